Source: an optimization exercise on an open RTL-to-GDS flow (aim: small area, a short achievable clock period and few clock cycles per item). Production flows keep margins and buffers that such runs may drop. The RTL was checked by simulation tests, not by an equivalence proof against the original design. The runs stand in the order in which they began. Some may have run side by side, so a run need not build on the results above it, and the first need not be the original design. The series may have gaps, and a smaller design here may also do less where the tests do not look. Power and IR drop assume default switching activity.

==> design.v <==
package rspt_pkg;
    localparam logic [1:0] SIGN_ZERO = 2'd0;
    localparam logic [1:0] SIGN_POS  = 2'd1;
    localparam logic [1:0] SIGN_NEG  = 2'd2;
    localparam logic CMD_CHANGE  = 1'b0;
    localparam logic CMD_PRODUCT = 1'b1;
    localparam int unsigned ELEM_W        = 11;
    localparam logic        REG_ELEMENTS  = 1'b0;
    localparam logic [ELEM_W-1:0] ELEMENTS_RESET = 11'd1024;
    localparam int unsigned POS_W = 10;
    localparam int unsigned VAL_W = 8;
    typedef struct packed {
        logic                    cmd;
        logic [POS_W-1:0]        first;
        logic [POS_W-1:0]        last;
        logic signed [VAL_W-1:0] value;
    } t_item;
    typedef enum logic [3:0] {
        ST_CLEAR,
        ST_IDLE,
        ST_UPD_WR,
        ST_UPD_CMB,
        ST_Q_L,
        ST_Q_LD,
        ST_Q_R,
        ST_Q_RD,
        ST_DONE
    } t_state;
    function automatic logic [1:0] sign_of(input logic signed [VAL_W-1:0] v);
        logic [1:0] s;
        if (v == '0) begin
            s = SIGN_ZERO;
        end else if (v[VAL_W-1]) begin
            s = SIGN_NEG;
        end else begin
            s = SIGN_POS;
        end
        sign_of = s;
    endfunction
    function automatic logic [1:0] sign_combine(input logic [1:0] a, input logic [1:0] b);
        logic [1:0] s;
        if (a == SIGN_ZERO || b == SIGN_ZERO) begin
            s = SIGN_ZERO;
        end else if (a == b) begin
            s = SIGN_POS;
        end else begin
            s = SIGN_NEG;
        end
        sign_combine = s;
    endfunction
endpackage
module rspt_cfg (
    input  logic                        i_clk,
    input  logic                        i_rst_n,
    input  logic                        i_psel,
    input  logic                        i_penable,
    input  logic                        i_pwrite,
    input  logic [2:0]                  i_paddr,
    input  logic [31:0]                 i_pwdata,
    output logic [31:0]                 o_prdata,
    output logic                        o_pready,
    output logic [rspt_pkg::ELEM_W-1:0] o_elements
);
    logic [rspt_pkg::ELEM_W-1:0] r_elements;
    logic                        w_wr;
    assign o_pready = 1'b1;
    assign w_wr     = i_psel && i_penable && i_pwrite && (i_paddr[2] == rspt_pkg::REG_ELEMENTS);
    always_ff @(posedge i_clk) begin
        if (!i_rst_n) begin
            r_elements <= rspt_pkg::ELEMENTS_RESET;
        end else if (w_wr) begin
            r_elements <= i_pwdata[rspt_pkg::ELEM_W-1:0];
        end
    end
    always_comb begin
        if (i_paddr[2] == rspt_pkg::REG_ELEMENTS) begin
            o_prdata = {{(32 - rspt_pkg::ELEM_W){1'b0}}, r_elements};
        end else begin
            o_prdata = '0;
        end
    end
    assign o_elements = r_elements;
endmodule
module rspt_ram #(
    parameter int unsigned WIDTH = 2,
    parameter int unsigned DEPTH = 2048
) (
    input  logic                     i_clk,
    input  logic                     i_we,
    input  logic [$clog2(DEPTH)-1:0] i_waddr,
    input  logic [WIDTH-1:0]         i_wdata,
    input  logic [$clog2(DEPTH)-1:0] i_raddr,
    output logic [WIDTH-1:0]         o_rdata
);
    logic [WIDTH-1:0] r_mem [DEPTH];
    logic [WIDTH-1:0] r_rdata;
    always_ff @(posedge i_clk) begin
        if (i_we) begin
            r_mem[i_waddr] <= i_wdata;
        end
    end
    always_ff @(posedge i_clk) begin
        r_rdata <= r_mem[i_raddr];
    end
    assign o_rdata = r_rdata;
endmodule
module rspt_engine #(
    parameter int unsigned MAX_ELEMENTS = 1024
) (
    input  logic                                  i_clk,
    input  logic                                  i_rst_n,
    input  logic [rspt_pkg::ELEM_W-1:0]           i_elements,
    input  logic                                  i_in_valid,
    output logic                                  o_in_ready,
    input  rspt_pkg::t_item                       i_item,
    output logic                                  o_out_valid,
    input  logic                                  i_out_ready,
    output logic [1:0]                            o_out_sign,
    output logic                                  o_out_err,
    output logic                                  o_ram_we,
    output logic [$clog2(2*MAX_ELEMENTS)-1:0]     o_ram_waddr,
    output logic [1:0]                            o_ram_wdata,
    output logic [$clog2(2*MAX_ELEMENTS)-1:0]     o_ram_raddr,
    input  logic [1:0]                            i_ram_rdata
);
    localparam int unsigned IW  = $clog2(2*MAX_ELEMENTS);
    localparam int unsigned LW  = $clog2(2*MAX_ELEMENTS + 1);
    localparam int unsigned NW  = $clog2(MAX_ELEMENTS + 1);
    localparam int unsigned AW  = (NW > rspt_pkg::ELEM_W) ? NW : rspt_pkg::ELEM_W;
    localparam logic [IW-1:0] LAST_NODE = IW'(2*MAX_ELEMENTS - 1);
    localparam logic [LW-1:0] LEAF_BASE = LW'(MAX_ELEMENTS);
    localparam logic [AW-1:0] MAX_CNT   = AW'(MAX_ELEMENTS);
    rspt_pkg::t_state r_state, n_state;
    logic [IW-1:0] r_clr, n_clr;
    logic [LW-1:0] r_p, n_p;
    logic [1:0]    r_val, n_val;
    logic [LW-1:0] r_l, n_l;
    logic [LW-1:0] r_r, n_r;
    logic [1:0]    r_acc, n_acc;
    logic          r_err, n_err;
    logic          r_out_valid;
    logic [1:0]    r_out_sign;
    logic          r_out_err;
    logic [AW-1:0] w_active;
    logic [AW-1:0] w_elem_ext;
    logic          w_accept;
    logic          w_chg_ok;
    logic          w_q_bad;
    logic          w_out_free;
    assign w_elem_ext = AW'(i_elements);
    assign w_active   = (w_elem_ext > MAX_CNT) ? MAX_CNT : w_elem_ext;
    assign w_accept   = i_in_valid && o_in_ready;
    assign w_chg_ok   = (AW'(i_item.first) < w_active);
    assign w_q_bad    = (i_item.first > i_item.last) || (AW'(i_item.last) >= w_active);
    assign w_out_free = !r_out_valid || i_out_ready;
    always_comb begin
        n_state = r_state;
        unique case (r_state)
            rspt_pkg::ST_CLEAR: begin
                if (r_clr == LAST_NODE) begin
                    n_state = rspt_pkg::ST_IDLE;
                end
            end
            rspt_pkg::ST_IDLE: begin
                if (w_accept) begin
                    if (i_item.cmd == rspt_pkg::CMD_CHANGE) begin
                        if (w_chg_ok) begin
                            n_state = rspt_pkg::ST_UPD_WR;
                        end
                    end else if (w_q_bad) begin
                        n_state = rspt_pkg::ST_DONE;
                    end else begin
                        n_state = rspt_pkg::ST_Q_L;
                    end
                end
            end
            rspt_pkg::ST_UPD_WR: begin
                if (r_p == LW'(1)) begin
                    n_state = rspt_pkg::ST_IDLE;
                end else begin
                    n_state = rspt_pkg::ST_UPD_CMB;
                end
            end
            rspt_pkg::ST_UPD_CMB: n_state = rspt_pkg::ST_UPD_WR;
            rspt_pkg::ST_Q_L: begin
                if (!(r_l < r_r)) begin
                    n_state = rspt_pkg::ST_DONE;
                end else if (r_l[0]) begin
                    n_state = rspt_pkg::ST_Q_LD;
                end else begin
                    n_state = rspt_pkg::ST_Q_R;
                end
            end
            rspt_pkg::ST_Q_LD: n_state = rspt_pkg::ST_Q_R;
            rspt_pkg::ST_Q_R: begin
                if (r_r[0]) begin
                    n_state = rspt_pkg::ST_Q_RD;
                end else begin
                    n_state = rspt_pkg::ST_Q_L;
                end
            end
            rspt_pkg::ST_Q_RD: n_state = rspt_pkg::ST_Q_L;
            rspt_pkg::ST_DONE: begin
                if (w_out_free) begin
                    n_state = rspt_pkg::ST_IDLE;
                end
            end
            default: n_state = rspt_pkg::ST_IDLE;
        endcase
    end
    always_comb begin
        o_in_ready  = 1'b0;
        o_ram_we    = 1'b0;
        o_ram_waddr = r_clr;
        o_ram_wdata = rspt_pkg::SIGN_ZERO;
        o_ram_raddr = '0;
        unique case (r_state)
            rspt_pkg::ST_CLEAR: begin
                o_ram_we = 1'b1;
            end
            rspt_pkg::ST_IDLE: begin
                o_in_ready = 1'b1;
            end
            rspt_pkg::ST_UPD_WR: begin
                o_ram_we    = 1'b1;
                o_ram_waddr = r_p[IW-1:0];
                o_ram_wdata = r_val;
                o_ram_raddr = r_p[IW-1:0] ^ IW'(1);
            end
            rspt_pkg::ST_Q_L: begin
                o_ram_raddr = r_l[IW-1:0];
            end
            rspt_pkg::ST_Q_R: begin
                o_ram_raddr = r_r[IW-1:0] - IW'(1);
            end
            rspt_pkg::ST_UPD_CMB, rspt_pkg::ST_Q_LD, rspt_pkg::ST_Q_RD,
            rspt_pkg::ST_DONE: begin
                o_ram_raddr = '0;
            end
            default: begin
                o_ram_we = 1'b0;
            end
        endcase
    end
    always_comb begin
        n_clr = r_clr;
        n_p   = r_p;
        n_val = r_val;
        n_l   = r_l;
        n_r   = r_r;
        n_acc = r_acc;
        n_err = r_err;
        case (r_state)
            rspt_pkg::ST_CLEAR: begin
                n_clr = r_clr + IW'(1);
            end
            rspt_pkg::ST_IDLE: begin
                n_p   = LEAF_BASE + LW'(i_item.first);
                n_val = rspt_pkg::sign_of(i_item.value);
                n_l   = LEAF_BASE + LW'(i_item.first);
                n_r   = LEAF_BASE + LW'(i_item.last) + LW'(1);
                n_acc = w_q_bad ? rspt_pkg::SIGN_ZERO : rspt_pkg::SIGN_POS;
                n_err = w_q_bad;
            end
            rspt_pkg::ST_UPD_CMB: begin
                n_val = rspt_pkg::sign_combine(r_val, i_ram_rdata);
                n_p   = r_p >> 1;
            end
            rspt_pkg::ST_Q_LD: begin
                n_acc = rspt_pkg::sign_combine(r_acc, i_ram_rdata);
                n_l   = r_l + LW'(1);
            end
            rspt_pkg::ST_Q_R: begin
                if (r_r[0]) begin
                    n_r = r_r - LW'(1);
                end else begin
                    n_l = r_l >> 1;
                    n_r = r_r >> 1;
                end
            end
            rspt_pkg::ST_Q_RD: begin
                n_acc = rspt_pkg::sign_combine(r_acc, i_ram_rdata);
                n_l   = r_l >> 1;
                n_r   = r_r >> 1;
            end
            default: begin
                n_clr = r_clr;
            end
        endcase
    end
    always_ff @(posedge i_clk) begin
        if (!i_rst_n) begin
            r_state <= rspt_pkg::ST_CLEAR;
            r_clr   <= '0;
        end else begin
            r_state <= n_state;
            r_clr   <= n_clr;
        end
    end
    always_ff @(posedge i_clk) begin
        r_p   <= n_p;
        r_val <= n_val;
        r_l   <= n_l;
        r_r   <= n_r;
        r_acc <= n_acc;
        r_err <= n_err;
    end
    always_ff @(posedge i_clk) begin
        if (!i_rst_n) begin
            r_out_valid <= 1'b0;
        end else if (r_state == rspt_pkg::ST_DONE && w_out_free) begin
            r_out_valid <= 1'b1;
        end else if (i_out_ready) begin
            r_out_valid <= 1'b0;
        end
    end
    always_ff @(posedge i_clk) begin
        if (r_state == rspt_pkg::ST_DONE && w_out_free) begin
            r_out_sign <= r_acc;
            r_out_err  <= r_err;
        end
    end
    assign o_out_valid = r_out_valid;
    assign o_out_sign  = r_out_sign;
    assign o_out_err   = r_out_err;
endmodule
module range_sign_product_tree #(
    parameter int unsigned MAX_ELEMENTS = 1024
) (
    input  logic        i_clk,
    input  logic        i_rst_n,
    input  logic        i_s_tvalid,
    output logic        o_s_tready,
    input  logic [31:0] i_s_tdata,    
    input  logic        i_s_tuser,    
    output logic        o_m_tvalid,
    input  logic        i_m_tready,
    output logic [7:0]  o_m_tdata,    
    output logic        o_m_tuser,    
    input  logic        i_psel,
    input  logic        i_penable,
    input  logic        i_pwrite,
    input  logic [2:0]  i_paddr,
    input  logic [31:0] i_pwdata,
    output logic [31:0] o_prdata,
    output logic        o_pready
);
    localparam int unsigned IW = $clog2(2*MAX_ELEMENTS);
    logic [rspt_pkg::ELEM_W-1:0] w_elements;
    rspt_pkg::t_item             w_item;
    logic [1:0]                  w_sign;
    logic                        w_ram_we;
    logic [IW-1:0]               w_ram_waddr;
    logic [1:0]                  w_ram_wdata;
    logic [IW-1:0]               w_ram_raddr;
    logic [1:0]                  w_ram_rdata;
    assign w_item.cmd   = i_s_tuser;
    assign w_item.first = i_s_tdata[9:0];
    assign w_item.last  = i_s_tdata[19:10];
    assign w_item.value = i_s_tdata[27:20];
    rspt_cfg u_cfg (
        .i_clk      (i_clk),
        .i_rst_n    (i_rst_n),
        .i_psel     (i_psel),
        .i_penable  (i_penable),
        .i_pwrite   (i_pwrite),
        .i_paddr    (i_paddr),
        .i_pwdata   (i_pwdata),
        .o_prdata   (o_prdata),
        .o_pready   (o_pready),
        .o_elements (w_elements)
    );
    rspt_ram #(
        .WIDTH (2),
        .DEPTH (2*MAX_ELEMENTS)
    ) u_nodes (
        .i_clk   (i_clk),
        .i_we    (w_ram_we),
        .i_waddr (w_ram_waddr),
        .i_wdata (w_ram_wdata),
        .i_raddr (w_ram_raddr),
        .o_rdata (w_ram_rdata)
    );
    rspt_engine #(
        .MAX_ELEMENTS (MAX_ELEMENTS)
    ) u_engine (
        .i_clk       (i_clk),
        .i_rst_n     (i_rst_n),
        .i_elements  (w_elements),
        .i_in_valid  (i_s_tvalid),
        .o_in_ready  (o_s_tready),
        .i_item      (w_item),
        .o_out_valid (o_m_tvalid),
        .i_out_ready (i_m_tready),
        .o_out_sign  (w_sign),
        .o_out_err   (o_m_tuser),
        .o_ram_we    (w_ram_we),
        .o_ram_waddr (w_ram_waddr),
        .o_ram_wdata (w_ram_wdata),
        .o_ram_raddr (w_ram_raddr),
        .i_ram_rdata (w_ram_rdata)
    );
    assign o_m_tdata = {6'b0, w_sign};
endmodule
==> run.sh <==
#!/bin/bash
# synth_recipe.tcl (not shown) runs the flow's synth.tcl, then flattens the netlist and writes it again
# the make line also repeats each setting of config.mk as NAME=value (left out here)
make -C /OpenROAD-flow-scripts/flow DESIGN_CONFIG=/design/flow/config.mk WORK_HOME=/design/flow/orfs CLKGATE_MAP_FILE= SYNTH_SCRIPT=/design/flow/synth_recipe.tcl finish
==> config.mk <==
export PLATFORM = sky130hd
export DESIGN_NAME = range_sign_product_tree
export DESIGN_NICKNAME = range_sign_product_tree
export VERILOG_FILES = /design/flow/design.v
export SDC_FILE = /design/flow/constraint.sdc
export NUM_CORES = 4
export LEC_CHECK = 0
export CAP_MARGIN = 20
export CELL_PAD_IN_SITES_DETAIL_PLACEMENT = 1
export CORE_MARGIN = 2
export CORE_UTILIZATION = 30
export PLACE_DENSITY = 0.4
export SLEW_MARGIN = 20
==> constraint.sdc <==
create_clock -name core_clock -period 8.0 [get_ports {i_clk}]
set_input_delay 1.6000 -clock core_clock [delete_from_list [all_inputs] [get_ports {i_clk}]]
set_output_delay 1.6000 -clock core_clock [all_outputs]
set_load 0.01 [all_outputs]
==> results of run 1 <==
layer usage:
layer | up-vias | routed length (um)
met3 | 1160 | 55300
met2 | 5141 | 357000
met1 | 64600 | 313000
met5 | - | 126
li1 | 49300 | -
met4 | 20 | 31800
critical path: cells and delay by family, from the launching register on:
| family | cells | cell delay, ns |
|---|---|---|
| flip-flops | 1 | 0.58 |
| AND/OR/NAND/NOR | 5 | 1.47 |
| buffers and inverters | 4 | 1.70 |
| AO/OA/AOI/OAI | 6 | 2.05 |
| adder cells (fa/ha/maj) | 1 | 0.38 |
registers in the layout, indices dropped and copies added (netlist names):
| register | count |
|---|---|
| u_cfg.r_elements | 11 |
| u_engine.r_acc | 2 |
| u_engine.r_clr | 11 |
| u_engine.r_err | 1 |
| u_engine.r_l | 12 |
| u_engine.r_out_err | 1 |
| u_engine.r_out_sign | 2 |
| u_engine.r_out_valid | 1 |
| u_engine.r_p | 11 |
| u_engine.r_r | 12 |
| u_engine.r_state | 4 |
| u_engine.r_val | 2 |
| u_nodes.r_mem | 4096 |
| u_nodes.r_rdata | 2 |
synthesized netlist by cell type (25+ instances only):
cell type / instances / area, um^2
a311oi_1: 125 / 1090
a31oi_1: 323 / 2020
a211oi_1: 382 / 2870
a32oi_1: 32 / 280
o211ai_1: 43 / 323
a221oi_1: 53 / 464
nor4_1: 28 / 175
o2111ai_1: 25 / 219
clkbuf_1: 555 / 2080
a2111oi_0: 44 / 385
edfxtp_1: 4139 / 124000
nor2_1: 2152 / 8080
o22ai_1: 96 / 601
nand2_1: 2022 / 7590
buf_2: 316 / 1580
nor3_1: 114 / 571
o221ai_1: 30 / 263
a21oi_1: 255 / 1280
a22oi_1: 118 / 886
buf_1: 129 / 484
mux2_2: 29 / 327
and3_1: 410 / 2560
nand3_1: 465 / 2330
mux2i_1: 214 / 2140
xnor2_1: 26 / 228
ha_1: 45 / 563
nand4_1: 75 / 469
dfxtp_1: 29 / 581
mux4_2: 269 / 6060
o21ai_0: 167 / 836
buf_4: 103 / 773
buf_6: 47 / 529
inv_1: 43 / 161
cell families after synthesis:
| group | synth area share, % |
|---|---|
| simple gates | 12.9 |
| mux | 4.85 |
| flops | 71.1 |
| buf+inv | 3.27 |
| fa+ha+maj | 0.320 |
| xor+xnor | 0.179 |
| other cells | 0.00427 |
| compound gates | 7.40 |
cell type report:
class | count | share of cell area [%]
antenna | 42 | 0.0521
clock buffer | 578 | 6.11
clock inverter | 282 | 1.35
inverter | 44 | 0.0843
multi-input combinational | 7866 | 22.8
sequential | 4168 | 61.9
tap | 7782 | 4.83
timing repair buffer | 568 | 2.86
worst max path at each step:
stage                                    end  slack, ns  cells after the start
2_1_floorplan  u_nodes.r_mem[0][0]$_DFFE_PP_      -2.61                      7
3_3_place_gp      u_nodes.r_rdata[0]$_DFF_P_       1.65                     13
3_5_place_dp      u_nodes.r_rdata[0]$_DFF_P_       1.61                     16
4_1_cts           u_nodes.r_rdata[0]$_DFF_P_       1.63                     16
5_1_grt           u_nodes.r_rdata[0]$_DFF_P_       1.49                     16
6_report          u_nodes.r_rdata[0]$_DFF_P_       1.52                     16
through the flow:
step	util, %	setup slack, ns
after CTS	34.5	1.63
after detailed placement	31.9	1.61
after floorplan	-	-2.61
after global routing	34.5	1.49
final	34.5	1.52
after global placement	31.9	1.65
==> flow_summary.yaml, run 1 <==
outcome:
  outcome: "timing/DRC/antenna clean"
routing:
  first_iter_violations: 14200
  drc: 0
  wl_mm: 757
  dr.pass1.iters: 5
  drt.antenna.violating_nets: 0
  vias: 120000
  wl_per_cell_um: 35.5
  vias_per_cell: 5.64
sta:
  rsz0062_at_grt: "no"
  setup_viol: 0
  fin_crit_ns: 6.48
  max_freq_ghz: 0.154
  fin_skew_ns: 0.0900
  period_share_pct: 81.0
  slew_viol_final: 0
  hold_viol: 0
  max_slew_margin_pct: 13.9
  tightest_slew_ns: 1.29
  final.setup.tns_ns: 0
  worst_hold_slack_ns: 0.441
placed_design:
  dpl_cell_area_um2: 187000
  routabilityCongestion: 0.836
  dp_cells: 20400
  io_buffers: 63
  dp.final_hpwl_mm: 435
critical_path:
  path_cells: "inv_1 -> ha_1 -> nand2_1 -> a32oi_4 -> buf_4 -> o21ai_4 -> nor2_4 -> buf_4 -> nand3_1 -> nand4_1 -> o211a_1 -> o41ai_1 -> buf_4 -> nor4bb_1 -> a311oi_1 -> o311a_1"
  startpoint_type: "flip-flop"
  crit_type: "reg -> reg"
  r2r_setup_slack_ns: 1.52
  r2r-start: "u_engine.r_r[0]$_DFFE_PP_"
  cp.required_ns: 8.95
  critical_path.max_fanout: 25
  cp.arrival_ns: 7.43
  crit_start: "u_engine.r_r[0]$_DFFE_PP_"
  timing.rr.end: "u_nodes.r_rdata[0]$_DFF_P_"
  crit_path_top_delay_cell: "a32oi_4"
  r2r_cells: 16
  crit_path_max_incr_delay_ns: 0.87
  endpoint_kind: "flip-flop"
  crit_top_cell: "buf_4"
job:
  cap_violations: 0
min_path:
  hold_end: "u_engine.r_out_err$_DFFE_PP_"
  hold_path.class: "reg -> reg"
  hold_depth: 0
  hp-start: "u_engine.r_err$_DFFE_PP_"
layout:
  final_common_cell: "edfxtp_1"
  drive_gt1_share_pct: 11.8
  seq_area_um2: 125000
  layout_common_cells: "4139 x edfxtp_1, 2121 x nor2_1, 1969 x nand2_1"
  multiInputGateArea_um2: 46000
  nFillCells: 60900
  fin_cells: 21300
  nNetsFinal: 13200
  final_cell_area_um2: 202000
  syn2layout_area_growth_pct: 14.8
cts:
  cts_tree: "built"
  clkLatencyLatePin_ns: 1.08
  cts_root_buf: "clkbuf_16"
  cts-resized-gates: 0
  cts_sinks: 4168
  clk_pin_slew_worst_paths_ns: 0.06
  cts_post_setup_buffers_inserted: 0
  cts_buffers: 468
  hold_buffers: 0
  cts_buffer_depth: 4
  h-tree-depth: 5
global_routing:
  grt_overflow: 0
  grt_first_pass_wirelength_mm: 1030
  busiest_layer: "met2"
  met2_usage_pct: 40.8
  grt_pass1_vias: 123000
  use_met3_pct: 3.93
  track_usage_pct: 24.8
  antenna_found_initial: 103
  met1_usage_pct: 33.2
  grt_max_degree: 231
logic_synthesis:
  synth_ff_type: "edfxtp_1"
  syn-mean-instance-area_um2: 13.3
  synth_seq_cells: 4168
  async_flop_share_pct: 0
  ys_warn_count: 3
  synth_edf_count: 4139
  yosysSeqAreaShare_pct: 71.1
  ys_types: 94
  syn-cell-area_um2: 176000
  syn_inst: 13200
floorplanning:
  boundaryPins: 119
  rows: 281
  fp.dieW_um: 769
  start_util_pct: 30.0
  dieHeight_um: 769
  dieArea_um2: 592000
  coreArea_um2: 585000
Testbench counts, summed over its fixed seeds: cycles 191,291, items 9,600.
Power of run 1 is not shown: the default activity estimate is doubtful for this run.
==> inputs of run 2 (changes only) <==
==> design.v (replaced) <==
package rspt_pkg;
    localparam logic [1:0] SIGN_ZERO = 2'd0;
    localparam logic [1:0] SIGN_POS  = 2'd1;
    localparam logic [1:0] SIGN_NEG  = 2'd2;
    localparam logic CMD_CHANGE  = 1'b0;
    localparam logic CMD_PRODUCT = 1'b1;
    localparam int unsigned ELEM_W        = 11;
    localparam logic        REG_ELEMENTS  = 1'b0;
    localparam logic [ELEM_W-1:0] ELEMENTS_RESET = 11'd1024;
    localparam int unsigned POS_W = 10;
    localparam int unsigned VAL_W = 8;
    localparam int unsigned LO_W = 5;
    localparam int unsigned HI_W = POS_W - LO_W;
    localparam int unsigned NL   = 1 << LO_W;
    localparam int unsigned NB   = 1 << HI_W;
    localparam int unsigned DEPTH = 4;
endpackage
module rspt_cfg (
    input  logic                        i_clk,
    input  logic                        i_rst_n,
    input  logic                        i_psel,
    input  logic                        i_penable,
    input  logic                        i_pwrite,
    input  logic [2:0]                  i_paddr,
    input  logic [31:0]                 i_pwdata,
    output logic [31:0]                 o_prdata,
    output logic                        o_pready,
    output logic [rspt_pkg::ELEM_W-1:0] o_elements
);
    logic [rspt_pkg::ELEM_W-1:0] r_elements;
    logic                        w_wr;
    assign o_pready = 1'b1;
    assign w_wr     = i_psel && i_penable && i_pwrite && (i_paddr[2] == rspt_pkg::REG_ELEMENTS);
    always_ff @(posedge i_clk) begin
        if (!i_rst_n) begin
            r_elements <= rspt_pkg::ELEMENTS_RESET;
        end else if (w_wr) begin
            r_elements <= i_pwdata[rspt_pkg::ELEM_W-1:0];
        end
    end
    always_comb begin
        if (i_paddr[2] == rspt_pkg::REG_ELEMENTS) begin
            o_prdata = {{(32 - rspt_pkg::ELEM_W){1'b0}}, r_elements};
        end else begin
            o_prdata = '0;
        end
    end
    assign o_elements = r_elements;
endmodule
module rspt_ram (
    input  logic                                         i_clk,
    input  logic                                         i_rst_n,
    input  logic                                         i_we,
    input  logic [rspt_pkg::NB-1:0]                      i_bsel,    
    input  logic [rspt_pkg::LO_W-1:0]                    i_lo,
    input  logic                                         i_nz,
    input  logic                                         i_nn,
    output logic [rspt_pkg::NB-1:0][rspt_pkg::NL-1:0]    o_nz,
    output logic [rspt_pkg::NB-1:0][rspt_pkg::NL-1:0]    o_nn
);
    localparam int unsigned LO_W = rspt_pkg::LO_W;
    localparam int unsigned NL   = rspt_pkg::NL;
    localparam int unsigned NB   = rspt_pkg::NB;
    logic [NB-1:0] w_bsel;
    logic [NL-1:0] w_lsel;
    logic          w_nz;
    logic          r_clr;
    always_ff @(posedge i_clk) begin
        r_clr <= !i_rst_n;
    end
    always_comb begin
        for (int b = 0; b < NB; b++) begin
            w_bsel[b] = r_clr || (i_we && i_bsel[b]);
        end
        for (int k = 0; k < NL; k++) begin
            w_lsel[k] = r_clr || (i_lo == k[LO_W-1:0]);
        end
    end
    assign w_nz = !r_clr && i_nz;
    for (genvar b = 0; b < NB; b++) begin : g_blk
        for (genvar k = 0; k < NL; k++) begin : g_leaf
            always_ff @(posedge i_clk) begin
                if (w_bsel[b] && w_lsel[k]) begin
                    o_nz[b][k] <= w_nz;
                    o_nn[b][k] <= i_nn;
                end
            end
        end
    end
endmodule
module rspt_engine_dec (
    input  logic [rspt_pkg::POS_W-1:0] i_first,
    input  logic [rspt_pkg::POS_W-1:0] i_last,
    output logic [rspt_pkg::NB-1:0]    o_b_in,
    output logic [rspt_pkg::NB-1:0]    o_b_f,
    output logic [rspt_pkg::NB-1:0]    o_b_l,
    output logic [rspt_pkg::NL-1:0]    o_k_f,
    output logic [rspt_pkg::NL-1:0]    o_k_l
);
    localparam int unsigned LO_W = rspt_pkg::LO_W;
    localparam int unsigned HI_W = rspt_pkg::HI_W;
    localparam int unsigned NL   = rspt_pkg::NL;
    localparam int unsigned NB   = rspt_pkg::NB;
    logic [HI_W-1:0] w_fb, w_lb;
    logic [LO_W-1:0] w_fl, w_ll;
    logic            w_same;
    assign w_fb   = i_first[rspt_pkg::POS_W-1:LO_W];
    assign w_fl   = i_first[LO_W-1:0];
    assign w_lb   = i_last[rspt_pkg::POS_W-1:LO_W];
    assign w_ll   = i_last[LO_W-1:0];
    assign w_same = (w_fb == w_lb);
    always_comb begin
        for (int b = 0; b < NB; b++) begin
            o_b_in[b] = (b[HI_W-1:0] > w_fb) && (b[HI_W-1:0] < w_lb);
            o_b_f[b]  = (b[HI_W-1:0] == w_fb);
            o_b_l[b]  = (b[HI_W-1:0] == w_lb) && !w_same;
        end
        for (int k = 0; k < NL; k++) begin
            o_k_l[k] = (k[LO_W-1:0] <= w_ll);
            o_k_f[k] = (k[LO_W-1:0] >= w_fl) && (!w_same || o_k_l[k]);
        end
    end
endmodule
module rspt_engine (
    input  logic [rspt_pkg::NB-1:0]                      i_b_in,
    input  logic [rspt_pkg::NB-1:0]                      i_b_f,
    input  logic [rspt_pkg::NB-1:0]                      i_b_l,
    input  logic [rspt_pkg::NL-1:0]                      i_k_f,
    input  logic [rspt_pkg::NL-1:0]                      i_k_l,
    input  logic [rspt_pkg::NB-1:0][rspt_pkg::NL-1:0]    i_nz,
    input  logic [rspt_pkg::NB-1:0][rspt_pkg::NL-1:0]    i_nn,
    output logic [rspt_pkg::NB-1:0]                      o_zero,
    output logic [rspt_pkg::NB-1:0]                      o_par
);
    localparam int unsigned NL = rspt_pkg::NL;
    localparam int unsigned NB = rspt_pkg::NB;
    for (genvar b = 0; b < NB; b++) begin : g_blk
        logic [NL-1:0]   w_out;      
        logic [NL/2-1:0] w_z;
        logic [NL-1:0]   w_n;
        for (genvar k = 0; k < NL; k++) begin : g_leaf
            assign w_out[k] = !(i_b_in[b] || (i_b_f[b] && i_k_f[k]) || (i_b_l[b] && i_k_l[k]));
            assign w_n[k]   = !(w_out[k] || i_nn[b][k]);
        end
        for (genvar k = 0; k < NL/2; k++) begin : g_pair
            assign w_z[k] = !((w_out[2*k] || i_nz[b][2*k]) && (w_out[2*k+1] || i_nz[b][2*k+1]));
        end
        assign o_zero[b] = |w_z;
        assign o_par[b]  = ^w_n;
    end
endmodule
module range_sign_product_tree #(
    parameter int unsigned MAX_ELEMENTS = 1024
) (
    input  logic        i_clk,
    input  logic        i_rst_n,
    input  logic        i_s_tvalid,
    output logic        o_s_tready,
    input  logic [31:0] i_s_tdata,    
    input  logic        i_s_tuser,    
    output logic        o_m_tvalid,
    input  logic        i_m_tready,
    output logic [7:0]  o_m_tdata,    
    output logic        o_m_tuser,    
    input  logic        i_psel,
    input  logic        i_penable,
    input  logic        i_pwrite,
    input  logic [2:0]  i_paddr,
    input  logic [31:0] i_pwdata,
    output logic [31:0] o_prdata,
    output logic        o_pready
);
    localparam int unsigned POS_W = rspt_pkg::POS_W;
    localparam int unsigned EW    = rspt_pkg::ELEM_W;
    localparam int unsigned NB    = rspt_pkg::NB;
    localparam int unsigned NL    = rspt_pkg::NL;
    localparam int unsigned DEPTH = rspt_pkg::DEPTH;
    localparam int unsigned CW    = $clog2(DEPTH + 1);
    logic [EW-1:0] w_elements;
    rspt_cfg u_cfg (
        .i_clk      (i_clk),
        .i_rst_n    (i_rst_n),
        .i_psel     (i_psel),
        .i_penable  (i_penable),
        .i_pwrite   (i_pwrite),
        .i_paddr    (i_paddr),
        .i_pwdata   (i_pwdata),
        .o_prdata   (o_prdata),
        .o_pready   (o_pready),
        .o_elements (w_elements)
    );
    logic [CW-1:0] r_cnt;       
    logic          w_accept;
    logic          w_out_xfer;
    assign o_s_tready = (r_cnt < CW'(DEPTH));
    assign w_accept   = i_s_tvalid && o_s_tready;
    always_ff @(posedge i_clk) begin
        if (!i_rst_n) begin
            r_cnt <= '0;
        end else begin
            r_cnt <= r_cnt + CW'(w_accept && (i_s_tuser == rspt_pkg::CMD_PRODUCT))
                           - CW'(w_out_xfer);
        end
    end
    logic [POS_W-1:0] w_f, w_l;
    logic [EW-1:0]    w_n;
    logic             w_chg_ok, w_q_bad;
    assign w_f      = i_s_tdata[9:0];
    assign w_l      = i_s_tdata[19:10];
    assign w_n      = w_elements;
    assign w_chg_ok = w_n[POS_W] || (w_f < w_n[POS_W-1:0]);
    assign w_q_bad  = (w_f > w_l) || (!w_n[POS_W] && (w_l >= w_n[POS_W-1:0]));
    logic [NB-1:0] w_b_in, w_b_f, w_b_l;
    logic [NL-1:0] w_k_f, w_k_l;
    rspt_engine_dec u_dec (
        .i_first (w_f),
        .i_last  (w_l),
        .o_b_in  (w_b_in),
        .o_b_f   (w_b_f),
        .o_b_l   (w_b_l),
        .o_k_f   (w_k_f),
        .o_k_l   (w_k_l)
    );
    logic                     r0_chg, r0_prod;
    logic                     r0_bad;
    logic [rspt_pkg::LO_W-1:0] r0_fl;
    logic                     r0_nz, r0_nn;
    logic [NB-1:0]            r0_b_in, r0_b_f, r0_b_l;
    logic [NL-1:0]            r0_k_f, r0_k_l;
    always_ff @(posedge i_clk) begin
        if (!i_rst_n) begin
            r0_chg  <= 1'b0;
            r0_prod <= 1'b0;
        end else begin
            r0_chg  <= w_accept && (i_s_tuser == rspt_pkg::CMD_CHANGE) && w_chg_ok;
            r0_prod <= w_accept && (i_s_tuser == rspt_pkg::CMD_PRODUCT);
        end
    end
    always_ff @(posedge i_clk) begin
        r0_bad  <= w_q_bad;
        r0_fl   <= w_f[rspt_pkg::LO_W-1:0];
        r0_nz   <= (i_s_tdata[27:20] != 8'd0);
        r0_nn   <= !i_s_tdata[27];
        r0_b_in <= w_b_in;
        r0_b_f  <= w_b_f;
        r0_b_l  <= w_b_l;
        r0_k_f  <= w_k_f;
        r0_k_l  <= w_k_l;
    end
    logic [NB-1:0][NL-1:0] w_nz, w_nn;
    rspt_ram u_leaves (
        .i_clk   (i_clk),
        .i_rst_n (i_rst_n),
        .i_we    (r0_chg),
        .i_bsel  (r0_b_f),
        .i_lo    (r0_fl),
        .i_nz    (r0_nz),
        .i_nn    (r0_nn),
        .o_nz    (w_nz),
        .o_nn    (w_nn)
    );
    logic [NB-1:0] w_bzero, w_bpar;
    rspt_engine u_range (
        .i_b_in  (r0_b_in),
        .i_b_f   (r0_b_f),
        .i_b_l   (r0_b_l),
        .i_k_f   (r0_k_f),
        .i_k_l   (r0_k_l),
        .i_nz    (w_nz),
        .i_nn    (w_nn),
        .o_zero  (w_bzero),
        .o_par   (w_bpar)
    );
    logic          r1_v;
    logic          r1_bad;
    logic [NB-1:0] r1_zero, r1_par;
    always_ff @(posedge i_clk) begin
        if (!i_rst_n) begin
            r1_v <= 1'b0;
        end else begin
            r1_v <= r0_prod;
        end
    end
    always_ff @(posedge i_clk) begin
        r1_bad  <= r0_bad;
        r1_zero <= w_bzero;
        r1_par  <= w_bpar;
    end
    logic [2:0] w_res;    
    always_comb begin
        if (r1_bad || (|r1_zero)) begin
            w_res = {r1_bad, rspt_pkg::SIGN_ZERO};
        end else if (^r1_par) begin
            w_res = {1'b0, rspt_pkg::SIGN_NEG};
        end else begin
            w_res = {1'b0, rspt_pkg::SIGN_POS};
        end
    end
    logic [DEPTH-1:0]      r_fv;
    logic [DEPTH-1:0][2:0] r_fd;
    logic [DEPTH-1:0]      w_fv_s;
    logic [DEPTH-1:0][2:0] w_fd_s;
    assign w_out_xfer = r_fv[0] && i_m_tready;
    always_comb begin
        for (int k = 0; k < DEPTH; k++) begin
            if (w_out_xfer) begin
                w_fv_s[k] = (k + 1 < DEPTH) ? r_fv[(k + 1) % DEPTH] : 1'b0;
                w_fd_s[k] = (k + 1 < DEPTH) ? r_fd[(k + 1) % DEPTH] : r_fd[k];
            end else begin
                w_fv_s[k] = r_fv[k];
                w_fd_s[k] = r_fd[k];
            end
        end
    end
    always_ff @(posedge i_clk) begin
        if (!i_rst_n) begin
            r_fv <= '0;
        end else begin
            for (int k = 0; k < DEPTH; k++) begin
                r_fv[k] <= w_fv_s[k] ||
                           (r1_v && ((k == 0) ? 1'b1 : w_fv_s[(k + DEPTH - 1) % DEPTH]));
            end
        end
    end
    always_ff @(posedge i_clk) begin
        for (int k = 0; k < DEPTH; k++) begin
            if (!w_fv_s[k] && ((k == 0) || w_fv_s[(k + DEPTH - 1) % DEPTH])) begin
                r_fd[k] <= w_res;
            end else begin
                r_fd[k] <= w_fd_s[k];
            end
        end
    end
    assign o_m_tvalid = r_fv[0];
    assign o_m_tdata  = {6'b0, r_fd[0][1:0]};
    assign o_m_tuser  = r_fd[0][2];
endmodule
--- a/config.mk
+++ b/config.mk
@@ -6,8 +6,8 @@
 export NUM_CORES = 4
 export LEC_CHECK = 0
 export CAP_MARGIN = 20
-export CELL_PAD_IN_SITES_DETAIL_PLACEMENT = 1
 export CORE_MARGIN = 2
-export CORE_UTILIZATION = 30
-export PLACE_DENSITY = 0.4
+export CORE_UTILIZATION = 40
+export PLACE_DENSITY = 0.5
+export SETUP_SLACK_MARGIN = 4.3
 export SLEW_MARGIN = 20
==> run 2 against run 1 <==
Compared with the run above: count of clock-buffer cells in the layout shrank 190; clock skew shrank 0.043 ns; sequential share of layout area shrank 7.2 points; first-iteration DRC count shrank 22%; maximum frequency grew 73%; cell count shrank 43%.
==> flow_summary.yaml, run 2 <==
logic_synthesis:
  ys_top_cells_by_count: "2123 x nor2_1, 2060 x edfxtp_1, 887 x a221oi_2, 756 x xnor2_1, 515 x o22ai_1"
  synth.top_cell.area_share_pct: 55.7
  post-synth-top-area-cell: "edfxtp_1"
  synth_ff_type: "edfxtp_1"
  syn-mean-instance-area_um2: 13.2
  synth_seq_cells: 2314
  ys_warn_count: 4
  synthMostInstantiatedCell: "nor2_1"
  ys_types: 58
  async_flop_share_pct: 0
  syn-cell-area_um2: 111000
  syn_inst: 8415
  synth_area_leaders: "edfxtp_1 56%, a221oi_2 12%, nor2_1 7.2%"
  synth_edf_count: 2060
  yosysSeqAreaShare_pct: 60.3
pwr:
  p_int_mw: 22.6
  switchingPower_mw: 9.18
  p_leak_nw: 41.1
  power_density_nw_per_um2: 258
  swShare_pct: 28.9
  pwr-share-seq_pct: 45.8
  p_clk_share_pct: 38.7
  ir_worst_vdd_uv: 364
  p_total_mw: 31.8
  p_comb_share_pct: 15.4
sta:
  max_freq_ghz: 0.268
  fin_skew_ns: 0.0472
  period_share_pct: 46.7
  max_slew_margin_pct: 13.3
  rsz0062_at_grt: "yes"
  fin_crit_ns: 3.74
  slew_viol_final: 0
  hold_viol: 0
  final.setup.tns_ns: 0
  tightest_slew_ns: 1.30
  setup_viol: 0
routing:
  drt.antenna.violating_nets: 0
  vias: 78700
  wl_per_cell_um: 39.7
  wl_mm: 485
  drc: 0
  vias_per_cell: 6.44
  dr.pass1.iters: 6
  first_iter_violations: 11100
global_routing:
  busiest_layer: "met2"
  grt_max_degree: 221
  grt_pass1_vias: 76100
  track_usage_pct: 33.6
  grt_first_pass_wirelength_mm: 649
  grt_overflow: 0
  met1_usage_pct: 44.5
  met2_usage_pct: 51.7
  antenna_found_initial: 30
  use_met3_pct: 7.02
layout:
  syn2layout_area_growth_pct: 10.8
  final_common_cell: "nor2_1"
  final_core_util_pct: 44.5
  drive_gt1_share_pct: 22.0
  nNetsFinal: 8391
  layout_common_cells: "2119 x nor2_1, 2060 x edfxtp_1, 887 x a221oi_2"
  reg_top3: "u_leaves.o_nn (1024), u_leaves.o_nz (1024)"
placed_design:
  routabilityCongestion: 0.891
  dp.final_hpwl_mm: 275
  io_buffers: 63
cts:
  cts_buffers: 271
  cts_buffer_depth: 4
  cts_sinks: 2314
  clk_pin_slew_worst_paths_ns: 0.06
  hold_buffers: 0
  clkLatencyLatePin_ns: 0.88
  cts_tree: "built"
  h-tree-depth: 5
  cts_root_buf: "clkbuf_16"
critical_path:
  critical_path.max_fanout: 20
  crit_start: "i_s_tdata[18]"
  r2r-start: "r1_zero[21]$_DFF_P_"
  cp.required_ns: 8.73
  r2r_setup_slack_ns: 4.30
  critical_path.endpoint: "r0_bad$_DFF_P_"
  startpoint_type: "primary input"
  r2r_cells: 5
  crit_type: "in -> reg"
  endpoint_kind: "flip-flop"
  timing.rr.end: "r_fd[0]$_DFFE_PP_"
  cp.arrival_ns: 4.47
floorplanning:
  fp.dieW_um: 531
  rows: 193
  boundaryPins: 119
  start_util_pct: 40.2
  coreArea_um2: 276000
  dieArea_um2: 282000
  dieHeight_um: 531
min_path:
  hold_path.class: "reg -> reg"
  hold_depth: 1
outcome:
  outcome: "timing/DRC/antenna clean"
job:
  cap_violations: 0
run 2: changes by cell type after synthesis, moves of 378 or more:
cell      previous run  this run
nand3_1            465        17
o22ai_1             96       515
edfxtp_1          4139      2060
nand2_1           2022        61
and3_1             410         4
xnor2_1             26       756
a221oi_2             0       887
a211oi_1           382         4
run 2: metrics by stage:
| stage | hold WS [ns] | std cells | area, um^2 | setup WS [ns] |
|---|---|---|---|---|
| 5_1_grt | 0.436 | 12200 | 123000 | 4.25 |
| 3_3_place_gp | 0.426 | 11700 | 114000 | 2.96 |
| 3_5_place_dp | 0.425 | 11700 | 114000 | 2.94 |
| 6_report | 0.448 | 12200 | 123000 | 4.26 |
| 4_1_cts | 0.448 | 12200 | 123000 | 4.25 |
| 2_1_floorplan | 0.310 | 8443 | 111000 | -2.45 |
run 2: final cells by class:
| class | instances | area (um^2) |
|---|---|---|
| Fill cell | 25300 | 153000 |
| Sequential cell | 2314 | 67300 |
| Multi-Input combinational cell | 5307 | 39300 |
| Clock buffer | 388 | 7760 |
| Tap cell | 3705 | 4640 |
| Timing Repair Buffer | 351 | 3040 |
| Clock inverter | 97 | 873 |
| Inverter | 39 | 146 |
| Antenna cell | 6 | 15.0 |
run 2: what timing repair did:
action,CTS,global route
gates resized for setup,63,6
gates cloned,1,0
setup endpoints to repair,12,20
setup buffers,0,0
endpoints found under the hold margin,0,0
pin swaps,3,0
run 2: logic make-up (layout without fill, tap and decap cells):
family                     count (synthesis)  count (layout)  share of synthesized area (%)
adders and majority gates                 32              32                          0.367
muxes                                      9               9                         0.0912
AOI/OAI and AO/OA                       1742            1742                           17.0
buffers and inverters                    822             875                           4.92
DFF                                     2314            2314                           60.3
and+or+nand+nor                         2469            2469                           8.96
other                                      2              36                        0.00676
xor gates and xnor gates                1025            1025                           8.36
run 2: worst min-delay path by stage:
| stage | end | slack, ns | start |
|---|---|---|---|
| 2_1_floorplan | r1_bad$_DFF_P_ | 0.31 | r0_bad$_DFF_P_ |
| 3_3_place_gp | r1_v$_SDFF_PN0_ | 0.43 | r0_prod$_SDFF_PN0_ |
| 3_5_place_dp | r1_bad$_DFF_P_ | 0.42 | r0_bad$_DFF_P_ |
| 4_1_cts | r1_bad$_DFF_P_ | 0.45 | r0_bad$_DFF_P_ |
| 5_1_grt | r1_bad$_DFF_P_ | 0.44 | r0_bad$_DFF_P_ |
| 6_report | r1_v$_SDFF_PN0_ | 0.45 | r0_prod$_SDFF_PN0_ |
run 2: critical path, stage by stage:
cell and delay [ns]:
clkdlybuf4s50_1 0.81, inv_1 0.31, ha_1 0.37, and4_1 0.23, nand2_1 0.16, buf_4 0.27
nor3_2 0.51, o22ai_1 0.17
run 2: power groups by stage:
stage / clock, mW / sequential (mW) / combinational (mW)
final: 12.3 / 14.6 / 4.90
after global routing: 12.9 / 14.6 / 5.04
after CTS: 12.4 / 14.5 / 4.82
after detailed placement: 0 / 14.8 / 4.80
after global placement: 0 / 14.8 / 4.78
after floorplan: 0 / 14.4 / 2.99
run 2: metal layers:
layer,part of all wire [%],wire length [um]
met1,39,188000
met2,45,216000
met3,10,49300
met4,6.5,31300
met5,0.014,70
Testbench counts for the RTL of run 2, summed over its fixed seeds: cycles 9,624, items 9,600.
==> inputs of run 3 (changes only) <==
--- a/design.v
+++ b/design.v
@@ -51,7 +51,7 @@
     input  logic                                         i_clk,
     input  logic                                         i_rst_n,
     input  logic                                         i_we,
-    input  logic [rspt_pkg::NB-1:0]                      i_bsel,    
+    input  logic [rspt_pkg::HI_W-1:0]                    i_hi,
     input  logic [rspt_pkg::LO_W-1:0]                    i_lo,
     input  logic                                         i_nz,
     input  logic                                         i_nn,
@@ -70,7 +70,7 @@
     end
     always_comb begin
         for (int b = 0; b < NB; b++) begin
-            w_bsel[b] = r_clr || (i_we && i_bsel[b]);
+            w_bsel[b] = r_clr || (i_we && (i_hi == b[rspt_pkg::HI_W-1:0]));
         end
         for (int k = 0; k < NL; k++) begin
             w_lsel[k] = r_clr || (i_lo == k[LO_W-1:0]);
@@ -91,9 +91,7 @@
 module rspt_engine_dec (
     input  logic [rspt_pkg::POS_W-1:0] i_first,
     input  logic [rspt_pkg::POS_W-1:0] i_last,
-    output logic [rspt_pkg::NB-1:0]    o_b_in,
-    output logic [rspt_pkg::NB-1:0]    o_b_f,
-    output logic [rspt_pkg::NB-1:0]    o_b_l,
+    output logic                       o_same,
     output logic [rspt_pkg::NL-1:0]    o_k_f,
     output logic [rspt_pkg::NL-1:0]    o_k_l
 );
@@ -109,12 +107,8 @@
     assign w_lb   = i_last[rspt_pkg::POS_W-1:LO_W];
     assign w_ll   = i_last[LO_W-1:0];
     assign w_same = (w_fb == w_lb);
+    assign o_same = w_same;
     always_comb begin
-        for (int b = 0; b < NB; b++) begin
-            o_b_in[b] = (b[HI_W-1:0] > w_fb) && (b[HI_W-1:0] < w_lb);
-            o_b_f[b]  = (b[HI_W-1:0] == w_fb);
-            o_b_l[b]  = (b[HI_W-1:0] == w_lb) && !w_same;
-        end
         for (int k = 0; k < NL; k++) begin
             o_k_l[k] = (k[LO_W-1:0] <= w_ll);
             o_k_f[k] = (k[LO_W-1:0] >= w_fl) && (!w_same || o_k_l[k]);
@@ -122,9 +116,9 @@
     end
 endmodule
 module rspt_engine (
-    input  logic [rspt_pkg::NB-1:0]                      i_b_in,
-    input  logic [rspt_pkg::NB-1:0]                      i_b_f,
-    input  logic [rspt_pkg::NB-1:0]                      i_b_l,
+    input  logic [rspt_pkg::HI_W-1:0]                    i_fb,
+    input  logic [rspt_pkg::HI_W-1:0]                    i_lb,
+    input  logic                                         i_same,
     input  logic [rspt_pkg::NL-1:0]                      i_k_f,
     input  logic [rspt_pkg::NL-1:0]                      i_k_l,
     input  logic [rspt_pkg::NB-1:0][rspt_pkg::NL-1:0]    i_nz,
@@ -132,14 +126,23 @@
     output logic [rspt_pkg::NB-1:0]                      o_zero,
     output logic [rspt_pkg::NB-1:0]                      o_par
 );
-    localparam int unsigned NL = rspt_pkg::NL;
-    localparam int unsigned NB = rspt_pkg::NB;
+    localparam int unsigned HI_W = rspt_pkg::HI_W;
+    localparam int unsigned NL   = rspt_pkg::NL;
+    localparam int unsigned NB   = rspt_pkg::NB;
+    logic [NB-1:0] w_b_in, w_b_f, w_b_l;
+    always_comb begin
+        for (int b = 0; b < NB; b++) begin
+            w_b_in[b] = (b[HI_W-1:0] > i_fb) && (b[HI_W-1:0] < i_lb);
+            w_b_f[b]  = (b[HI_W-1:0] == i_fb);
+            w_b_l[b]  = (b[HI_W-1:0] == i_lb) && !i_same;
+        end
+    end
     for (genvar b = 0; b < NB; b++) begin : g_blk
         logic [NL-1:0]   w_out;      
         logic [NL/2-1:0] w_z;
         logic [NL-1:0]   w_n;
         for (genvar k = 0; k < NL; k++) begin : g_leaf
-            assign w_out[k] = !(i_b_in[b] || (i_b_f[b] && i_k_f[k]) || (i_b_l[b] && i_k_l[k]));
+            assign w_out[k] = !(w_b_in[b] || (w_b_f[b] && i_k_f[k]) || (w_b_l[b] && i_k_l[k]));
             assign w_n[k]   = !(w_out[k] || i_nn[b][k]);
         end
         for (genvar k = 0; k < NL/2; k++) begin : g_pair
@@ -210,14 +213,12 @@
     assign w_n      = w_elements;
     assign w_chg_ok = w_n[POS_W] || (w_f < w_n[POS_W-1:0]);
     assign w_q_bad  = (w_f > w_l) || (!w_n[POS_W] && (w_l >= w_n[POS_W-1:0]));
-    logic [NB-1:0] w_b_in, w_b_f, w_b_l;
+    logic          w_same;
     logic [NL-1:0] w_k_f, w_k_l;
     rspt_engine_dec u_dec (
         .i_first (w_f),
         .i_last  (w_l),
-        .o_b_in  (w_b_in),
-        .o_b_f   (w_b_f),
-        .o_b_l   (w_b_l),
+        .o_same  (w_same),
         .o_k_f   (w_k_f),
         .o_k_l   (w_k_l)
     );
@@ -225,7 +226,8 @@
     logic                     r0_bad;
     logic [rspt_pkg::LO_W-1:0] r0_fl;
     logic                     r0_nz, r0_nn;
-    logic [NB-1:0]            r0_b_in, r0_b_f, r0_b_l;
+    logic [rspt_pkg::HI_W-1:0] r0_fb, r0_lb;
+    logic                     r0_same;
     logic [NL-1:0]            r0_k_f, r0_k_l;
     always_ff @(posedge i_clk) begin
         if (!i_rst_n) begin
@@ -241,9 +243,9 @@
         r0_fl   <= w_f[rspt_pkg::LO_W-1:0];
         r0_nz   <= (i_s_tdata[27:20] != 8'd0);
         r0_nn   <= !i_s_tdata[27];
-        r0_b_in <= w_b_in;
-        r0_b_f  <= w_b_f;
-        r0_b_l  <= w_b_l;
+        r0_fb   <= w_f[POS_W-1:rspt_pkg::LO_W];
+        r0_lb   <= w_l[POS_W-1:rspt_pkg::LO_W];
+        r0_same <= w_same;
         r0_k_f  <= w_k_f;
         r0_k_l  <= w_k_l;
     end
@@ -252,7 +254,7 @@
         .i_clk   (i_clk),
         .i_rst_n (i_rst_n),
         .i_we    (r0_chg),
-        .i_bsel  (r0_b_f),
+        .i_hi    (r0_fb),
         .i_lo    (r0_fl),
         .i_nz    (r0_nz),
         .i_nn    (r0_nn),
@@ -261,9 +263,9 @@
     );
     logic [NB-1:0] w_bzero, w_bpar;
     rspt_engine u_range (
-        .i_b_in  (r0_b_in),
-        .i_b_f   (r0_b_f),
-        .i_b_l   (r0_b_l),
+        .i_fb    (r0_fb),
+        .i_lb    (r0_lb),
+        .i_same  (r0_same),
         .i_k_f   (r0_k_f),
         .i_k_l   (r0_k_l),
         .i_nz    (w_nz),
--- a/config.mk
+++ b/config.mk
@@ -7,7 +7,9 @@
 export LEC_CHECK = 0
 export CAP_MARGIN = 20
 export CORE_MARGIN = 2
-export CORE_UTILIZATION = 40
-export PLACE_DENSITY = 0.5
+export CORE_UTILIZATION = 35
+export CTS_CLUSTER_DIAMETER = 60
+export CTS_CLUSTER_SIZE = 30
+export PLACE_DENSITY = 0.45
 export SETUP_SLACK_MARGIN = 4.3
 export SLEW_MARGIN = 20
==> run 3 against run 2 <==
Compared with the run above: still clean; sequential share of layout area rose by 1.0 points; hold slack got worse by 0.079 ns; sequential power barely moved; critical path type is now reg -> reg; critical endpoint is now u_leaves.o_nn[253]$_DFFE_PP_; largest cell class unchanged.
==> flow_summary.yaml, run 3 <==
layout:
  final_common_cell: "edfxtp_1"
  final_cell_area_um2: 118000
  syn2layout_area_growth_pct: 13.5
  nNetsFinal: 8663
  drive_gt1_share_pct: 11.9
  final_core_util_pct: 40.0
  nFillCells: 28200
  reg_top3: "u_leaves.o_nn (1024), u_leaves.o_nz (1024)"
  layout_common_cells: "2060 x edfxtp_1, 2053 x nor2_1, 756 x a221oi_1"
sta:
  rsz0062_at_grt: "yes"
  tightest_slew_ns: 1.31
  setup_viol: 0
  max_slew_margin_pct: 12.7
  max_freq_ghz: 0.266
  slew_viol_final: 0
  fin_skew_ns: 0.111
  final.setup.tns_ns: 0
  hold_viol: 0
  period_share_pct: 46.9
  fin_crit_ns: 3.76
logic_synthesis:
  synth_area_leaders: "edfxtp_1 60%, nor2_1 7.7%, a221oi_1 6.7%"
  synth_edf_count: 2060
  synth.top_cell.area_share_pct: 59.7
  async_flop_share_pct: 0
  syn-cell-area_um2: 104000
  ys_types: 78
  synth_ff_type: "edfxtp_1"
  post-synth-top-area-cell: "edfxtp_1"
  syn-mean-instance-area_um2: 11.9
  yosysSeqAreaShare_pct: 63.0
  synth_seq_cells: 2230
  syn_inst: 8719
  ys_warn_count: 5
  ys_top_cells_by_count: "2113 x nor2_1, 2060 x edfxtp_1, 798 x a221oi_1, 733 x xnor2_1, 642 x clkbuf_1"
  synthMostInstantiatedCell: "nor2_1"
pwr:
  p_leak_nw: 38.0
  ir_worst_vdd_uv: 446
  power_density_nw_per_um2: 259
global_routing:
  antenna_found_initial: 48
  grt_pass1_vias: 77600
  grt_first_pass_wirelength_mm: 671
  track_usage_pct: 32.6
  grt_overflow: 0
  grt_max_degree: 205
critical_path:
  crit_top_cell: "buf_4"
  path_cells: "buf_4 -> a21oi_4 -> buf_4 -> buf_4 -> nor2_1"
  cp_num_buf_inv: 3
  critical_path.max_fanout: 37
  crit_type: "reg -> reg"
  cp.arrival_ns: 4.37
  crit_path_top_delay_cell: "a21oi_4"
  startpoint_type: "flip-flop"
  cp.required_ns: 8.62
  r2r_setup_slack_ns: 4.24
  endpoint_kind: "flip-flop"
  cp_top_family: "buffers and inverters"
  crit_path_max_incr_delay_ns: 0.71
cts:
  h-tree-depth: 4
  clk_pin_slew_worst_paths_ns: 0.09
  cts_sinks: 2230
  cts_buffer_depth: 4
  cts_tree: "built"
  cts_root_buf: "clkbuf_16"
  cts_buffers: 199
  clkLatencyLatePin_ns: 0.96
  hold_buffers: 0
floorplanning:
  start_util_pct: 35.2
  coreArea_um2: 294000
  dieArea_um2: 300000
  boundaryPins: 119
  dieHeight_um: 548
  rows: 199
  fp.dieW_um: 548
placed_design:
  dp.final_hpwl_mm: 275
  dpl_cell_area_um2: 109000
  routabilityCongestion: 0.894
  io_buffers: 63
outcome:
  outcome: "timing/DRC/antenna clean"
routing:
  vias: 81900
  first_iter_violations: 13900
  wl_met2_mm: 225
  dr.pass1.iters: 7
  vias_per_cell: 6.47
  wl_per_cell_um: 40.0
  drt-met1-wl_mm: 198
  wl_met3_mm: 55.9
  highest_layer: "met5"
  drc: 0
  wl_mm: 506
  drt.antenna.violating_nets: 0
min_path:
  hold_path.class: "reg -> reg"
job:
  cap_violations: 0
## run 3: cell count changes after synthesis, moves of 65 or more
cell and delta:
a221oi_2 -887, a221oi_1 +684, clkbuf_1 +405, buf_6 -230, a21oi_1 +191, a22oi_1 +132
buf_2 -115, a22o_1 +101, dfxtp_1 -84, buf_4 -71, o22ai_1 -70, o21ai_0 +65
## run 3: repair_timing
item                       CTS  global route
resized for setup          106            80
setup buffers               19            13
setup endpoints to repair  105            47
gates cloned                 7             3
pin swaps                   15            10
## run 3: stage by stage
stage,setup WS [ns],power [mW],cells,hold WS (ns)
2_1_floorplan,-2.45,17.2,8746,0.310
6_report,4.24,30.4,12700,0.368
4_1_cts,4.13,30.1,12600,0.380
3_5_place_dp,3.25,19.5,12200,0.348
5_1_grt,4.23,31.1,12600,0.388
3_3_place_gp,3.27,19.5,12200,0.355
## run 3: area by class of cell
class                      instances  area (um^2)  area share (%)
clock buffer                     212         5130            4.36
timing repair buffer             390         3390            2.89
sequential                      2230        65500            55.7
clock inverter                   152         1960            1.66
antenna                           18         45.0          0.0383
multi-input combinational       5688        36500            31.0
inverter                          47          180           0.153
tap                             3919         4900            4.17
## run 3: report_power, final
group	switching [mW]	internal [mW]	total (mW)	leakage (nW)
combinational	3.54	1.68	5.21	13.8
clock	5.35	5.32	10.7	3.41
sequential	0.821	13.7	14.6	20.8
## run 3: routing by layer
layer | global-route usage [%] | vias up
li1 | - | 32900
met1 | 43.4 | 42400
met2 | 49.6 | 5528
met3 | 7.76 | 1147
met4 | 16.0 | 16
met5 | 0.364 | -
## run 3: worst register-to-register path, cell delays in order, from the launching register on
cell     delay (ns)
dfxtp_4        0.53
buf_4          0.57
a21oi_4        0.74
buf_4          0.64
buf_4          0.69
nor2_1         0.26
## run 3: path summary, 6_finish.rpt
path / startpoint / endpoint / depth (start not counted)
hold / removal: r0_bad$_DFF_P_ / r1_bad$_DFF_P_ / 0
setup / recovery: u_leaves.r_clr$_DFF_P_ / u_leaves.o_nn[253]$_DFFE_PP_ / 5
hold reg to reg: r0_bad$_DFF_P_ / r1_bad$_DFF_P_ / 0
setup reg to reg: u_leaves.r_clr$_DFF_P_ / u_leaves.o_nn[253]$_DFFE_PP_ / 5
## run 3: cell families after synthesis
kind of cell | Yosys count | share of synthesized area (%)
AO/OA/AOI/OAI | 2110 | 15.0
multiplexers | 9 | 0.0978
XOR/XNOR | 950 | 8.11
other | 2 | 0.00725
adder cells (fa/ha/maj) | 32 | 0.394
AND/OR/NAND/NOR | 2551 | 10.1
buffers and inverters | 835 | 3.25
flip-flops | 2230 | 63.0
Testbench counts for the RTL of run 3, summed over its fixed seeds: cycles 9,624, items 9,600.
==> inputs of run 4 (changes only) <==
--- a/config.mk
+++ b/config.mk
@@ -8,7 +8,7 @@
 export CAP_MARGIN = 20
 export CORE_MARGIN = 2
 export CORE_UTILIZATION = 35
-export CTS_CLUSTER_DIAMETER = 60
+export CTS_CLUSTER_DIAMETER = 80
 export CTS_CLUSTER_SIZE = 30
 export PLACE_DENSITY = 0.45
 export SETUP_SLACK_MARGIN = 4.3
==> run 4 against run 3 <==
Compared with the run above: still clean; die area stayed put; register-to-register slack got worse by 0.08 ns; critical path depth is 4 higher; synthesized cell count unchanged; global-route usage is 0.10 points lower; flip-flop and latch count did not move; cell area down 1.8%; worst setup slack got worse by 0.080 ns; highest routed layer unchanged.
==> flow_summary.yaml, run 4 <==
outcome:
  outcome: "timing/DRC/antenna clean"
global_routing:
  grt_first_pass_wirelength_mm: 669
  grt_max_degree: 205
  grt_pass1_vias: 76900
  antenna_found_initial: 43
  track_usage_pct: 32.5
  grt_overflow: 0
critical_path:
  cp.arrival_ns: 4.56
  critical_path.max_fanout: 23
  crit_start: "r0_k_l[19]$_DFF_P_"
  r2r-start: "r0_k_l[19]$_DFF_P_"
  crit_type: "reg -> reg"
  timing.rr.end: "r1_par[4]$_DFF_P_"
  r2r_setup_slack_ns: 4.16
  endpoint_kind: "flip-flop"
  cp.required_ns: 8.72
  critical_path.endpoint: "r1_par[4]$_DFF_P_"
  r2r_cells: 9
  startpoint_type: "flip-flop"
floorplanning:
  fp.dieW_um: 548
  dieHeight_um: 548
  coreArea_um2: 294000
  rows: 199
  dieArea_um2: 300000
  boundaryPins: 119
  start_util_pct: 35.2
logic_synthesis:
  synthMostInstantiatedCell: "nor2_1"
  ys_top_cells_by_count: "2113 x nor2_1, 2060 x edfxtp_1, 798 x a221oi_1, 733 x xnor2_1, 642 x clkbuf_1"
  async_flop_share_pct: 0
  yosysSeqAreaShare_pct: 63.0
  post-synth-top-area-cell: "edfxtp_1"
  synth_seq_cells: 2230
  syn-mean-instance-area_um2: 11.9
  synth.top_cell.area_share_pct: 59.7
  ys_types: 78
  ys_warn_count: 5
  synth_area_leaders: "edfxtp_1 60%, nor2_1 7.7%, a221oi_1 6.7%"
  syn-cell-area_um2: 104000
  synth_edf_count: 2060
  synth_ff_type: "edfxtp_1"
  syn_inst: 8719
routing:
  vias: 81600
  first_iter_violations: 13800
  drc: 0
  vias_per_cell: 6.50
  dr.pass1.iters: 9
  wl_per_cell_um: 40.3
  drt.antenna.violating_nets: 0
  wl_mm: 505
cts:
  cts_sinks: 2230
  clkLatencyLatePin_ns: 0.91
  hold_buffers: 0
  h-tree-depth: 4
  cts_buffers: 145
  cts_buffer_depth: 4
  cts_root_buf: "clkbuf_16"
  cts_tree: "built"
  clk_pin_slew_worst_paths_ns: 0.10
sta:
  rsz0062_at_grt: "yes"
  fin_ws_ns: 4.16
  setup_viol: 0
  slew_viol_final: 0
  max_slew_margin_pct: 16.1
  max_freq_ghz: 0.261
  fin_crit_ns: 3.84
  hold_viol: 0
  period_share_pct: 47.9
  fin_skew_ns: 0.0984
  tightest_slew_ns: 1.26
layout:
  syn2layout_area_growth_pct: 11.4
  final_common_cell: "edfxtp_1"
  final_core_util_pct: 39.2
  nNetsFinal: 8615
  final_cell_area_um2: 115000
  layout_common_cells: "2060 x edfxtp_1, 2053 x nor2_1, 760 x a221oi_1"
  reg_top3: "u_leaves.o_nn (1024), u_leaves.o_nz (1024)"
  drive_gt1_share_pct: 10.7
  nFillCells: 28400
placed_design:
  routabilityCongestion: 0.894
  dp_slack_ns: 3.25
  dpl_cell_area_um2: 109000
  dp.final_hpwl_mm: 275
  io_buffers: 63
pwr:
  ir_worst_vdd_uv: 461
  power_density_nw_per_um2: 245
  p_leak_nw: 37.0
min_path:
  hold_path.class: "reg -> reg"
job:
  cap_violations: 0
==> run 4: report_power, final <==
| group | internal (mW) | switching [mW] | leakage [nW] |
|---|---|---|---|
| combinational | 1.68 | 3.55 | 13.8 |
| sequential | 13.7 | 0.825 | 20.8 |
| clock | 3.85 | 4.63 | 2.37 |
| total | 19.3 | 9.01 | 37.0 |
==> run 4: logic make-up (layout without fill, tap and decap cells) <==
group	count (synthesis)	count (layout)	share of synthesized area (%)
xor gates and xnor gates	950	950	8.11
DFF	2230	2230	63.0
muxes	9	9	0.0978
other	2	46	0.00725
buffers and inverters	835	694	3.25
and+or+nand+nor	2551	2559	10.1
adders and majority gates	32	32	0.394
AOI/OAI and AO/OA	2110	2111	15.0
==> run 4: timing repair <==
item	4_1_cts	5_1_grt
cloned	7	3
endpoints found under the hold margin	0	0
setup endpoints to repair	105	49
resized for setup	101	74
pin swaps	13	11
setup buffers	18	20
==> run 4: how the worst min path moves through the flow <==
stage | startpoint | to | slack (ns) | depth (start not counted)
after global routing | r0_bad$_DFF_P_ | r1_bad$_DFF_P_ | 0.40 | 0
after floorplan | r0_bad$_DFF_P_ | r1_bad$_DFF_P_ | 0.31 | 0
after CTS | r0_bad$_DFF_P_ | r1_bad$_DFF_P_ | 0.40 | 0
after global placement | r0_bad$_DFF_P_ | r1_bad$_DFF_P_ | 0.35 | 0
after detailed placement | r0_bad$_DFF_P_ | r1_bad$_DFF_P_ | 0.35 | 0
final | r0_bad$_DFF_P_ | r1_bad$_DFF_P_ | 0.41 | 0
==> run 4: area by class of cell <==
class | instances | area (um^2) | area share (%)
multi-input cells | 5690 | 36500 | 31.6
flip-flops and latches | 2230 | 65500 | 56.8
clock buffers | 156 | 3710 | 3.21
diodes | 17 | 42.5 | 0.0368
inverters | 47 | 180 | 0.156
clock inverters | 97 | 1210 | 1.05
well taps | 3919 | 4900 | 4.25
repair buffers | 394 | 3410 | 2.95
==> run 4: worst max-delay path: stages (launching register included) <==
cell and delay [ns]:
dfxtp_4 0.69, buf_4 0.82, a22oi_1 0.22, and2_1 0.26
or2_0 0.21, a222oi_1 0.49, xnor2_1 0.21, xnor2_1 0.16
xnor2_1 0.13, xnor2_2 0.38
==> run 4: metrics by stage <==
stage | hold slack, ns | power, mW | cells | TNS, ns
floorplan | 0.310 | 17.2 | 8746 | -2997.52
detailed placement | 0.348 | 19.5 | 12200 | 0
global route | 0.402 | 28.9 | 12500 | 0
CTS | 0.399 | 27.9 | 12500 | 0
global placement | 0.355 | 19.5 | 12200 | 0
finish | 0.406 | 28.3 | 12600 | 0
==> run 4: routing by layer <==
metal  wire (um)  share of wire, %  vias up  GRT usage, %
li1            -                 -    32700             -
met1      197000                39    42200          43.5
met2      224000                44     5536          49.5
met3       55300                11     1093          7.20
met4       28400               5.6       18          16.1
met5         275             0.054        -         0.174
==> inputs of run 5 (changes only) <==
--- a/config.mk
+++ b/config.mk
@@ -7,9 +7,9 @@
 export LEC_CHECK = 0
 export CAP_MARGIN = 20
 export CORE_MARGIN = 2
-export CORE_UTILIZATION = 35
+export CORE_UTILIZATION = 45
 export CTS_CLUSTER_DIAMETER = 80
 export CTS_CLUSTER_SIZE = 30
-export PLACE_DENSITY = 0.45
+export PLACE_DENSITY = 0.6
 export SETUP_SLACK_MARGIN = 4.3
 export SLEW_MARGIN = 20
==> run 5 against run 4 <==
Compared with the run above: non-clock buffer count fell by 35; sequential power is essentially flat; global-route usage up 4.2 points; critical path depth fell by 1; synthesized cell count unchanged; clock power is 3.8% lower; count of clock-buffer cells in the layout decreased by 9; via count rose by 1.2%; critical endpoint is now r1_par[30]$_DFF_P_; largest power group unchanged.
==> flow_summary.yaml, run 5 <==
logic_synthesis:
  syn_inst: 8719
  ys_warn_count: 5
  synth_ff_type: "edfxtp_1"
  syn-mean-instance-area_um2: 11.9
  synth.top_cell.area_share_pct: 59.7
  synthMostInstantiatedCell: "nor2_1"
  yosysSeqAreaShare_pct: 63.0
  synth_seq_cells: 2230
  syn-cell-area_um2: 104000
  synth_area_leaders: "edfxtp_1 60%, nor2_1 7.7%, a221oi_1 6.7%"
  post-synth-top-area-cell: "edfxtp_1"
  async_flop_share_pct: 0
  ys_types: 78
  ys_top_cells_by_count: "2113 x nor2_1, 2060 x edfxtp_1, 798 x a221oi_1, 733 x xnor2_1, 642 x clkbuf_1"
  synth_edf_count: 2060
min_path:
  hold_path.class: "reg -> reg"
  hold_depth: 0
critical_path:
  endpoint_kind: "flip-flop"
  cp.arrival_ns: 4.54
  startpoint_type: "flip-flop"
  critical_path.max_fanout: 17
  cp.required_ns: 8.77
  crit_type: "reg -> reg"
  r2r_cells: 8
cts:
  h-tree-depth: 4
  cts_sinks: 2230
  cts_buffers: 130
  cts_buffer_depth: 3
  cts_tree: "built"
  hold_buffers: 0
  clk_pin_slew_worst_paths_ns: 0.10
  clkLatencyLatePin_ns: 0.86
  cts_root_buf: "clkbuf_16"
job:
  cap_violations: 0
layout:
  final_cell_area_um2: 113000
  layout_common_cells: "2060 x edfxtp_1, 2055 x nor2_1, 787 x a221oi_1"
  nNetsFinal: 8561
  fin_cells: 11600
  nFillCells: 20400
  drive_gt1_share_pct: 9.50
  syn2layout_area_growth_pct: 9.45
  final_common_cell: "edfxtp_1"
  reg_top3: "u_leaves.o_nn (1024), u_leaves.o_nz (1024)"
sta:
  slew_viol_final: 0
  max_freq_ghz: 0.265
  fin_ws_ns: 4.22
  fin_crit_ns: 3.78
  worst_hold_slack_ns: 0.348
  tightest_slew_ns: 1.25
  rsz0062_at_grt: "yes"
  max_slew_margin_pct: 16.5
  hold_viol: 0
  fin_skew_ns: 0.0506
  setup_viol: 0
  period_share_pct: 47.2
floorplanning:
  dieHeight_um: 484
  boundaryPins: 119
  rows: 176
  dieArea_um2: 234000
  coreArea_um2: 229000
  fp.dieW_um: 484
  start_util_pct: 45.2
global_routing:
  grt_max_degree: 202
  grt_overflow: 0
  grt_first_pass_wirelength_mm: 601
  grt_pass1_vias: 76600
  antenna_found_initial: 26
  track_usage_pct: 36.7
placed_design:
  io_buffers: 63
  routabilityCongestion: 0.939
  dp_slack_ns: 3.42
  dp_cells: 11300
  dpl_cell_area_um2: 108000
  dp.final_hpwl_mm: 244
routing:
  drc: 0
  vias: 82600
  vias_per_cell: 7.12
  dr.pass1.iters: 9
  drt.antenna.violating_nets: 0
  first_iter_violations: 15500
  wl_mm: 445
  wl_per_cell_um: 38.4
pwr:
  power_density_nw_per_um2: 242
  p_leak_nw: 36.6
  ir_worst_vdd_uv: 360
outcome:
  outcome: "timing/DRC/antenna clean"
==> run 5: cell types whose count changed in the layout (fill, tap and decap cells not counted), sizes merged <==
cell,delta
buf,-33
clkbuf,-11
bufinv,+6
clkinv,-5
clkinvlp,-5
nor2,-4
inv,-3
clkdlybuf4s50,-1
diode,+1
dlymetal6s2s,+1
==> run 5: path summary, 6_finish.rpt <==
path	startpoint	to	slack, ns
setup / recovery	r0_k_f[27]$_DFF_P_	r1_par[30]$_DFF_P_	4.22
setup reg to reg	r0_k_f[27]$_DFF_P_	r1_par[30]$_DFF_P_	4.22
hold / removal	r0_bad$_DFF_P_	r1_bad$_DFF_P_	0.35
hold reg to reg	r0_bad$_DFF_P_	r1_bad$_DFF_P_	0.35
==> run 5: routing by layer <==
metal	vias up	GRT usage [%]	part of all wire [%]
li1	32600	-	-
met1	41100	46.5	34
met2	7233	53.2	42
met3	1710	12.3	15
met4	10	24.6	8.1
met5	-	0.245	0.024
==> run 5: area by class of cell <==
type	count	area, um^2	area share, %
diodes	18	45.0	0.0397
clock buffers	147	3490	3.07
clock inverters	90	1260	1.12
inverters	47	176	0.156
multi-input cells	5686	36100	31.9
flip-flops and latches	2230	65500	57.8
well taps	3026	3790	3.34
repair buffers	359	3000	2.65
==> run 5: timing repair <==
action | in CTS | in global routing
pin swaps | 6 | 6
setup buffers | 10 | 3
gates resized for setup | 57 | 43
cloned | 4 | 1
setup endpoints to repair | 33 | 35
==> run 5: report_power, final <==
| group | internal (mW) | switching (mW) |
|---|---|---|
| Sequential | 13.7 | 0.736 |
| Clock | 3.80 | 4.36 |
| Combinational | 1.58 | 3.27 |
| Total | 19.1 | 8.37 |
==> run 5: worst max-delay path: stages (launching register included) <==
cell and delay, ns:
dfxtp_4 0.88, buf_4 0.70, a22oi_1 0.29, a22o_1 0.24, a222oi_1 0.65, xnor2_1 0.16
xnor2_1 0.35, xnor2_1 0.15, xnor2_1 0.22
==> run 5: cells by family after synthesis <==
family / after synthesis / synth area share [%]
compound gates: 2110 / 15.0
xor+xnor: 950 / 8.11
fa+ha+maj: 32 / 0.394
buf+inv: 835 / 3.25
flops: 2230 / 63.0
mux: 9 / 0.0978
other cells: 2 / 0.00725
simple gates: 2551 / 10.1
==> run 5: metrics by stage <==
| step | setup TNS, ns | util (%) | total power [mW] |
|---|---|---|---|
| global placement | 0 | 47.2 | 19.2 |
| floorplan | -2997.52 | - | 17.2 |
| finish | 0 | 49.4 | 27.5 |
| CTS | 0 | 49.4 | 27.2 |
| detailed placement | 0 | 47.2 | 19.3 |
| global route | 0 | 49.4 | 28.0 |
==> inputs of run 6 (changes only) <==
--- a/design.v
+++ b/design.v
@@ -13,7 +13,7 @@
     localparam int unsigned HI_W = POS_W - LO_W;
     localparam int unsigned NL   = 1 << LO_W;
     localparam int unsigned NB   = 1 << HI_W;
-    localparam int unsigned DEPTH = 4;
+    localparam int unsigned DEPTH = 5;
 endpackage
 module rspt_cfg (
     input  logic                        i_clk,
@@ -49,44 +49,34 @@
 endmodule
 module rspt_ram (
     input  logic                                         i_clk,
-    input  logic                                         i_rst_n,
-    input  logic                                         i_we,
-    input  logic [rspt_pkg::HI_W-1:0]                    i_hi,
-    input  logic [rspt_pkg::LO_W-1:0]                    i_lo,
+    input  logic [rspt_pkg::NB-1:0]                      i_bsel_n,
+    input  logic [rspt_pkg::NL-1:0]                      i_lsel_n,
     input  logic                                         i_nz,
     input  logic                                         i_nn,
     output logic [rspt_pkg::NB-1:0][rspt_pkg::NL-1:0]    o_nz,
     output logic [rspt_pkg::NB-1:0][rspt_pkg::NL-1:0]    o_nn
 );
-    localparam int unsigned LO_W = rspt_pkg::LO_W;
-    localparam int unsigned NL   = rspt_pkg::NL;
-    localparam int unsigned NB   = rspt_pkg::NB;
-    logic [NB-1:0] w_bsel;
-    logic [NL-1:0] w_lsel;
-    logic          w_nz;
-    logic          r_clr;
-    always_ff @(posedge i_clk) begin
-        r_clr <= !i_rst_n;
-    end
+    localparam int unsigned NL = rspt_pkg::NL;
+    localparam int unsigned NB = rspt_pkg::NB;
+    logic [NB*NL-1:0] w_we;      
+    logic [NB*NL-1:0] r_nz, r_nn;
     always_comb begin
         for (int b = 0; b < NB; b++) begin
-            w_bsel[b] = r_clr || (i_we && (i_hi == b[rspt_pkg::HI_W-1:0]));
-        end
-        for (int k = 0; k < NL; k++) begin
-            w_lsel[k] = r_clr || (i_lo == k[LO_W-1:0]);
+            for (int k = 0; k < NL; k++) begin
+                w_we[b*NL+k] = !(i_bsel_n[b] || i_lsel_n[k]);
+            end
         end
     end
-    assign w_nz = !r_clr && i_nz;
-    for (genvar b = 0; b < NB; b++) begin : g_blk
-        for (genvar k = 0; k < NL; k++) begin : g_leaf
-            always_ff @(posedge i_clk) begin
-                if (w_bsel[b] && w_lsel[k]) begin
-                    o_nz[b][k] <= w_nz;
-                    o_nn[b][k] <= i_nn;
-                end
+    always_ff @(posedge i_clk) begin
+        for (int i = 0; i < NB*NL; i++) begin
+            if (w_we[i]) begin
+                r_nz[i] <= i_nz;
+                r_nn[i] <= i_nn;
             end
         end
     end
+    assign o_nz = r_nz;
+    assign o_nn = r_nn;
 endmodule
 module rspt_engine_dec (
     input  logic [rspt_pkg::POS_W-1:0] i_first,
@@ -124,7 +114,7 @@
     input  logic [rspt_pkg::NB-1:0][rspt_pkg::NL-1:0]    i_nz,
     input  logic [rspt_pkg::NB-1:0][rspt_pkg::NL-1:0]    i_nn,
     output logic [rspt_pkg::NB-1:0]                      o_zero,
-    output logic [rspt_pkg::NB-1:0]                      o_par
+    output logic [rspt_pkg::NB-1:0][1:0]                 o_par
 );
     localparam int unsigned HI_W = rspt_pkg::HI_W;
     localparam int unsigned NL   = rspt_pkg::NL;
@@ -149,7 +139,7 @@
             assign w_z[k] = !((w_out[2*k] || i_nz[b][2*k]) && (w_out[2*k+1] || i_nz[b][2*k+1]));
         end
         assign o_zero[b] = |w_z;
-        assign o_par[b]  = ^w_n;
+        assign o_par[b]  = {^w_n[NL-1:NL/2], ^w_n[NL/2-1:0]};
     end
 endmodule
 module range_sign_product_tree #(
@@ -207,12 +197,11 @@
     end
     logic [POS_W-1:0] w_f, w_l;
     logic [EW-1:0]    w_n;
-    logic             w_chg_ok, w_q_bad;
+    logic             w_chg_ok;
     assign w_f      = i_s_tdata[9:0];
     assign w_l      = i_s_tdata[19:10];
     assign w_n      = w_elements;
     assign w_chg_ok = w_n[POS_W] || (w_f < w_n[POS_W-1:0]);
-    assign w_q_bad  = (w_f > w_l) || (!w_n[POS_W] && (w_l >= w_n[POS_W-1:0]));
     logic          w_same;
     logic [NL-1:0] w_k_f, w_k_l;
     rspt_engine_dec u_dec (
@@ -222,26 +211,35 @@
         .o_k_f   (w_k_f),
         .o_k_l   (w_k_l)
     );
-    logic                     r0_chg, r0_prod;
-    logic                     r0_bad;
-    logic [rspt_pkg::LO_W-1:0] r0_fl;
+    logic                     r0_prod;
+    logic                     r0_gt, r0_over;
+    logic [NB-1:0]            r0_wb_n;    
+    logic [NL-1:0]            r0_wl_n;
     logic                     r0_nz, r0_nn;
     logic [rspt_pkg::HI_W-1:0] r0_fb, r0_lb;
     logic                     r0_same;
     logic [NL-1:0]            r0_k_f, r0_k_l;
     always_ff @(posedge i_clk) begin
         if (!i_rst_n) begin
-            r0_chg  <= 1'b0;
             r0_prod <= 1'b0;
         end else begin
-            r0_chg  <= w_accept && (i_s_tuser == rspt_pkg::CMD_CHANGE) && w_chg_ok;
             r0_prod <= w_accept && (i_s_tuser == rspt_pkg::CMD_PRODUCT);
         end
     end
     always_ff @(posedge i_clk) begin
-        r0_bad  <= w_q_bad;
-        r0_fl   <= w_f[rspt_pkg::LO_W-1:0];
-        r0_nz   <= (i_s_tdata[27:20] != 8'd0);
+        for (int b = 0; b < NB; b++) begin
+            r0_wb_n[b] <= i_rst_n && (w_f[POS_W-1:rspt_pkg::LO_W] != b[rspt_pkg::HI_W-1:0]);
+        end
+        for (int k = 0; k < NL; k++) begin
+            r0_wl_n[k] <= i_rst_n &&
+                          !(w_accept && (i_s_tuser == rspt_pkg::CMD_CHANGE) && w_chg_ok &&
+                            (w_f[rspt_pkg::LO_W-1:0] == k[rspt_pkg::LO_W-1:0]));
+        end
+        r0_nz   <= i_rst_n && (i_s_tdata[27:20] != 8'd0);
+    end
+    always_ff @(posedge i_clk) begin
+        r0_gt   <= (w_f > w_l);
+        r0_over <= !w_n[POS_W] && (w_l >= w_n[POS_W-1:0]);
         r0_nn   <= !i_s_tdata[27];
         r0_fb   <= w_f[POS_W-1:rspt_pkg::LO_W];
         r0_lb   <= w_l[POS_W-1:rspt_pkg::LO_W];
@@ -252,16 +250,15 @@
     logic [NB-1:0][NL-1:0] w_nz, w_nn;
     rspt_ram u_leaves (
         .i_clk   (i_clk),
-        .i_rst_n (i_rst_n),
-        .i_we    (r0_chg),
-        .i_hi    (r0_fb),
-        .i_lo    (r0_fl),
+        .i_bsel_n (r0_wb_n),
+        .i_lsel_n (r0_wl_n),
         .i_nz    (r0_nz),
         .i_nn    (r0_nn),
         .o_nz    (w_nz),
         .o_nn    (w_nn)
     );
-    logic [NB-1:0] w_bzero, w_bpar;
+    logic [NB-1:0]      w_bzero;
+    logic [NB-1:0][1:0] w_bpar;
     rspt_engine u_range (
         .i_fb    (r0_fb),
         .i_lb    (r0_lb),
@@ -275,7 +272,8 @@
     );
     logic          r1_v;
     logic          r1_bad;
-    logic [NB-1:0] r1_zero, r1_par;
+    logic [NB-1:0]      r1_zero;
+    logic [NB-1:0][1:0] r1_par;
     always_ff @(posedge i_clk) begin
         if (!i_rst_n) begin
             r1_v <= 1'b0;
@@ -284,7 +282,7 @@
         end
     end
     always_ff @(posedge i_clk) begin
-        r1_bad  <= r0_bad;
+        r1_bad  <= r0_gt || r0_over;
         r1_zero <= w_bzero;
         r1_par  <= w_bpar;
     end
@@ -298,6 +296,18 @@
             w_res = {1'b0, rspt_pkg::SIGN_POS};
         end
     end
+    logic       r2_v;
+    logic [2:0] r2_res;
+    always_ff @(posedge i_clk) begin
+        if (!i_rst_n) begin
+            r2_v <= 1'b0;
+        end else begin
+            r2_v <= r1_v;
+        end
+    end
+    always_ff @(posedge i_clk) begin
+        r2_res <= w_res;
+    end
     logic [DEPTH-1:0]      r_fv;
     logic [DEPTH-1:0][2:0] r_fd;
     logic [DEPTH-1:0]      w_fv_s;
@@ -320,14 +330,14 @@
         end else begin
             for (int k = 0; k < DEPTH; k++) begin
                 r_fv[k] <= w_fv_s[k] ||
-                           (r1_v && ((k == 0) ? 1'b1 : w_fv_s[(k + DEPTH - 1) % DEPTH]));
+                           (r2_v && ((k == 0) ? 1'b1 : w_fv_s[(k + DEPTH - 1) % DEPTH]));
             end
         end
     end
     always_ff @(posedge i_clk) begin
         for (int k = 0; k < DEPTH; k++) begin
             if (!w_fv_s[k] && ((k == 0) || w_fv_s[(k + DEPTH - 1) % DEPTH])) begin
-                r_fd[k] <= w_res;
+                r_fd[k] <= r2_res;
             end else begin
                 r_fd[k] <= w_fd_s[k];
             end
==> run 6 against run 5 <==
Compared with the run above: worst setup slack worse by 0.14 ns; synthesized cell count down 0.62%; sequential power about the same; first-iteration DRC count down 2.0%; critical path type unchanged; hold slack better by 0.094 ns; die area up 1.3%; largest cell class unchanged; still clean on timing, DRC and antenna; wire length up 0.86%; count of clock-buffer cells in the layout down 21.
==> flow_summary.yaml, run 6 <==
placed_design:
  io_buffers: 63
  dp.final_hpwl_mm: 246
  dp_cells: 11300
  routabilityCongestion: 0.965
  dp_slack_ns: 3.44
  dpl_cell_area_um2: 109000
global_routing:
  grt_max_degree: 230
  track_usage_pct: 36.7
  grt_pass1_vias: 75200
  grt_first_pass_wirelength_mm: 604
  antenna_found_initial: 34
  grt_overflow: 0
logic_synthesis:
  ys_warn_count: 5
  syn-cell-area_um2: 105000
  post-synth-top-area-cell: "edfxtp_1"
  synth_compound_area_share_pct: 13.8
  ys_types: 82
  synth.top_cell.area_share_pct: 59.0
  ys_top_cells_by_count: "2079 x nor2_1, 2063 x edfxtp_1, 855 x a221oi_1, 805 x xnor2_1, 589 x clkbuf_1"
  syn-mean-instance-area_um2: 12.1
  synth_mux_area_share_pct: 0.129
  synth-xor-area-share_pct: 8.45
  synth-simple-area-share_pct: 9.89
  synthMostInstantiatedCell: "nor2_1"
  syn_inst: 8665
  synth_seq_cells: 2328
  synth_area_leaders: "edfxtp_1 59%, nor2_1 7.4%, a221oi_1 7.1%"
  synth_comb_area_leader: "compound AO/OA/AOI/OAI gates"
  yosysSeqAreaShare_pct: 64.1
  synth_edf_count: 2063
  yosys.area_share.adder_pct: 0.412
  async_flop_share_pct: 0
  synth_ff_type: "edfxtp_1"
floorplanning:
  dieArea_um2: 237000
  dieHeight_um: 487
  rows: 177
  start_util_pct: 45.2
  coreArea_um2: 232000
  fp.dieW_um: 487
  boundaryPins: 119
layout:
  final_common_cell: "edfxtp_1"
  fin_cells: 11500
  reg_top3: "u_leaves.r_nn (1024), u_leaves.r_nz (1024), r1_par (64)"
  syn2layout_area_growth_pct: 8.23
  drive_gt1_share_pct: 8.81
  nNetsFinal: 8464
  layout_common_cells: "2063 x edfxtp_1, 2027 x nor2_1, 853 x a221oi_1"
  final_core_util_pct: 48.9
  final_cell_area_um2: 114000
  seq_area_um2: 67600
  nFillCells: 20500
  multiInputGateArea_um2: 34900
pwr:
  swShare_pct: 31.8
  p_total_mw: 27.5
  p_comb_share_pct: 17.8
  p_int_mw: 18.8
  p_leak_nw: 36.4
  pwr-share-seq_pct: 53.8
  switchingPower_mw: 8.75
  p_clk_share_pct: 28.4
  power_density_nw_per_um2: 242
  ir_worst_vdd_uv: 299
critical_path:
  r2r-start: "r0_lb[2]$_DFF_P_"
  r2r_cells: 10
  startpoint_type: "flip-flop"
  timing.rr.end: "r1_par[43]$_DFF_P_"
  crit_type: "reg -> reg"
  cp.arrival_ns: 4.61
  critical_path.max_fanout: 32
  r2r_setup_slack_ns: 4.08
  endpoint_kind: "flip-flop"
  cp.required_ns: 8.69
cts:
  cts_sinks: 2328
  clk_pin_slew_worst_paths_ns: 0.11
  cts_buffer_depth: 3
  cts_tree: "built"
  cts_buffers: 120
  h-tree-depth: 3
  hold_buffers: 0
  clkLatencyLatePin_ns: 0.87
  cts_root_buf: "clkbuf_16"
  cts_post_setup_buffers_inserted: 0
routing:
  dr.pass1.iters: 9
  wl_mm: 449
  drt.antenna.violating_nets: 0
  vias: 81600
  first_iter_violations: 15100
  wl_per_cell_um: 38.9
  drc: 0
  vias_per_cell: 7.07
sta:
  max_freq_ghz: 0.255
  rsz0062_at_grt: "no"
  setup_viol: 0
  max_slew_margin_pct: 17.8
  final.setup.tns_ns: 0
  fin_ws_ns: 4.08
  slew_viol_final: 0
  worst_hold_slack_ns: 0.442
  fin_crit_ns: 3.92
  fin_skew_ns: 0.0654
  period_share_pct: 49.0
  hold_viol: 0
  tightest_slew_ns: 1.23
job:
  cap_violations: 0
min_path:
  hp-start: "r0_gt$_DFF_P_"
  hold_end: "r1_bad$_DFF_P_"
  hold_depth: 1
  hold_path.class: "reg -> reg"
outcome:
  outcome: "timing/DRC/antenna clean"
[run 6: cell types whose count changed after synthesis, moves of 19 or more]
cell      previous run  this run
clkbuf_1           642       589
a22o_1             101        13
a21oi_1            295       181
dfxtp_1            170       265
a32oi_1             20         1
a31oi_1              6        60
nor3_1              49        18
a221oi_1           798       855
nand2_1             83       138
nor2_1            2113      2079
buf_2               90       145
xnor2_1            733       805
o21ai_0             93        40
[run 6: layout make-up]
type / instances / share of cell area, %
Multi-Input combinational cell: 5535 / 30.7
Sequential cell: 2328 / 59.5
Antenna cell: 36 / 0.0793
Clock inverter: 102 / 1.18
Inverter: 44 / 0.146
Clock buffer: 126 / 2.70
Timing Repair Buffer: 326 / 2.31
Tap cell: 3043 / 3.35
[run 6: timing repair]
item                                    CTS  global route
cloned                                    1             2
pin swaps                                 2             5
endpoints found under the setup margin   58            28
resized for setup                        45            26
[run 6: cells by family after synthesis]
| kind of cell | Yosys count |
|---|---|
| buffers and inverters | 832 |
| flip-flops | 2328 |
| adder cells (fa/ha/maj) | 34 |
| AO/OA/AOI/OAI | 1909 |
| other | 2 |
| AND/OR/NAND/NOR | 2537 |
| multiplexers | 12 |
| XOR/XNOR | 1011 |
[run 6: worst max-delay path by stage]
stage / startpoint / endpoint / depth (start not counted)
floorplan: r0_nn$_DFF_P_ / u_leaves.r_nn[0]$_DFFE_PN_ / 0
global placement: i_s_tdata[5] / r0_gt$_DFF_P_ / 8
detailed placement: i_s_tdata[5] / r0_gt$_DFF_P_ / 8
CTS: i_paddr[2] / o_prdata[0] / 3
global route: r0_lb[2]$_DFF_P_ / r1_par[43]$_DFF_P_ / 10
finish: r0_lb[2]$_DFF_P_ / r1_par[43]$_DFF_P_ / 10
[run 6: power by group through the flow]
stage          Clock [mW]  Sequential, mW  Combinational, mW
4_1_cts              7.82            14.7               4.68
3_5_place_dp            0            15.0               4.65
2_1_floorplan           0            14.6               2.89
6_report             7.82            14.8               4.89
3_3_place_gp            0            15.0               4.62
5_1_grt              8.21            14.8               5.02
[run 6: per-layer routing]
metal / GRT usage, % / wire length (um)
met1: 46.6 / 154000
met4: 26.8 / 39900
met5: 0 / 234
met3: 12.2 / 67200
met2: 52.2 / 187000
[run 6: critical path, stage by stage (launching register included)]
cell and delay, ns:
dfxtp_1 0.33, buf_4 0.34, nand4bb_1 0.66, nor2_2 0.31, buf_4 0.42, a22oi_1 0.16, a21oi_1 0.34, xor2_1 0.21
xnor2_1 0.16, xnor2_1 0.11, xnor2_1 0.64
Testbench counts for the RTL of run 6, summed over its fixed seeds: cycles 9,632, items 9,600.
==> inputs of run 7 (changes only) <==
--- a/design.v
+++ b/design.v
@@ -13,7 +13,7 @@
     localparam int unsigned HI_W = POS_W - LO_W;
     localparam int unsigned NL   = 1 << LO_W;
     localparam int unsigned NB   = 1 << HI_W;
-    localparam int unsigned DEPTH = 5;
+    localparam int unsigned DEPTH = 4;
 endpackage
 module rspt_cfg (
     input  logic                        i_clk,
@@ -296,18 +296,6 @@
             w_res = {1'b0, rspt_pkg::SIGN_POS};
         end
     end
-    logic       r2_v;
-    logic [2:0] r2_res;
-    always_ff @(posedge i_clk) begin
-        if (!i_rst_n) begin
-            r2_v <= 1'b0;
-        end else begin
-            r2_v <= r1_v;
-        end
-    end
-    always_ff @(posedge i_clk) begin
-        r2_res <= w_res;
-    end
     logic [DEPTH-1:0]      r_fv;
     logic [DEPTH-1:0][2:0] r_fd;
     logic [DEPTH-1:0]      w_fv_s;
@@ -330,14 +318,14 @@
         end else begin
             for (int k = 0; k < DEPTH; k++) begin
                 r_fv[k] <= w_fv_s[k] ||
-                           (r2_v && ((k == 0) ? 1'b1 : w_fv_s[(k + DEPTH - 1) % DEPTH]));
+                           (r1_v && ((k == 0) ? 1'b1 : w_fv_s[(k + DEPTH - 1) % DEPTH]));
             end
         end
     end
     always_ff @(posedge i_clk) begin
         for (int k = 0; k < DEPTH; k++) begin
             if (!w_fv_s[k] && ((k == 0) || w_fv_s[(k + DEPTH - 1) % DEPTH])) begin
-                r_fd[k] <= r2_res;
+                r_fd[k] <= w_res;
             end else begin
                 r_fd[k] <= w_fd_s[k];
             end
==> run 7 against run 6 <==
Compared with the run above: global-route usage increased by 0.078 points; combinational power is 1% higher; cell area barely moved; sequential share of layout area shrank 0.21 points; count of clock-buffer cells in the layout up 34; sequential power about the same; core utilization increased by 0.12 points; still clean on timing, DRC and antenna; area after synthesis shrank 0.29%; total power grew 1.5%; highest routed layer unchanged; non-clock buffer count is 11 lower.
==> flow_summary.yaml, run 7 <==
sta:
  fin_skew_ns: 0.0540
  final.setup.tns_ns: 0
  slew_viol_final: 0
  rsz0062_at_grt: "yes"
  tightest_slew_ns: 1.24
  setup_viol: 0
  fin_crit_ns: 3.96
  hold_viol: 0
  period_share_pct: 49.5
  max_slew_margin_pct: 17.1
  max_freq_ghz: 0.252
routing:
  vias_per_cell: 7.11
  first_iter_violations: 16500
  drt.antenna.violating_nets: 0
  vias: 82300
  wl_per_cell_um: 38.8
  wl_mm: 449
  dr.pass1.iters: 7
  drc: 0
layout:
  final_common_cell: "nor2_1"
  fin_cells: 11600
  final_cell_area_um2: 114000
  layout_common_cells: "2113 x nor2_1, 2060 x edfxtp_1, 882 x a221oi_1"
  nNetsFinal: 8487
  drive_gt1_share_pct: 8.87
  syn2layout_area_growth_pct: 8.60
  reg_top3: "u_leaves.r_nn (1024), u_leaves.r_nz (1024), r1_par (64)"
critical_path:
  crit_start: "r1_par[51]$_DFF_P_"
  r2r_setup_slack_ns: 4.04
  path_cells: "xor2_1 -> xnor2_1 -> xnor2_1 -> xnor2_1 -> xnor2_1 -> xnor2_1 -> nor3b_2 -> mux2_2"
  critical_path.max_fanout: 4
  endpoint_kind: "flip-flop"
  crit_path_top_delay_cell: "xnor2_1"
  cp.required_ns: 8.71
  cp.arrival_ns: 4.68
  crit_path_max_incr_delay_ns: 0.67
  timing.rr.end: "r_fd[7]$_DFFE_PP_"
  cp_num_buf_inv: 0
  cp_top_family: "XOR/XNOR gates"
  crit_type: "reg -> reg"
  r2r_cells: 8
  r2r-start: "r1_par[51]$_DFF_P_"
  crit_top_cell: "xnor2_1"
  startpoint_type: "flip-flop"
logic_synthesis:
  ys_top_cells_by_count: "2176 x nor2_1, 2060 x edfxtp_1, 884 x a221oi_1, 791 x xnor2_1, 633 x clkbuf_1"
  synth_area_leaders: "edfxtp_1 59%, nor2_1 7.8%, a221oi_1 7.4%"
  syn-cell-area_um2: 105000
  ys_warn_count: 5
  synth_ff_type: "edfxtp_1"
  ys_types: 81
  post-synth-top-area-cell: "edfxtp_1"
  async_flop_share_pct: 0
  synthMostInstantiatedCell: "nor2_1"
  syn_inst: 8661
  syn-mean-instance-area_um2: 12.1
  yosysSeqAreaShare_pct: 64.1
  synth_edf_count: 2060
  synth_seq_cells: 2320
  synth.top_cell.area_share_pct: 59.1
min_path:
  hold_depth: 1
  hold_path.class: "reg -> reg"
  hold_end: "r1_v$_SDFF_PN0_"
  hp-start: "r0_prod$_SDFF_PN0_"
cts:
  hold_buffers: 0
  cts_root_buf: "clkbuf_16"
  clkLatencyLatePin_ns: 0.87
  cts_buffer_depth: 3
  cts_sinks: 2320
  cts_tree: "built"
  h-tree-depth: 4
  cts_buffers: 133
  clk_pin_slew_worst_paths_ns: 0.11
outcome:
  outcome: "timing/DRC/antenna clean"
pwr:
  p_total_mw: 27.9
  power_density_nw_per_um2: 246
  ir_worst_vdd_uv: 285
  p_leak_nw: 36.5
floorplanning:
  dieHeight_um: 486
  dieArea_um2: 236000
  start_util_pct: 45.1
  fp.dieW_um: 486
  boundaryPins: 119
  coreArea_um2: 232000
  rows: 177
global_routing:
  grt_max_degree: 213
  grt_first_pass_wirelength_mm: 604
  antenna_found_initial: 42
  track_usage_pct: 36.8
  grt_pass1_vias: 75700
  grt_overflow: 0
placed_design:
  io_buffers: 63
  dp.final_hpwl_mm: 247
  routabilityCongestion: 0.959
  dpl_cell_area_um2: 109000
  dp_cells: 11300
job:
  cap_violations: 0
-- run 7: changes by cell type in the layout (fill, tap and decap cells not counted), moves of 26 or more --
cell,delta
nor2_1,+86
a21oi_1,-53
o22ai_1,+50
a31oi_1,-49
nand2_1,-47
a22oi_1,-40
o21ai_0,+31
a221oi_1,+29
a21o_1,-27
a22o_1,+26
-- run 7: final cells by class --
type / instances / area (um^2)
flip-flops and latches: 2320 / 67400
clock inverters: 82 / 1110
repair buffers: 315 / 2560
multi-input cells: 5567 / 34900
inverters: 43 / 161
clock buffers: 160 / 3630
well taps: 3043 / 3810
diodes: 42 / 105
fillers: 20400 / 118000
-- run 7: how the worst max path moves through the flow --
stage / end / slack [ns] / cells after the start
after floorplan: u_leaves.r_nn[0]$_DFFE_PN_ / 2.98 / 0
after global placement: r0_wl_n[18]$_DFF_P_ / 2.95 / 10
after detailed placement: r0_wl_n[18]$_DFF_P_ / 3.02 / 11
after CTS: r1_par[7]$_DFF_P_ / 4.22 / 9
after global routing: r1_zero[11]$_DFF_P_ / 4.17 / 10
final: r_fd[7]$_DFFE_PP_ / 4.04 / 8
-- run 7: metrics by stage --
stage                     utilization [%]  setup slack (ns)  hold WS (ns)
after global placement               46.9              2.95         0.403
after CTS                            49.0              4.22         0.449
after floorplan                         -              2.98         0.389
final                                49.0              4.04         0.445
after detailed placement             46.9              3.02         0.426
after global routing                 49.0              4.17         0.466
-- run 7: kinds of logic after synthesis --
group | after synthesis | synth area share [%]
AND/OR/NAND/NOR | 2612 | 10.2
adder cells (fa/ha/maj) | 32 | 0.390
flip-flops | 2320 | 64.1
XOR/XNOR | 985 | 8.25
AO/OA/AOI/OAI | 1900 | 13.8
multiplexers | 9 | 0.0968
other | 2 | 0.00717
buffers and inverters | 801 | 3.13
-- run 7: worst register-to-register path: stages, from the launching register on --
cell     delay, ns
dfxtp_1       0.56
xor2_1        0.26
xnor2_1       0.20
xnor2_1       0.67
xnor2_1       0.19
xnor2_1       0.64
xnor2_1       0.44
nor3b_2       0.58
mux2_2        0.27
-- run 7: power by group --
group | switching (mW) | total, mW | internal, mW
Sequential | 0.762 | 14.7 | 14.0
Combinational | 3.41 | 4.96 | 1.56
Clock | 4.49 | 8.24 | 3.75
Total | 8.66 | 27.9 | 19.3
-- run 7: routing by layer --
metal  routed length [um]  part of all wire (%)  GRT usage [%]
met5                  154                 0.034              0
met3                71000                    16           12.0
met4                33900                   7.5           24.9
met2               190000                    42           52.7
met1               154000                    34           47.4
-- run 7: what timing repair did --
item,CTS,global route
pin swaps,3,2
resized for setup,56,29
hold endpoints to repair,0,0
endpoints found under the setup margin,78,36
setup buffers,2,2
Testbench counts for the RTL of run 7, summed over its fixed seeds: cycles 9,624, items 9,600.

## static timing again, ports no longer ideal
The flow's constraints put no driver on any port. The routed layouts listed below were extracted and timed again, unchanged, in two steps.
Step 1 sets driving cells, clkbuf_16 on the clock port and buf_2 on the other inputs (assumed; they add their load-dependent delay and slew).
Step 2 moves the port delays by t, midway between the first and last clock arrival at a register: inputs arrive t later, outputs are due t later. That takes back most of the time a late clock gives input paths.
Three values: no drivers, after step 1, after step 2; two values: the first two.
run	shift t [ns]	setup slack, ns	worst slew at a driven data input, ns	pins driven straight from the clock port
run 1	1.154	1.522 / 1.522 / 1.522	0.05	1
run 2	0.957	4.265 / 4.144 / 3.187	0.22	1
run 3	1.007	4.245 / 4.245 / 3.454	0.05	1
run 4	0.967	4.165 / 4.165 / 3.518	0.05	1
run 5	0.930	4.221 / 4.221 / 3.571	0.05	1
run 6	0.941	4.081 / 4.081 / 3.440	0.24	1
run 7	0.950	4.037 / 4.037 / 3.615	0.08	1
After both steps every run listed still meets setup and hold. The setup slack of run 2, which loses most, moves by -0.121 ns with the drivers and by -1.078 ns with both steps.
